What follows belongs to an exercise in optimizing a design on an open flow for a short achievable clock period and few clock cycles per item; a production flow would make more cautious choices. In this exercise RTL edits were held to simulation tests only and were not proved equivalent to the original. Runs are listed by start time; runs that overlapped did not see each other's results, and the first one shown may already differ from the original design. Some runs may be left out. An edit can pass the tests and still lose a function that they never use. Power figures rest on the tool's default switching activity, not on a simulated workload.

File: flow/config.mk
export PLATFORM = sky130hd
export DESIGN_NAME = dlx_core
export DESIGN_NICKNAME = dlx_core
export VERILOG_FILES = /design/flow/design.v
export SDC_FILE = /design/flow/constraint.sdc
export NUM_CORES = 4
export LEC_CHECK = 0
export ABC_CLOCK_PERIOD_IN_PS = 2000
export CAP_MARGIN = 20
export CORE_MARGIN = 2
export CORE_UTILIZATION = 50
export PLACE_DENSITY = 0.65
export SETUP_SLACK_MARGIN = 3.7
export SLEW_MARGIN = 20
export SYNTH_HIERARCHICAL = 1
File: flow/constraint.sdc
create_clock -name core_clock -period 6.0 [get_ports {clk}]
set_input_delay 1.2000 -clock core_clock [delete_from_list [all_inputs] [get_ports {clk}]]
set_output_delay 1.2000 -clock core_clock [all_outputs]
set_load 0.01 [all_outputs]
File: flow/design.v
package dlx_pkg;
    typedef logic [32-1:0] word_t;
    typedef logic [$clog2(32)-1:0] reg_idx_t;
    typedef enum logic [2:0] {
        ALU_ADD,
        ALU_SUB,
        ALU_AND,
        ALU_OR,
        ALU_XOR,
        ALU_SLL,
        ALU_SRL,
        ALU_SLT
    } alu_op_t;
    typedef enum logic [1:0] {
        FWD_REG = 2'd0,
        FWD_MEM = 2'd1,
        FWD_WB  = 2'd2
    } fwd_sel_t;
    typedef struct packed {
        word_t instr;
        word_t pc;
    } if_id_t;
    typedef struct packed {
        alu_op_t  alu_op;
        word_t    rs1_val;
        word_t    rs2_val;
        word_t    imm;
        logic     use_imm;
        reg_idx_t rs1;
        reg_idx_t rs2;
        reg_idx_t rd;
        logic     reg_write;
        logic     mem_read;
        logic     mem_write;
    } id_ex_t;
    typedef struct packed {
        word_t    alu_result;
        word_t    store_data;
        reg_idx_t rd;
        logic     reg_write;
        logic     mem_read;
        logic     mem_write;
    } ex_mem_t;
    typedef struct packed {
        word_t    result;
        reg_idx_t rd;
        logic     reg_write;
    } mem_wb_t;
endpackage
`timescale 1ns/1ps
module dlx_a22oi (input logic a1, input logic a2, input logic b1, input logic b2, output logic y);
    assign y = ~((a1 & a2) | (b1 & b2));
endmodule
module dlx_nand4 (input logic a, input logic b, input logic c, input logic d, output logic y);
    assign y = ~(a & b & c & d);
endmodule
module dlx_rf_read (
    input  logic [31:0]       sel,
    input  logic [31:0][31:0] regs,
    output logic [31:0]       val
);
    for (genvar k = 0; k < 32; k++) begin : g_bit
        logic [15:0] l1;
        logic [3:0]  l2;
        logic [1:0]  l3;
        for (genvar j = 0; j < 16; j++) begin : g_l1
            dlx_a22oi u (.a1(sel[2*j]), .a2(regs[2*j][k]), .b1(sel[2*j+1]), .b2(regs[2*j+1][k]),
                         .y(l1[j]));
        end
        for (genvar j = 0; j < 4; j++) begin : g_l2
            dlx_nand4 u (.a(l1[4*j]), .b(l1[4*j+1]), .c(l1[4*j+2]), .d(l1[4*j+3]), .y(l2[j]));
        end
        for (genvar j = 0; j < 2; j++) begin : g_l3
            dlx_nor2 u (.a(l2[2*j]), .b(l2[2*j+1]), .y(l3[j]));
        end
        dlx_nand2 u_l4 (.a(l3[0]), .b(l3[1]), .y(val[k]));
    end
endmodule
module register_file (
    input  logic        clk,
    input  logic        arst_n,
    input  logic [31:0] sel_a,
    input  logic [31:0] sel_b,
    output logic [31:0] val_a,
    output logic [31:0] val_b,
    input  logic [31:0] wsel,
    input  logic [31:0] wdata
);
    logic [31:0][31:0] regs;
    always_ff @(posedge clk or negedge arst_n) begin
        if (!arst_n) begin
            regs <= '0;
        end else begin
            for (int i = 1; i < 32; i++) begin
                if (wsel[i]) regs[i] <= wdata;
            end
        end
    end
    dlx_rf_read u_read_a (.sel(sel_a), .regs(regs), .val(val_a));
    dlx_rf_read u_read_b (.sel(sel_b), .regs(regs), .val(val_b));
endmodule
`timescale 1ns/1ps
module dlx_nand2 (input logic a, input logic b, output logic y);
    assign y = ~(a & b);
endmodule
module dlx_nor2 (input logic a, input logic b, output logic y);
    assign y = ~(a | b);
endmodule
module dlx_inv (input logic a, output logic y);
    assign y = ~a;
endmodule
module dlx_xor2 (input logic a, input logic b, output logic y);
    assign y = a ^ b;
endmodule
module dlx_aoi21 (input logic a1, input logic a2, input logic b1, output logic y);
    assign y = ~((a1 & a2) | b1);
endmodule
module dlx_oai21 (input logic a1, input logic a2, input logic b1, output logic y);
    assign y = ~((a1 | a2) & b1);
endmodule
module dlx_mux2i (input logic a, input logic b, input logic s, output logic y);
    assign y = ~(s ? b : a);
endmodule
module dlx_carry (
    input  logic [31:0] a,
    input  logic [31:0] b,
    input  logic        cin_n,
    output logic [31:0] g_n,
    output logic [31:0] t_n,
    output logic [31:0] c
);
    logic [32:0] gl [6];
    logic [32:0] tl [6];
    assign gl[0][0] = cin_n;
    assign tl[0][0] = 1'b1;
    for (genvar i = 0; i < 32; i++) begin : g_lvl0
        dlx_nand2 u_g (.a(a[i]), .b(b[i]), .y(gl[0][i+1]));
        dlx_nor2  u_t (.a(a[i]), .b(b[i]), .y(tl[0][i+1]));
    end
    for (genvar l = 1; l <= 5; l++) begin : g_lvl
        localparam int D = 1 << (l - 1);
        for (genvar i = 0; i < 33; i++) begin : g_pos
            if (i < D) begin : g_pass
                dlx_inv u_g (.a(gl[l-1][i]), .y(gl[l][i]));
                assign tl[l][i] = 1'b0;
            end else if (l % 2 == 1) begin : g_odd
                dlx_oai21 u_g (.a1(tl[l-1][i]), .a2(gl[l-1][i-D]), .b1(gl[l-1][i]), .y(gl[l][i]));
                if (i - D >= D) begin : g_t
                    dlx_nor2 u_t (.a(tl[l-1][i]), .b(tl[l-1][i-D]), .y(tl[l][i]));
                end else begin : g_t0
                    assign tl[l][i] = 1'b0;
                end
            end else begin : g_even
                dlx_aoi21 u_g (.a1(tl[l-1][i]), .a2(gl[l-1][i-D]), .b1(gl[l-1][i]), .y(gl[l][i]));
                if (i - D >= D) begin : g_t
                    dlx_nand2 u_t (.a(tl[l-1][i]), .b(tl[l-1][i-D]), .y(tl[l][i]));
                end else begin : g_t0
                    assign tl[l][i] = 1'b1;
                end
            end
        end
    end
    assign g_n = gl[0][32:1];
    assign t_n = tl[0][32:1];
    assign c   = gl[5][31:0];
endmodule
module dlx_fwd #(
    parameter int W = 32
) (
    input  logic [W-1:0] x,
    input  logic         s,
    input  logic [W-1:0] r_n,
    output logic [W-1:0] y
);
    logic [W-1:0] m;
    for (genvar i = 0; i < W; i++) begin : g_bit
        dlx_nand2 u_m (.a(x[i]), .b(s), .y(m[i]));
        dlx_nand2 u_y (.a(m[i]), .b(r_n[i]), .y(y[i]));
    end
endmodule
module execute_unit (
    input  logic [31:0] a,
    input  logic [31:0] b,
    input  logic        cin_n,
    input  logic        inv_next,
    output logic [31:0] g_n,
    output logic [31:0] t_n,
    output logic [31:0] p,
    output logic [31:0] sum,
    output logic [31:0] sum_b,
    output logic        lt
);
    logic [31:0] c;
    logic [31:0] pb;
    logic        na31;
    dlx_carry u_carry (
        .a     (a),
        .b     (b),
        .cin_n (cin_n),
        .g_n   (g_n),
        .t_n   (t_n),
        .c     (c)
    );
    for (genvar i = 0; i < 32; i++) begin : g_bit
        dlx_xor2 u_p  (.a(a[i]), .b(b[i]), .y(p[i]));
        dlx_xor2 u_pb (.a(p[i]), .b(inv_next), .y(pb[i]));
        dlx_xor2 u_s  (.a(p[i]), .b(c[i]), .y(sum[i]));
        dlx_xor2 u_sb (.a(pb[i]), .b(c[i]), .y(sum_b[i]));
    end
    dlx_inv   u_na (.a(a[31]), .y(na31));
    dlx_mux2i u_lt (.a(na31), .b(c[31]), .s(p[31]), .y(lt));
endmodule
`timescale 1ns/1ps
module dlx_core (
    input  logic  clk,
    input  logic  arst_n,
    output dlx_pkg::word_t imem_addr,
    input  dlx_pkg::word_t imem_data,
    output dlx_pkg::word_t dmem_addr,
    output dlx_pkg::word_t dmem_wdata,
    output logic  dmem_we,
    input  dlx_pkg::word_t dmem_rdata
);
    logic        stall;
    logic [31:0] pc;
    logic        f_stall;
    always_ff @(posedge clk or negedge arst_n) begin
        if (!arst_n)       pc <= 32'h0000_0000;
        else if (!f_stall) pc <= pc + 32'd4;
    end
    assign imem_addr = pc;
    logic [5:0]  f_op, f_fn;
    logic [4:0]  f_rs, f_rt, f_dest;
    logic        f_rtype;
    logic        f_add, f_sub, f_and, f_or, f_xor, f_sll, f_srl, f_slt;
    logic        f_addi, f_andi, f_ori, f_xori, f_lw, f_sw;
    logic        f_rvalid, f_valid, f_wr, f_use_b;
    logic [31:0] f_imm;
    logic        f_hit_ea, f_hit_eb, f_hit_ma, f_hit_mb;
    logic [31:0] f_sel_a, f_sel_b;
    logic        d_wr, d_ld, d_st;
    logic [4:0]  d_dest;
    logic        e_wr, e_ld, e_st;
    logic [4:0]  e_dest;
    assign f_op    = imem_data[31:26];
    assign f_fn    = imem_data[5:0];
    assign f_rs    = imem_data[25:21];
    assign f_rt    = imem_data[20:16];
    assign f_rtype = f_op == 6'h00;
    assign f_add   = f_rtype && f_fn == 6'h20;
    assign f_sub   = f_rtype && f_fn == 6'h22;
    assign f_and   = f_rtype && f_fn == 6'h24;
    assign f_or    = f_rtype && f_fn == 6'h25;
    assign f_xor   = f_rtype && f_fn == 6'h26;
    assign f_sll   = f_rtype && f_fn == 6'h04;
    assign f_srl   = f_rtype && f_fn == 6'h06;
    assign f_slt   = f_rtype && f_fn == 6'h2a;
    assign f_addi  = f_op == 6'h08;
    assign f_andi  = f_op == 6'h0c;
    assign f_ori   = f_op == 6'h0d;
    assign f_xori  = f_op == 6'h0e;
    assign f_lw    = f_op == 6'h23;
    assign f_sw    = f_op == 6'h2b;
    assign f_rvalid = f_add | f_sub | f_and | f_or | f_xor | f_sll | f_srl | f_slt;
    assign f_valid  = f_rvalid | f_addi | f_andi | f_ori | f_xori | f_lw | f_sw;
    assign f_dest   = f_rtype ? imem_data[15:11] : imem_data[20:16];
    assign f_wr     = f_valid && !f_sw && f_dest != 5'd0;
    assign f_use_b  = f_rvalid | f_sw;
    assign f_imm    = {{16{imem_data[15] & ~(f_andi | f_ori | f_xori)}}, imem_data[15:0]};
    assign f_hit_ea = f_valid && d_wr && !stall && f_rs == d_dest;
    assign f_hit_eb = f_use_b && d_wr && !stall && f_rt == d_dest;
    assign f_hit_ma = f_valid && e_wr && f_rs == e_dest && !f_hit_ea;
    assign f_hit_mb = f_use_b && e_wr && f_rt == e_dest && !f_hit_eb;
    assign f_stall  = d_ld && (f_hit_ea || (f_hit_eb && f_rvalid));
    always_comb begin
        for (int i = 0; i < 32; i++) begin
            f_sel_a[i] = f_rs == 5'(i);
            f_sel_b[i] = f_rt == 5'(i);
        end
    end
    logic        d_use_imm, d_inv, d_rtype_b;
    logic        d_sum, d_and, d_or, d_xor, d_sll, d_srl, d_slt;
    logic [31:0] d_imm;
    logic        d_hit_ea, d_hit_eb, d_hit_ma, d_hit_mb;
    logic [31:0] d_sel_a, d_sel_b;
    logic [31:0] d_wsel;
    always_ff @(posedge clk or negedge arst_n) begin
        if (!arst_n) begin
            stall <= 1'b0;
            d_wr  <= 1'b0;
            d_ld  <= 1'b0;
            d_st  <= 1'b0;
        end else begin
            stall <= f_stall;
            d_wr  <= f_wr;
            d_ld  <= f_lw;
            d_st  <= f_sw;
        end
    end
    always_ff @(posedge clk) begin
        d_dest    <= f_dest;
        d_use_imm <= !f_rtype;
        d_inv     <= f_sub | f_slt;
        d_rtype_b <= f_rvalid;
        d_sum     <= f_add | f_sub | f_addi | f_lw | f_sw;
        d_and     <= f_and | f_andi;
        d_or      <= f_or | f_ori;
        d_xor     <= f_xor | f_xori;
        d_sll     <= f_sll;
        d_srl     <= f_srl;
        d_slt     <= f_slt;
        d_imm     <= f_imm;
        d_hit_ea  <= f_hit_ea;
        d_hit_eb  <= f_hit_eb;
        d_hit_ma  <= f_hit_ma;
        d_hit_mb  <= f_hit_mb;
        d_sel_a   <= f_sel_a;
        d_sel_b   <= f_sel_b;
    end
    always_comb begin
        for (int i = 0; i < 32; i++) d_wsel[i] = d_wr && d_dest == 5'(i);
    end
    logic [31:0] rf_a, rf_b;
    logic [31:0] m_val;
    logic [31:0] m_wsel;
    logic [31:0] d_op_a, d_op_b, d_b_alu;
    register_file register_file_inst (
        .clk    (clk),
        .arst_n (arst_n),
        .sel_a  (d_sel_a),
        .sel_b  (d_sel_b),
        .val_a  (rf_a),
        .val_b  (rf_b),
        .wsel   (m_wsel),
        .wdata  (m_val)
    );
    assign d_op_a  = d_hit_ma ? m_val : rf_a;
    assign d_op_b  = d_hit_mb ? m_val : rf_b;
    assign d_b_alu = d_use_imm ? d_imm : (d_op_b ^ {32{d_inv}});
    logic [31:0] e_a, e_b, e_s, e_sa;
    logic [4:0]  e_sb;
    logic        e_inv_n;
    logic        e_sum, e_and, e_or, e_xor, e_sll, e_srl, e_slt;
    logic        e_ls, e_mem;
    logic [31:0] e_wsel;
    logic        d_fa, d_fb, d_fs, d_sh;
    assign d_fa = d_hit_ea;
    assign d_fb = d_hit_eb && d_rtype_b;
    assign d_fs = d_hit_eb && !e_ld;
    assign d_sh = d_sll | d_srl;
    always_ff @(posedge clk or negedge arst_n) begin
        if (!arst_n) begin
            e_wr   <= 1'b0;
            e_ld   <= 1'b0;
            e_st   <= 1'b0;
            e_wsel <= '0;
        end else if (stall) begin
            e_wr   <= 1'b0;
            e_ld   <= 1'b0;
            e_st   <= 1'b0;
            e_wsel <= '0;
        end else begin
            e_wr   <= d_wr;
            e_ld   <= d_ld;
            e_st   <= d_st;
            e_wsel <= d_wsel;
        end
    end
    logic [31:0] k_gn, k_tn, k_p, k_sum, k_sumb, k_oth;
    logic        k_lt;
    logic [31:0] k_shl, k_shr;
    execute_unit execute_unit_inst (
        .a        (e_a),
        .b        (e_b),
        .cin_n    (e_inv_n),
        .inv_next (d_inv),
        .g_n      (k_gn),
        .t_n      (k_tn),
        .p        (k_p),
        .sum      (k_sum),
        .sum_b    (k_sumb),
        .lt       (k_lt)
    );
    assign k_shl = e_sa << e_sb;
    assign k_shr = e_sa >> e_sb;
    assign k_oth = ({32{e_and}} & ~k_gn)
                 | ({32{e_or}}  & ~k_tn)
                 | ({32{e_xor}} & k_p)
                 | ({32{e_sll}} & k_shl)
                 | ({32{e_srl}} & k_shr);
    logic        s_a_sum, s_a_oth, s_a_d;
    logic        s_b_sum, s_b_oth, s_b_d;
    logic        s_s_sum, s_s_oth, s_s_d;
    logic        s_r_sum, s_r_oth;
    logic [31:0] r_a, r_b, r_s, r_sa, r_r;
    logic [4:0]  r_sb;
    logic [31:0] n_a, n_b, n_s, n_sa, n_r;
    logic [4:0]  n_sb;
    logic [31:0] l_a, l_b, l_s, l_sa, l_r;
    logic [4:0]  l_sb;
    logic [31:0] x_s;
    assign s_a_sum = d_fa && e_sum;
    assign s_a_oth = d_fa && !e_sum;
    assign s_a_d   = !d_fa;
    assign s_b_sum = d_fb && e_sum;
    assign s_b_oth = d_fb && !e_sum;
    assign s_b_d   = !d_fb;
    assign s_s_sum = d_fs && e_sum;
    assign s_s_oth = d_fs && !e_sum;
    assign s_s_d   = !d_fs;
    assign s_r_sum = e_sum;
    assign s_r_oth = !e_sum;
    assign l_a  = {k_sum[31:1], k_lt};
    assign l_b  = {k_sumb[31:1], k_lt ^ d_inv};
    assign l_s  = l_a;
    assign l_sa = l_a;
    assign l_sb = l_b[4:0];
    assign l_r  = l_a;
    always_comb begin
        r_a  = ({32{s_a_oth}} & k_oth) | ({32{s_a_d}} & d_op_a);
        r_b  = ({32{s_b_oth}} & (k_oth ^ {32{d_inv}})) | ({32{s_b_d}} & d_b_alu);
        r_s  = ({32{s_s_oth}} & k_oth) | ({32{s_s_d}} & d_op_b);
        r_r  = {32{s_r_oth}} & k_oth;
        r_a[0] = (s_a_oth & !e_slt & k_oth[0]) | (s_a_d & d_op_a[0]) | (s_a_sum & k_sum[0]);
        r_b[0] = (s_b_oth & !e_slt & (k_oth[0] ^ d_inv)) | (s_b_d & d_b_alu[0])
               | (s_b_sum & k_sumb[0]);
        r_s[0] = (s_s_oth & !e_slt & k_oth[0]) | (s_s_d & d_op_b[0]) | (s_s_sum & k_sum[0]);
        r_r[0] = (s_r_oth & !e_slt & k_oth[0]) | (s_r_sum & k_sum[0]);
        r_sa = d_sh ? r_a : 32'd0;
        r_sb = d_sh ? r_b[4:0] : 5'd0;
    end
    dlx_fwd #(.W(31)) u_fa  (.x(l_a[31:1]),  .s(s_a_sum), .r_n(~r_a[31:1]),  .y(n_a[31:1]));
    dlx_fwd #(.W(31)) u_fb  (.x(l_b[31:1]),  .s(s_b_sum), .r_n(~r_b[31:1]),  .y(n_b[31:1]));
    dlx_fwd #(.W(31)) u_fs  (.x(l_s[31:1]),  .s(s_s_sum), .r_n(~r_s[31:1]),  .y(n_s[31:1]));
    dlx_fwd #(.W(31)) u_fsa (.x(l_sa[31:1]), .s(s_a_sum && d_sh), .r_n(~r_sa[31:1]), .y(n_sa[31:1]));
    dlx_fwd #(.W(4))  u_fsb (.x(l_sb[4:1]),  .s(s_b_sum && d_sh), .r_n(~r_sb[4:1]),  .y(n_sb[4:1]));
    dlx_fwd #(.W(31)) u_fr  (.x(l_r[31:1]),  .s(s_r_sum), .r_n(~r_r[31:1]),  .y(n_r[31:1]));
    dlx_fwd #(.W(1))  u_fa0  (.x(l_a[0]),  .s(s_a_oth && e_slt), .r_n(~r_a[0]),  .y(n_a[0]));
    dlx_fwd #(.W(1))  u_fb0  (.x(l_b[0]),  .s(s_b_oth && e_slt), .r_n(~r_b[0]),  .y(n_b[0]));
    dlx_fwd #(.W(1))  u_fs0  (.x(l_s[0]),  .s(s_s_oth && e_slt), .r_n(~r_s[0]),  .y(n_s[0]));
    dlx_fwd #(.W(1))  u_fsa0 (.x(l_sa[0]), .s(s_a_oth && e_slt && d_sh), .r_n(~r_sa[0]), .y(n_sa[0]));
    dlx_fwd #(.W(1))  u_fsb0 (.x(l_sb[0]), .s(s_b_oth && e_slt && d_sh), .r_n(~r_sb[0]), .y(n_sb[0]));
    dlx_fwd #(.W(1))  u_fr0  (.x(l_r[0]),  .s(s_r_oth && e_slt), .r_n(~r_r[0]),  .y(n_r[0]));
    always_ff @(posedge clk) begin
        e_dest  <= d_dest;
        e_a     <= n_a;
        e_b     <= n_b;
        e_s     <= n_s;
        e_sa    <= n_sa;
        e_sb    <= n_sb;
        e_inv_n <= !d_inv;
        e_sum   <= d_sum;
        e_and   <= d_and;
        e_or    <= d_or;
        e_xor   <= d_xor;
        e_sll   <= d_sll;
        e_srl   <= d_srl;
        e_slt   <= d_slt;
        e_ls    <= d_hit_eb && e_ld;
        e_mem   <= d_ld || d_st;
    end
    assign x_s = e_ls ? dmem_rdata : e_s;
    logic        m_ld;
    logic [31:0] m_res, m_addr, m_wdata;
    logic        m_we;
    always_ff @(posedge clk or negedge arst_n) begin
        if (!arst_n) begin
            m_we   <= 1'b0;
            m_ld   <= 1'b0;
            m_wsel <= '0;
        end else begin
            m_we   <= e_st;
            m_ld   <= e_ld;
            m_wsel <= e_wsel;
        end
    end
    always_ff @(posedge clk) begin
        m_res   <= n_r;
        m_addr  <= {32{e_mem}} & k_sum;
        m_wdata <= {32{e_st}} & x_s;
    end
    assign m_val      = m_ld ? dmem_rdata : m_res;
    assign dmem_addr  = m_addr;
    assign dmem_wdata = m_wdata;
    assign dmem_we    = m_we;
endmodule
File: flow/run.sh
#!/bin/bash
# synth_recipe.tcl (not shown) runs the flow's synth.tcl, then flattens the netlist and writes it again
# the make line also repeats each setting of config.mk as NAME=value (left out here)
make -C /OpenROAD-flow-scripts/flow DESIGN_CONFIG=/design/flow/config.mk WORK_HOME=/design/flow/orfs CLKGATE_MAP_FILE= SYNTH_SCRIPT=/design/flow/synth_recipe.tcl finish
==> out/qor.csv, run 1 <==
metric,value,unit
ios,163,
rrSetupSlack,3230,ps
power_frac_comb,0.066,
ctsHoldBuffers,0,
rsz0062_at_grt,true,
netlist_area,0.0788,mm^2
drv_slew,0,
cts-root-buf,clkbuf_16,
holdCritStartpoint,d_sum,
vias_per_cell,6.75,
slowest_stage,mux4_2,
wl,313000,um
timing.hold.ws,328,ps
tightest_slew,1220,ps
vias,62900,
grt_use_met3,0.0957,
grt_max_degree,149,
drive_gt1_frac,0.520,
clock_latency,820,ps
p_total,21.7,mW
crit_family,multiplexers,
r2r_end,e_a[0],
wire_per_inst,33.5,um
fp.dieW,401,um
ff2ff_path_depth,8,
gp_congestion,1.05,
final-setup-viol-count,0,
cts_num_sinks,1437,
layout_min_cycle_time,2770,ps
ys_warn_count,13,
critPathBufInv,0,
max_stage_delay,620,ps
cts_buffers,158,
timing.fmax,361,MHz
cpMostUsedCell,mux4_2,
cp.arrival,3480,ps
final_hold_viol_count,0,
clock_power_share,0.473,
power_density,228,mW/mm^2
die_area,0.161,mm^2
ir_drop,0.000371,V
grt_use_total,0.373,
status,finished clean,
grt_pass1_vias,62200,
hold_depth,0,
initial_core_util,0.504,
holdPathEnd,e_sum,
drc,0,
first_pass_iters,8,
cp_data_required_time,6710,ps
max-clock-path-buffers,3,
largest_reg_flops,992,
grt_util_met1,0.512,
p_sw_frac,0.252,
drtAntennaViolNets,0,
min_path_type,flop to flop,
p_sw,5.47,mW
top_usage_layer,met2,
cts_tree,done,
nets,7193,
fin_skew,48.3,ps
p_int,16.2,mW
grt_pass1_wl,443000,um
clkTransAtPathRegs,60,ps
worstSetupStartpointType,flop,
slew_headroom,0.186,
port-buffer-count,160,
top_register,register_file_inst.regs,
maxCapViolCount,0,
placementRows,145,
overflow,0,
antenna_found_initial,7,
grt_util_met2,0.540,
syn2layout_area_growth,20.5,%
syn_avg_cell_area,11.9,um^2
critPathCaptureType,flop,
period_share,0.461,
crit_chain,mux4_2 > mux4_2 > nand2_2 > a41o_1 > nor2_2 > a21oi_2 > mux2_4 > nand2_1,
crit_path_max_fanout,7,
fillCellCount,12500,
synthCells,6614,
dp_hpwl,194000,um
coreArea,0.156,mm^2
timing.rr.start,e_sa[31],
h-tree-depth,4,
critPathKind,flop to flop,
power_frac_seq,0.461,
drtIter0Drc,7386,
p_leak,38.9,nW
die-height,401,um
finalSetupTns,0,ps
power by group through the flow:
stage	Clock [mW]	Combinational [mW]	Sequential, mW
6_report	10.2	1.43	9.99
5_1_grt	10.7	1.50	9.99
4_1_cts	10.3	1.31	9.98
3_5_place_dp	0	1.12	10.2
3_3_place_gp	0	1.10	10.2
2_1_floorplan	0	0.432	10.2
stage by stage:
step	worst slack, ps	utilization	cells	cell area [um^2]
after floorplan	3260	-	6678	79200
after global placement	2250	0.526	8669	82200
after detailed placement	2210	0.526	8671	82300
after CTS	3380	0.592	9198	92600
after global routing	3220	0.607	9317	94900
final	3230	0.607	9320	94900
metal layers:
layer	routed length, um	up-vias
li1	-	25600
met3	34200	956
met4	20500	4
met2	133000	4099
met5	27	-
met1	125000	32300
placed cells by master, fill, tap and decap left out, types with 38 or more instances in the layout:
| cell type | count |
|---|---|
| clkinvlp_4 | 49 |
| dfxtp_1 | 207 |
| clkbuf_16 | 170 |
| mux2i_4 | 47 |
| nor2b_1 | 49 |
| nand3_1 | 43 |
| nand2_1 | 617 |
| dfrtp_1 | 1057 |
| mux2i_1 | 85 |
| and2_1 | 41 |
| buf_12 | 55 |
| mux2_4 | 411 |
| nor2_2 | 87 |
| nor2_1 | 337 |
| a21oi_1 | 45 |
| a22oi_2 | 1033 |
| inv_1 | 60 |
| clkdlybuf4s50_1 | 41 |
| dfxtp_4 | 38 |
| o21ai_0 | 53 |
| a21oi_2 | 102 |
| dfxtp_2 | 99 |
| xnor2_1 | 38 |
| mux2_2 | 632 |
| nand4_1 | 266 |
| o21ai_1 | 89 |
| buf_4 | 337 |
| xor2_1 | 139 |
| conb_1 | 66 |
| buf_6 | 130 |
worst max path at each step:
stage,startpoint,endpoint,slack (ps),cells after the start
floorplan,imem_data[26],pc[3],3260,7
global placement,imem_data[20],pc[3],2250,8
detailed placement,imem_data[26],pc[3],2210,8
CTS,pc[18],imem_addr[18],3380,1
global route,e_sb[1],e_a[0],3220,10
finish,e_sa[31],e_a[0],3230,8
what timing repair did:
item	4_1_cts	5_1_grt
pin swaps	149	104
setup endpoints to repair	1114	838
setup buffers	206	105
cloned	28	13
gates resized for setup	1284	296
area by class of cell:
cell class / count / area [um^2] / share of cell area
Clock buffer: 229 / 4740 / 0.0499
Tap cell: 2058 / 2570 / 0.0271
Sequential cell: 1437 / 34600 / 0.364
Multi-Input combinational cell: 4768 / 45100 / 0.475
Antenna cell: 3 / 7.51 / 0.0000791
Inverter: 92 / 442 / 0.00465
Timing Repair Buffer: 646 / 6580 / 0.0693
Clock inverter: 64 / 727 / 0.00766
Timing Repair inverter: 23 / 173 / 0.00182
Testbench counts, summed over its fixed seeds: cycles 40,563, instrs 39,888.
==> inputs of run 2 (changes only) <==
--- a/flow/design.v
+++ b/flow/design.v
@@ -83,8 +83,11 @@
     input  logic [31:0] sel_b,
     output logic [31:0] val_a,
     output logic [31:0] val_b,
-    input  logic [31:0] wsel,
-    input  logic [31:0] wdata
+    input  logic [31:0] bypass,
+    input  logic [31:0] wsel_ld,
+    input  logic [31:0] wsel_alu,
+    input  logic [31:0] ld_data,
+    input  logic [31:0] alu_data
 );
     logic [31:0][31:0] regs;
     always_ff @(posedge clk or negedge arst_n) begin
@@ -92,12 +95,18 @@
             regs <= '0;
         end else begin
             for (int i = 1; i < 32; i++) begin
-                if (wsel[i]) regs[i] <= wdata;
+                regs[i] <= ({32{wsel_ld[i]}} & ld_data) | ({32{wsel_alu[i]}} & alu_data)
+                         | ({32{!(wsel_ld[i] | wsel_alu[i])}} & regs[i]);
             end
         end
     end
-    dlx_rf_read u_read_a (.sel(sel_a), .regs(regs), .val(val_a));
-    dlx_rf_read u_read_b (.sel(sel_b), .regs(regs), .val(val_b));
+    logic [31:0][31:0] src;
+    always_comb begin
+        src    = regs;
+        src[0] = bypass;
+    end
+    dlx_rf_read u_read_a (.sel(sel_a), .regs(src), .val(val_a));
+    dlx_rf_read u_read_b (.sel(sel_b), .regs(src), .val(val_b));
 endmodule
 `timescale 1ns/1ps
 module dlx_nand2 (input logic a, input logic b, output logic y);
@@ -122,21 +131,15 @@
     assign y = ~(s ? b : a);
 endmodule
 module dlx_carry (
-    input  logic [31:0] a,
-    input  logic [31:0] b,
-    input  logic        cin_n,
-    output logic [31:0] g_n,
-    output logic [31:0] t_n,
-    output logic [31:0] c
+    input  logic [31:0] g,
+    input  logic [31:0] t,
+    input  logic        cin,
+    output logic [31:0] c_n
 );
     logic [32:0] gl [6];
     logic [32:0] tl [6];
-    assign gl[0][0] = cin_n;
-    assign tl[0][0] = 1'b1;
-    for (genvar i = 0; i < 32; i++) begin : g_lvl0
-        dlx_nand2 u_g (.a(a[i]), .b(b[i]), .y(gl[0][i+1]));
-        dlx_nor2  u_t (.a(a[i]), .b(b[i]), .y(tl[0][i+1]));
-    end
+    assign gl[0] = {g, cin};
+    assign tl[0] = {t, 1'b0};
     for (genvar l = 1; l <= 5; l++) begin : g_lvl
         localparam int D = 1 << (l - 1);
         for (genvar i = 0; i < 33; i++) begin : g_pos
@@ -144,25 +147,23 @@
                 dlx_inv u_g (.a(gl[l-1][i]), .y(gl[l][i]));
                 assign tl[l][i] = 1'b0;
             end else if (l % 2 == 1) begin : g_odd
-                dlx_oai21 u_g (.a1(tl[l-1][i]), .a2(gl[l-1][i-D]), .b1(gl[l-1][i]), .y(gl[l][i]));
+                dlx_aoi21 u_g (.a1(tl[l-1][i]), .a2(gl[l-1][i-D]), .b1(gl[l-1][i]), .y(gl[l][i]));
                 if (i - D >= D) begin : g_t
-                    dlx_nor2 u_t (.a(tl[l-1][i]), .b(tl[l-1][i-D]), .y(tl[l][i]));
+                    dlx_nand2 u_t (.a(tl[l-1][i]), .b(tl[l-1][i-D]), .y(tl[l][i]));
                 end else begin : g_t0
-                    assign tl[l][i] = 1'b0;
+                    assign tl[l][i] = 1'b1;
                 end
             end else begin : g_even
-                dlx_aoi21 u_g (.a1(tl[l-1][i]), .a2(gl[l-1][i-D]), .b1(gl[l-1][i]), .y(gl[l][i]));
+                dlx_oai21 u_g (.a1(tl[l-1][i]), .a2(gl[l-1][i-D]), .b1(gl[l-1][i]), .y(gl[l][i]));
                 if (i - D >= D) begin : g_t
-                    dlx_nand2 u_t (.a(tl[l-1][i]), .b(tl[l-1][i-D]), .y(tl[l][i]));
+                    dlx_nor2 u_t (.a(tl[l-1][i]), .b(tl[l-1][i-D]), .y(tl[l][i]));
                 end else begin : g_t0
-                    assign tl[l][i] = 1'b1;
+                    assign tl[l][i] = 1'b0;
                 end
             end
         end
     end
-    assign g_n = gl[0][32:1];
-    assign t_n = tl[0][32:1];
-    assign c   = gl[5][31:0];
+    assign c_n = gl[5][31:0];
 endmodule
 module dlx_fwd #(
     parameter int W = 32
@@ -178,37 +179,161 @@
         dlx_nand2 u_y (.a(m[i]), .b(r_n[i]), .y(y[i]));
     end
 endmodule
+module dlx_xnor2 (input logic a, input logic b, output logic y);
+    assign y = ~(a ^ b);
+endmodule
 module execute_unit (
     input  logic [31:0] a,
     input  logic [31:0] b,
-    input  logic        cin_n,
+    input  logic [31:0] rd,
+    input  logic [31:0] la,
+    input  logic [31:0] lb,
+    input  logic        cin,
     input  logic        inv_next,
-    output logic [31:0] g_n,
-    output logic [31:0] t_n,
+    output logic [31:0] g,
+    output logic [31:0] t,
     output logic [31:0] p,
     output logic [31:0] sum,
     output logic [31:0] sum_b,
     output logic        lt
 );
-    logic [31:0] c;
-    logic [31:0] pb;
-    logic        na31;
+    logic [31:0] a_n, b_n, c_n, pb;
+    logic        a31;
+    for (genvar i = 0; i < 32; i++) begin : g_bit
+        dlx_aoi21  u_an (.a1(la[i]), .a2(rd[i]), .b1(a[i]), .y(a_n[i]));
+        dlx_aoi21  u_bn (.a1(lb[i]), .a2(rd[i]), .b1(b[i]), .y(b_n[i]));
+        dlx_nor2  u_g  (.a(a_n[i]), .b(b_n[i]), .y(g[i]));
+        dlx_nand2 u_t  (.a(a_n[i]), .b(b_n[i]), .y(t[i]));
+        dlx_xor2  u_p  (.a(a_n[i]), .b(b_n[i]), .y(p[i]));
+        dlx_xor2  u_pb (.a(p[i]), .b(inv_next), .y(pb[i]));
+        dlx_xnor2 u_s  (.a(p[i]), .b(c_n[i]), .y(sum[i]));
+        dlx_xnor2 u_sb (.a(pb[i]), .b(c_n[i]), .y(sum_b[i]));
+    end
     dlx_carry u_carry (
-        .a     (a),
-        .b     (b),
-        .cin_n (cin_n),
-        .g_n   (g_n),
-        .t_n   (t_n),
-        .c     (c)
+        .g   (g),
+        .t   (t),
+        .cin (cin),
+        .c_n (c_n)
     );
-    for (genvar i = 0; i < 32; i++) begin : g_bit
-        dlx_xor2 u_p  (.a(a[i]), .b(b[i]), .y(p[i]));
-        dlx_xor2 u_pb (.a(p[i]), .b(inv_next), .y(pb[i]));
-        dlx_xor2 u_s  (.a(p[i]), .b(c[i]), .y(sum[i]));
-        dlx_xor2 u_sb (.a(pb[i]), .b(c[i]), .y(sum_b[i]));
+    dlx_inv  u_a31 (.a(a_n[31]), .y(a31));
+    dlx_mux2 u_lt  (.a(a31), .b(c_n[31]), .s(p[31]), .y(lt));
+endmodule
+module dlx_nand2b (input logic a_n, input logic b, output logic y);
+    assign y = ~(~a_n & b);
+endmodule
+module dlx_o221a (input logic a1, input logic a2, input logic b1, input logic b2,
+                  input logic c1, output logic y);
+    assign y = (a1 | a2) & (b1 | b2) & c1;
+endmodule
+module dlx_fwd3 #(
+    parameter int W = 32
+) (
+    input  logic [W-1:0] x1,
+    input  logic [W-1:0] s1,
+    input  logic [W-1:0] x2n,
+    input  logic         s2n,
+    input  logic [W-1:0] x3n,
+    input  logic         s3n,
+    input  logic [W-1:0] e_n,
+    output logic [W-1:0] y
+);
+    for (genvar i = 0; i < W; i++) begin : g_bit
+        logic m1, m2;
+        dlx_nand2 u_m1 (.a(x1[i]), .b(s1[i]), .y(m1));
+        dlx_o221a u_m2 (.a1(x2n[i]), .a2(s2n), .b1(x3n[i]), .b2(s3n), .c1(e_n[i]), .y(m2));
+        dlx_nand2 u_y  (.a(m1), .b(m2), .y(y[i]));
     end
-    dlx_inv   u_na (.a(a[31]), .y(na31));
-    dlx_mux2i u_lt (.a(na31), .b(c[31]), .s(p[31]), .y(lt));
+endmodule
+module dlx_shift #(
+    parameter bit LEFT = 1
+) (
+    input  logic [31:0]     a,
+    input  logic [4:0][3:0] b,
+    output logic [31:0]     y_n
+);
+    logic [31:0] s [6];
+    assign s[0] = a;
+    for (genvar l = 0; l < 5; l++) begin : g_lvl
+        for (genvar i = 0; i < 32; i++) begin : g_bit
+            localparam int J = LEFT ? i - (1 << l) : i + (1 << l);
+            if (J < 0 || J > 31) begin : g_zero
+                if (l % 2 == 0) begin : g_t
+                    dlx_nand2b u (.a_n(b[l][i / 8]), .b(s[l][i]), .y(s[l+1][i]));
+                end else begin : g_n
+                    dlx_nor2 u (.a(b[l][i / 8]), .b(s[l][i]), .y(s[l+1][i]));
+                end
+            end else begin : g_mux
+                dlx_mux2i u (.a(s[l][i]), .b(s[l][J]), .s(b[l][i / 8]), .y(s[l+1][i]));
+            end
+        end
+    end
+    assign y_n = s[5];
+endmodule
+module dlx_flag (
+    input  logic clk,
+    input  logic d,
+    output logic q
+);
+    always_ff @(posedge clk) q <= d;
+endmodule
+module dlx_or2 (input logic a, input logic b, output logic y);
+    assign y = a | b;
+endmodule
+module dlx_mux2 (input logic a, input logic b, input logic s, output logic y);
+    assign y = s ? b : a;
+endmodule
+module dlx_nand3 (input logic a, input logic b, input logic c, output logic y);
+    assign y = ~(a & b & c);
+endmodule
+module dlx_fwd4 #(
+    parameter int W = 32
+) (
+    input  logic [W-1:0] x1,
+    input  logic [W-1:0] s1,
+    input  logic [W-1:0] x2n,
+    input  logic         s2n,
+    input  logic [W-1:0] x3n,
+    input  logic         s3n,
+    input  logic [W-1:0] x4,
+    input  logic         s4,
+    input  logic [W-1:0] e_n,
+    output logic [W-1:0] y
+);
+    for (genvar i = 0; i < W; i++) begin : g_bit
+        logic m1, m2, m3;
+        dlx_nand2 u_m1 (.a(x1[i]), .b(s1[i]), .y(m1));
+        dlx_o221a u_m2 (.a1(x2n[i]), .a2(s2n), .b1(x3n[i]), .b2(s3n), .c1(e_n[i]), .y(m2));
+        dlx_nand2 u_m3 (.a(x4[i]), .b(s4), .y(m3));
+        dlx_nand3 u_y  (.a(m1), .b(m2), .c(m3), .y(y[i]));
+    end
+endmodule
+module dlx_a221oi (input logic a1, input logic a2, input logic b1, input logic b2,
+                   input logic c1, output logic y);
+    assign y = ~((a1 & a2) | (b1 & b2) | c1);
+endmodule
+module dlx_inc4 (
+    input  logic [31:0] a,
+    output logic [31:0] y
+);
+    logic [29:0] pl [6];
+    assign pl[0] = a[31:2];
+    for (genvar l = 1; l <= 5; l++) begin : g_lvl
+        localparam int D = 1 << (l - 1);
+        for (genvar p = 0; p < 30; p++) begin : g_pos
+            if (p < D) begin : g_pass
+                dlx_inv u (.a(pl[l-1][p]), .y(pl[l][p]));
+            end else if (l % 2 == 1) begin : g_odd
+                dlx_nand2 u (.a(pl[l-1][p]), .b(pl[l-1][p-D]), .y(pl[l][p]));
+            end else begin : g_even
+                dlx_nor2 u (.a(pl[l-1][p]), .b(pl[l-1][p-D]), .y(pl[l][p]));
+            end
+        end
+    end
+    dlx_inv u_y2 (.a(a[2]), .y(y[2]));
+    for (genvar p = 1; p < 30; p++) begin : g_sum
+        dlx_xnor2 u (.a(a[p+2]), .b(pl[5][p-1]), .y(y[p+2]));
+    end
+    assign y[1:0] = a[1:0];
 endmodule
 `timescale 1ns/1ps
 module dlx_core (
@@ -222,11 +347,12 @@
     input  dlx_pkg::word_t dmem_rdata
 );
     logic        stall;
-    logic [31:0] pc;
+    logic [31:0] pc, pc_inc;
     logic        f_stall;
-    always_ff @(posedge clk or negedge arst_n) begin
+    dlx_inc4 u_inc (.a(pc), .y(pc_inc));
+    always_ff @(posedge clk) begin
         if (!arst_n)       pc <= 32'h0000_0000;
-        else if (!f_stall) pc <= pc + 32'd4;
+        else if (!f_stall) pc <= pc_inc;
     end
     assign imem_addr = pc;
     logic [5:0]  f_op, f_fn;
@@ -239,6 +365,7 @@
     logic        f_hit_ea, f_hit_eb, f_hit_ma, f_hit_mb;
     logic [31:0] f_sel_a, f_sel_b;
     logic        d_wr, d_ld, d_st;
+    logic        d_stb;
     logic [4:0]  d_dest;
     logic        e_wr, e_ld, e_st;
     logic [4:0]  e_dest;
@@ -271,12 +398,15 @@
     assign f_hit_eb = f_use_b && d_wr && !stall && f_rt == d_dest;
     assign f_hit_ma = f_valid && e_wr && f_rs == e_dest && !f_hit_ea;
     assign f_hit_mb = f_use_b && e_wr && f_rt == e_dest && !f_hit_eb;
-    assign f_stall  = d_ld && (f_hit_ea || (f_hit_eb && f_rvalid));
+    assign f_stall  = (d_stb && f_hit_eb && (f_sub || f_slt))
+                   || (d_ld && (f_sll || f_srl) && (f_hit_ea || f_hit_eb));
     always_comb begin
-        for (int i = 0; i < 32; i++) begin
-            f_sel_a[i] = f_rs == 5'(i);
-            f_sel_b[i] = f_rt == 5'(i);
+        for (int i = 1; i < 32; i++) begin
+            f_sel_a[i] = f_rs == 5'(i) && !f_hit_ma;
+            f_sel_b[i] = f_rt == 5'(i) && !f_hit_mb;
         end
+        f_sel_a[0] = f_hit_ma;
+        f_sel_b[0] = f_hit_mb;
     end
     logic        d_use_imm, d_inv, d_rtype_b;
     logic        d_sum, d_and, d_or, d_xor, d_sll, d_srl, d_slt;
@@ -309,6 +439,7 @@
         d_sll     <= f_sll;
         d_srl     <= f_srl;
         d_slt     <= f_slt;
+        d_stb     <= f_sll | f_srl | f_slt | f_lw;
         d_imm     <= f_imm;
         d_hit_ea  <= f_hit_ea;
         d_hit_eb  <= f_hit_eb;
@@ -322,7 +453,7 @@
     end
     logic [31:0] rf_a, rf_b;
     logic [31:0] m_val;
-    logic [31:0] m_wsel;
+    logic [31:0] m_wld, m_walu;
     logic [31:0] d_op_a, d_op_b, d_b_alu;
     register_file register_file_inst (
         .clk    (clk),
@@ -331,23 +462,26 @@
         .sel_b  (d_sel_b),
         .val_a  (rf_a),
         .val_b  (rf_b),
-        .wsel   (m_wsel),
-        .wdata  (m_val)
+        .bypass (m_val),
+        .wsel_ld  (m_wld),
+        .wsel_alu (m_walu),
+        .ld_data  (dmem_rdata),
+        .alu_data (m_res)
     );
-    assign d_op_a  = d_hit_ma ? m_val : rf_a;
-    assign d_op_b  = d_hit_mb ? m_val : rf_b;
-    assign d_b_alu = d_use_imm ? d_imm : (d_op_b ^ {32{d_inv}});
-    logic [31:0] e_a, e_b, e_s, e_sa;
-    logic [4:0]  e_sb;
-    logic        e_inv_n;
+    assign d_op_a  = rf_a;
+    assign d_op_b  = rf_b;
+    assign d_b_alu = d_op_b ^ {32{d_inv}};
+    logic [31:0] e_a, e_b, e_s, e_la, e_ra;
+    logic [4:0][3:0] e_lb, e_rb;
+    logic        e_inv;
+    logic [7:0]  e_la_a, e_la_b;
     logic        e_sum, e_and, e_or, e_xor, e_sll, e_srl, e_slt;
     logic        e_ls, e_mem;
     logic [31:0] e_wsel;
-    logic        d_fa, d_fb, d_fs, d_sh;
-    assign d_fa = d_hit_ea;
-    assign d_fb = d_hit_eb && d_rtype_b;
+    logic        d_fa, d_fb, d_fs;
+    assign d_fa = d_hit_ea && !e_ld;
+    assign d_fb = d_hit_eb && d_rtype_b && !e_ld;
     assign d_fs = d_hit_eb && !e_ld;
-    assign d_sh = d_sll | d_srl;
     always_ff @(posedge clk or negedge arst_n) begin
         if (!arst_n) begin
             e_wr   <= 1'b0;
@@ -366,89 +500,129 @@
             e_wsel <= d_wsel;
         end
     end
-    logic [31:0] k_gn, k_tn, k_p, k_sum, k_sumb, k_oth;
+    logic [31:0] k_g, k_t, k_p, k_sum, k_sumb, k_logic;
+    logic [31:0] q_la, q_lb;
+    always_comb begin
+        for (int i = 0; i < 32; i++) begin
+            q_la[i] = e_la_a[i / 4];
+            q_lb[i] = e_la_b[i / 4];
+        end
+    end
+    for (genvar k = 0; k < 8; k++) begin : g_lflag
+        dlx_flag u_a  (.clk(clk), .d(d_hit_ea && e_ld), .q(e_la_a[k]));
+        dlx_flag u_b (.clk(clk), .d(d_hit_eb && d_rtype_b && e_ld), .q(e_la_b[k]));
+    end
     logic        k_lt;
-    logic [31:0] k_shl, k_shr;
+    logic [31:0] k_shl_n, k_shr_n;
     execute_unit execute_unit_inst (
         .a        (e_a),
         .b        (e_b),
-        .cin_n    (e_inv_n),
+        .rd       (dmem_rdata),
+        .la       (q_la),
+        .lb       (q_lb),
+        .cin      (e_inv),
         .inv_next (d_inv),
-        .g_n      (k_gn),
-        .t_n      (k_tn),
+        .g        (k_g),
+        .t        (k_t),
         .p        (k_p),
         .sum      (k_sum),
         .sum_b    (k_sumb),
         .lt       (k_lt)
     );
-    assign k_shl = e_sa << e_sb;
-    assign k_shr = e_sa >> e_sb;
-    assign k_oth = ({32{e_and}} & ~k_gn)
-                 | ({32{e_or}}  & ~k_tn)
-                 | ({32{e_xor}} & k_p)
-                 | ({32{e_sll}} & k_shl)
-                 | ({32{e_srl}} & k_shr);
+    for (genvar l = 0; l < 5; l++) begin : g_amt
+        for (genvar k = 0; k < 4; k++) begin : g_cp
+            dlx_flag u_l (.clk(clk), .d(n_lb[l]), .q(e_lb[l][k]));
+            dlx_flag u_r (.clk(clk), .d(n_rb[l]), .q(e_rb[l][k]));
+        end
+    end
+    dlx_shift #(.LEFT(1)) u_shl (.a(e_la), .b(e_lb), .y_n(k_shl_n));
+    dlx_shift #(.LEFT(0)) u_shr (.a(e_ra), .b(e_rb), .y_n(k_shr_n));
+    assign k_logic = ({32{e_and}} & k_g)
+                   | ({32{e_or}}  & k_t)
+                   | ({32{e_xor}} & k_p);
     logic        s_a_sum, s_a_oth, s_a_d;
     logic        s_b_sum, s_b_oth, s_b_d;
     logic        s_s_sum, s_s_oth, s_s_d;
-    logic        s_r_sum, s_r_oth;
-    logic [31:0] r_a, r_b, r_s, r_sa, r_r;
-    logic [4:0]  r_sb;
-    logic [31:0] n_a, n_b, n_s, n_sa, n_r;
-    logic [4:0]  n_sb;
-    logic [31:0] l_a, l_b, l_s, l_sa, l_r;
-    logic [4:0]  l_sb;
+    logic [31:0] x_a, x_b;
+    logic [31:0] v_a, v_b, v_s, v_r;
+    logic [31:0] n_a, n_b, n_s, n_la, n_ra, n_r;
+    logic [4:0]  n_lb, n_rb;
     logic [31:0] x_s;
     assign s_a_sum = d_fa && e_sum;
     assign s_a_oth = d_fa && !e_sum;
-    assign s_a_d   = !d_fa;
+    assign s_a_d   = !d_hit_ea;
     assign s_b_sum = d_fb && e_sum;
     assign s_b_oth = d_fb && !e_sum;
-    assign s_b_d   = !d_fb;
+    assign s_b_d   = !(d_hit_eb && d_rtype_b);
     assign s_s_sum = d_fs && e_sum;
     assign s_s_oth = d_fs && !e_sum;
     assign s_s_d   = !d_fs;
-    assign s_r_sum = e_sum;
-    assign s_r_oth = !e_sum;
-    assign l_a  = {k_sum[31:1], k_lt};
-    assign l_b  = {k_sumb[31:1], k_lt ^ d_inv};
-    assign l_s  = l_a;
-    assign l_sa = l_a;
-    assign l_sb = l_b[4:0];
-    assign l_r  = l_a;
+    assign x_a = {k_sum[31:1], k_lt};
+    assign x_b = {k_sumb[31:1], k_lt};
     always_comb begin
-        r_a  = ({32{s_a_oth}} & k_oth) | ({32{s_a_d}} & d_op_a);
-        r_b  = ({32{s_b_oth}} & (k_oth ^ {32{d_inv}})) | ({32{s_b_d}} & d_b_alu);
-        r_s  = ({32{s_s_oth}} & k_oth) | ({32{s_s_d}} & d_op_b);
-        r_r  = {32{s_r_oth}} & k_oth;
-        r_a[0] = (s_a_oth & !e_slt & k_oth[0]) | (s_a_d & d_op_a[0]) | (s_a_sum & k_sum[0]);
-        r_b[0] = (s_b_oth & !e_slt & (k_oth[0] ^ d_inv)) | (s_b_d & d_b_alu[0])
-               | (s_b_sum & k_sumb[0]);
-        r_s[0] = (s_s_oth & !e_slt & k_oth[0]) | (s_s_d & d_op_b[0]) | (s_s_sum & k_sum[0]);
-        r_r[0] = (s_r_oth & !e_slt & k_oth[0]) | (s_r_sum & k_sum[0]);
-        r_sa = d_sh ? r_a : 32'd0;
-        r_sb = d_sh ? r_b[4:0] : 5'd0;
-    end
-    dlx_fwd #(.W(31)) u_fa  (.x(l_a[31:1]),  .s(s_a_sum), .r_n(~r_a[31:1]),  .y(n_a[31:1]));
-    dlx_fwd #(.W(31)) u_fb  (.x(l_b[31:1]),  .s(s_b_sum), .r_n(~r_b[31:1]),  .y(n_b[31:1]));
-    dlx_fwd #(.W(31)) u_fs  (.x(l_s[31:1]),  .s(s_s_sum), .r_n(~r_s[31:1]),  .y(n_s[31:1]));
-    dlx_fwd #(.W(31)) u_fsa (.x(l_sa[31:1]), .s(s_a_sum && d_sh), .r_n(~r_sa[31:1]), .y(n_sa[31:1]));
-    dlx_fwd #(.W(4))  u_fsb (.x(l_sb[4:1]),  .s(s_b_sum && d_sh), .r_n(~r_sb[4:1]),  .y(n_sb[4:1]));
-    dlx_fwd #(.W(31)) u_fr  (.x(l_r[31:1]),  .s(s_r_sum), .r_n(~r_r[31:1]),  .y(n_r[31:1]));
-    dlx_fwd #(.W(1))  u_fa0  (.x(l_a[0]),  .s(s_a_oth && e_slt), .r_n(~r_a[0]),  .y(n_a[0]));
-    dlx_fwd #(.W(1))  u_fb0  (.x(l_b[0]),  .s(s_b_oth && e_slt), .r_n(~r_b[0]),  .y(n_b[0]));
-    dlx_fwd #(.W(1))  u_fs0  (.x(l_s[0]),  .s(s_s_oth && e_slt), .r_n(~r_s[0]),  .y(n_s[0]));
-    dlx_fwd #(.W(1))  u_fsa0 (.x(l_sa[0]), .s(s_a_oth && e_slt && d_sh), .r_n(~r_sa[0]), .y(n_sa[0]));
-    dlx_fwd #(.W(1))  u_fsb0 (.x(l_sb[0]), .s(s_b_oth && e_slt && d_sh), .r_n(~r_sb[0]), .y(n_sb[0]));
-    dlx_fwd #(.W(1))  u_fr0  (.x(l_r[0]),  .s(s_r_oth && e_slt), .r_n(~r_r[0]),  .y(n_r[0]));
+        v_a = {32{s_a_oth}} & k_logic;
+        v_b = ({32{s_b_oth}} & (k_logic ^ {32{d_inv}})) | ({32{s_b_d && d_use_imm}} & d_imm);
+        v_s = {32{s_s_oth}} & k_logic;
+        v_r = {32{!e_sum}} & k_logic;
+        v_a[0] = v_a[0] | (s_a_sum & k_sum[0]);
+        v_b[0] = v_b[0] | (s_b_sum & k_sumb[0]);
+        v_s[0] = v_s[0] | (s_s_sum & k_sum[0]);
+        v_r[0] = v_r[0] | (e_sum & !e_ld & k_sum[0]);
+    end
+    function automatic logic [31:0] sel1(input logic s_sum, input logic s_slt);
+        sel1 = {{31{s_sum}}, s_slt};
+    endfunction
+    dlx_fwd4 #(.W(32)) u_fa (
+        .x1 (x_a), .s1 (sel1(s_a_sum, s_a_oth && e_slt)),
+        .x2n(k_shl_n), .s2n(!(s_a_oth && e_sll)), .x3n(k_shr_n), .s3n(!(s_a_oth && e_srl)),
+        .e_n(~v_a), .x4(d_op_a), .s4(s_a_d),
+        .y(n_a));
+    dlx_fwd4 #(.W(32)) u_fb (
+        .x1 (x_b), .s1 (sel1(s_b_sum, s_b_oth && e_slt)),
+        .x2n(k_shl_n), .s2n(!(s_b_oth && e_sll)), .x3n(k_shr_n), .s3n(!(s_b_oth && e_srl)),
+        .e_n(~v_b), .x4(d_b_alu), .s4(s_b_d && !d_use_imm),
+        .y(n_b));
+    dlx_fwd4 #(.W(32)) u_fs (
+        .x1 (x_a), .s1 (sel1(s_s_sum, s_s_oth && e_slt)),
+        .x2n(k_shl_n), .s2n(!(s_s_oth && e_sll)), .x3n(k_shr_n), .s3n(!(s_s_oth && e_srl)),
+        .e_n(~v_s), .x4(d_op_b), .s4(s_s_d),
+        .y(n_s));
+    dlx_fwd3 #(.W(32)) u_fr (
+        .x1 (x_a), .s1 (sel1(e_sum && !e_ld, e_slt)),
+        .x2n(k_shl_n), .s2n(!e_sll), .x3n(k_shr_n), .s3n(!e_srl),
+        .e_n(~v_r), .y(n_r));
+    dlx_fwd4 #(.W(32)) u_fla (
+        .x1 (x_a), .s1 (sel1(s_a_sum && d_sll, s_a_oth && e_slt && d_sll)),
+        .x2n(k_shl_n), .s2n(!(s_a_oth && e_sll && d_sll)),
+        .x3n(k_shr_n), .s3n(!(s_a_oth && e_srl && d_sll)),
+        .e_n(~({32{d_sll}} & v_a)), .x4(d_op_a), .s4(s_a_d && d_sll),
+        .y(n_la));
+    dlx_fwd4 #(.W(5)) u_flb (
+        .x1 (x_b[4:0]), .s1 (sel1(s_b_sum && d_sll, s_b_oth && e_slt && d_sll) & 5'h1f),
+        .x2n(k_shl_n[4:0]), .s2n(!(s_b_oth && e_sll && d_sll)),
+        .x3n(k_shr_n[4:0]), .s3n(!(s_b_oth && e_srl && d_sll)),
+        .e_n(~({5{d_sll}} & v_b[4:0])), .x4(d_b_alu[4:0]), .s4(s_b_d && !d_use_imm && d_sll),
+        .y(n_lb));
+    dlx_fwd4 #(.W(32)) u_fra (
+        .x1 (x_a), .s1 (sel1(s_a_sum && d_srl, s_a_oth && e_slt && d_srl)),
+        .x2n(k_shl_n), .s2n(!(s_a_oth && e_sll && d_srl)),
+        .x3n(k_shr_n), .s3n(!(s_a_oth && e_srl && d_srl)),
+        .e_n(~({32{d_srl}} & v_a)), .x4(d_op_a), .s4(s_a_d && d_srl),
+        .y(n_ra));
+    dlx_fwd4 #(.W(5)) u_frb (
+        .x1 (x_b[4:0]), .s1 (sel1(s_b_sum && d_srl, s_b_oth && e_slt && d_srl) & 5'h1f),
+        .x2n(k_shl_n[4:0]), .s2n(!(s_b_oth && e_sll && d_srl)),
+        .x3n(k_shr_n[4:0]), .s3n(!(s_b_oth && e_srl && d_srl)),
+        .e_n(~({5{d_srl}} & v_b[4:0])), .x4(d_b_alu[4:0]), .s4(s_b_d && !d_use_imm && d_srl),
+        .y(n_rb));
     always_ff @(posedge clk) begin
         e_dest  <= d_dest;
         e_a     <= n_a;
         e_b     <= n_b;
         e_s     <= n_s;
-        e_sa    <= n_sa;
-        e_sb    <= n_sb;
-        e_inv_n <= !d_inv;
+        e_la    <= n_la;
+        e_ra    <= n_ra;
+        e_inv   <= d_inv;
         e_sum   <= d_sum;
         e_and   <= d_and;
         e_or    <= d_or;
@@ -467,11 +641,13 @@
         if (!arst_n) begin
             m_we   <= 1'b0;
             m_ld   <= 1'b0;
-            m_wsel <= '0;
+            m_wld  <= '0;
+            m_walu <= '0;
         end else begin
             m_we   <= e_st;
             m_ld   <= e_ld;
-            m_wsel <= e_wsel;
+            m_wld  <= {32{e_ld}} & e_wsel;
+            m_walu <= {32{!e_ld}} & e_wsel;
         end
     end
     always_ff @(posedge clk) begin
@@ -479,7 +655,13 @@
         m_addr  <= {32{e_mem}} & k_sum;
         m_wdata <= {32{e_st}} & x_s;
     end
-    assign m_val      = m_ld ? dmem_rdata : m_res;
+    logic [7:0] m_ld_cp;
+    for (genvar k = 0; k < 8; k++) begin : g_mld
+        dlx_flag u_f (.clk(clk), .d(e_ld), .q(m_ld_cp[k]));
+    end
+    always_comb begin
+        for (int i = 0; i < 32; i++) m_val[i] = m_res[i] | (m_ld_cp[i / 4] & dmem_rdata[i]);
+    end
     assign dmem_addr  = m_addr;
     assign dmem_wdata = m_wdata;
     assign dmem_we    = m_we;
--- a/flow/config.mk
+++ b/flow/config.mk
@@ -8,8 +8,10 @@
 export ABC_CLOCK_PERIOD_IN_PS = 2000
 export CAP_MARGIN = 20
 export CORE_MARGIN = 2
-export CORE_UTILIZATION = 50
-export PLACE_DENSITY = 0.65
+export CORE_UTILIZATION = 55
+export CTS_CLUSTER_DIAMETER = 60
+export CTS_CLUSTER_SIZE = 30
+export PLACE_DENSITY = 0.7
 export SETUP_SLACK_MARGIN = 3.7
 export SLEW_MARGIN = 20
 export SYNTH_HIERARCHICAL = 1
==> run 2 against run 1 <==
Maximum frequency is 6.0% higher; count of clock-buffer cells in the layout decreased by 60; critical path type is now flop to output pin; register-to-register slack improved by 160 ps; critical endpoint is now dmem_we; sequential power is 7% higher; wire length is 39% higher.
==> out/qor.csv, run 2 <==
metric,value,unit,change
drv_slew,0,,unchanged
rrSetupSlack,3390,ps,+160 ps
crit_family,flip-flops,,
register_area,0.0371,mm^2,+7.4%
layout_min_cycle_time,2610,ps,-156 ps
finalSetupTns,0,ps,unchanged
status,finished clean,,
crit_chain,buf_6,,
r2r_end,e_la[23],,
gp_congestion,1.08,,+2.7%
min_path_type,flop to flop,,
clkTransAtPathRegs,90,ps,+30 ps
nets,8800,,+22%
cts_buffers,141,,-11%
holdPathEnd,e_xor,,
cts_num_sinks,1559,,+8.5%
final_hold_viol_count,0,,unchanged
top_register,register_file_inst.regs,,
syn2layout_area_growth,18.9,%,
grt_pass1_wl,596000,um,+35%
ctsHoldBuffers,0,,unchanged
drtIter0Drc,14100,,+91%
drc,0,,unchanged
crit_path_max_fanout,1,,-6
overflow,0,,unchanged
layout.cells.non_filler,11000,,+18%
layout_commonest_cell,dfrtp_1,,
die_area,0.168,mm^2,+4.4%
final-setup-viol-count,0,,unchanged
ys_warn_count,25,,+12
maxCapViolCount,0,,unchanged
rsz0062_at_grt,true,,
hold_depth,0,,unchanged
dp_hpwl,264000,um,+36%
grt_pass1_vias,79400,,+28%
timing.rr.start,d_sel_a[13],,
coreArea,0.163,mm^2,+4.3%
wire_per_inst,39.3,um,+17%
cts-root-buf,clkbuf_16,,
max-clock-path-buffers,3,,unchanged
fillCellCount,12600,,+1.2%
grt_max_degree,179,,+20%
h-tree-depth,4,,unchanged
first_pass_iters,10,,+2
power_density,207,mW/mm^2,-9.2%
ff2ff_path_depth,7,,-1
timing.fmax,383,MHz,+6.0%
drive_gt1_frac,0.352,,-0.168
largest_reg_flops,992,,unchanged
period_share,0.435,,-0.0260
synthCells,8541,,+29%
fin_skew,49.0,ps,+0.625 ps
die-height,410,um,+2.2%
slew_headroom,0.121,,-0.0646
cp.arrival,1410,ps,-2070 ps
slowest_stage,dfrtp_2,,
dpl.cell_count,10400,,+20%
cp_data_required_time,4800,ps,-1910 ps
ios,163,,unchanged
grt_use_total,0.494,,+0.120
holdCritStartpoint,d_xor,,
antenna_found_initial,14,,+7
drtAntennaViolNets,0,,unchanged
fp.dieW,410,um,+2.2%
clock_latency,840,ps,+20 ps
syn_avg_cell_area,10.6,um^2,-11%
critPathCaptureType,output pin,,
tightest_slew,1320,ps,+96.9 ps
cts_tree,done,,
worstSetupStartpointType,flop,,
initial_core_util,0.555,,+0.0511
critPathBufInv,1,,+1
multi_input_area,0.0551,mm^2,+22%
wl,434000,um,+39%
netlist_area,0.0905,mm^2,+15%
placementRows,148,,+2.1%
vias_per_cell,7.74,,+15%
port-buffer-count,162,,+1.3%
max_stage_delay,460,ps,-160 ps
final_cell_mix,"dfrtp_1, a21o_1, a22oi_2",,
p_leak,50.1,nW,+29%
vias,85500,,+36%
critPathKind,flop to output pin,,
ir_drop,0.000312,V,-16%
run 2: area by class of cell:
cell class / count / area share
Antenna cell: 17 / 0.000395
Tap cell: 2175 / 0.0253
Inverter: 110 / 0.00453
Multi-Input combinational cell: 6219 / 0.512
Timing Repair Buffer: 703 / 0.0669
Clock buffer: 169 / 0.0362
Sequential cell: 1559 / 0.345
Clock inverter: 91 / 0.00963
run 2: how the worst max path moves through the flow:
| stage | startpoint | end | slack, ps | cells past startpoint |
|---|---|---|---|---|
| 6_report | m_we | dmem_we | 3390 | 1 |
| 3_5_place_dp | imem_data[30] | d_sel_b[16] | 1570 | 7 |
| 2_1_floorplan | imem_data[26] | pc[23] | 3240 | 6 |
| 4_1_cts | m_we | dmem_we | 3360 | 1 |
| 3_3_place_gp | imem_data[30] | d_sel_b[7] | 1450 | 6 |
| 5_1_grt | m_we | dmem_we | 3380 | 1 |
run 2: report_power, final:
group | total [mW] | internal (mW) | switching [mW]
Combinational | 1.60 | 0.411 | 1.19
Sequential | 10.7 | 10.5 | 0.189
Clock | 9.97 | 5.11 | 4.86
Total | 22.3 | 16.1 | 6.24
run 2: what timing repair did:
item	in CTS	in global routing
hold endpoints to repair	0	0
pin swaps	182	256
endpoints found under the setup margin	496	466
setup buffers	181	109
cloned	17	3
resized for setup	1377	486
run 2: metal layers:
metal	share of wire	track usage
met5	0.0020	0.0195
met4	0.092	0.361
met3	0.16	0.230
met2	0.39	0.658
met1	0.36	0.617
run 2: through the flow:
step | power, mW | cell area [um^2] | setup WS [ps] | hold WS [ps] | utilization
final | 22.3 | 108000 | 3390 | 329 | 0.660
after global routing | 22.7 | 108000 | 3380 | 334 | 0.659
after CTS | 22.1 | 104000 | 3360 | 331 | 0.639
after detailed placement | 12.3 | 94000 | 1570 | 313 | 0.576
after global placement | 12.3 | 93900 | 1450 | 315 | 0.576
after floorplan | 11.5 | 91900 | 3240 | 310 | -
Testbench counts for the RTL of run 2, summed over its fixed seeds: cycles 40,235, instrs 39,888.
==> inputs of run 3 (changes only) <==
--- a/flow/design.v
+++ b/flow/design.v
@@ -84,10 +84,8 @@
     output logic [31:0] val_a,
     output logic [31:0] val_b,
     input  logic [31:0] bypass,
-    input  logic [31:0] wsel_ld,
-    input  logic [31:0] wsel_alu,
-    input  logic [31:0] ld_data,
-    input  logic [31:0] alu_data
+    input  logic [31:0] wsel,
+    input  logic [31:0] wdata
 );
     logic [31:0][31:0] regs;
     always_ff @(posedge clk or negedge arst_n) begin
@@ -95,8 +93,7 @@
             regs <= '0;
         end else begin
             for (int i = 1; i < 32; i++) begin
-                regs[i] <= ({32{wsel_ld[i]}} & ld_data) | ({32{wsel_alu[i]}} & alu_data)
-                         | ({32{!(wsel_ld[i] | wsel_alu[i])}} & regs[i]);
+                if (wsel[i]) regs[i] <= wdata;
             end
         end
     end
@@ -194,6 +191,7 @@
     output logic [31:0] t,
     output logic [31:0] p,
     output logic [31:0] sum,
+    output logic [31:0] sum2,
     output logic [31:0] sum_b,
     output logic        lt
 );
@@ -207,6 +205,7 @@
         dlx_xor2  u_p  (.a(a_n[i]), .b(b_n[i]), .y(p[i]));
         dlx_xor2  u_pb (.a(p[i]), .b(inv_next), .y(pb[i]));
         dlx_xnor2 u_s  (.a(p[i]), .b(c_n[i]), .y(sum[i]));
+        dlx_xnor2 u_s2 (.a(p[i]), .b(c_n[i]), .y(sum2[i]));
         dlx_xnor2 u_sb (.a(pb[i]), .b(c_n[i]), .y(sum_b[i]));
     end
     dlx_carry u_carry (
@@ -453,7 +452,7 @@
     end
     logic [31:0] rf_a, rf_b;
     logic [31:0] m_val;
-    logic [31:0] m_wld, m_walu;
+    logic [31:0] m_wsel;
     logic [31:0] d_op_a, d_op_b, d_b_alu;
     register_file register_file_inst (
         .clk    (clk),
@@ -463,10 +462,8 @@
         .val_a  (rf_a),
         .val_b  (rf_b),
         .bypass (m_val),
-        .wsel_ld  (m_wld),
-        .wsel_alu (m_walu),
-        .ld_data  (dmem_rdata),
-        .alu_data (m_res)
+        .wsel   (m_wsel),
+        .wdata  (m_val)
     );
     assign d_op_a  = rf_a;
     assign d_op_b  = rf_b;
@@ -500,7 +497,7 @@
             e_wsel <= d_wsel;
         end
     end
-    logic [31:0] k_g, k_t, k_p, k_sum, k_sumb, k_logic;
+    logic [31:0] k_g, k_t, k_p, k_sum, k_sum2, k_sumb, k_logic;
     logic [31:0] q_la, q_lb;
     always_comb begin
         for (int i = 0; i < 32; i++) begin
@@ -526,6 +523,7 @@
         .t        (k_t),
         .p        (k_p),
         .sum      (k_sum),
+        .sum2     (k_sum2),
         .sum_b    (k_sumb),
         .lt       (k_lt)
     );
@@ -543,7 +541,7 @@
     logic        s_a_sum, s_a_oth, s_a_d;
     logic        s_b_sum, s_b_oth, s_b_d;
     logic        s_s_sum, s_s_oth, s_s_d;
-    logic [31:0] x_a, x_b;
+    logic [31:0] x_a, x_r, x_b;
     logic [31:0] v_a, v_b, v_s, v_r;
     logic [31:0] n_a, n_b, n_s, n_la, n_ra, n_r;
     logic [4:0]  n_lb, n_rb;
@@ -558,6 +556,7 @@
     assign s_s_oth = d_fs && !e_sum;
     assign s_s_d   = !d_fs;
     assign x_a = {k_sum[31:1], k_lt};
+    assign x_r = {k_sum2[31:1], k_lt};
     assign x_b = {k_sumb[31:1], k_lt};
     always_comb begin
         v_a = {32{s_a_oth}} & k_logic;
@@ -583,12 +582,12 @@
         .e_n(~v_b), .x4(d_b_alu), .s4(s_b_d && !d_use_imm),
         .y(n_b));
     dlx_fwd4 #(.W(32)) u_fs (
-        .x1 (x_a), .s1 (sel1(s_s_sum, s_s_oth && e_slt)),
+        .x1 (x_r), .s1 (sel1(s_s_sum, s_s_oth && e_slt)),
         .x2n(k_shl_n), .s2n(!(s_s_oth && e_sll)), .x3n(k_shr_n), .s3n(!(s_s_oth && e_srl)),
         .e_n(~v_s), .x4(d_op_b), .s4(s_s_d),
         .y(n_s));
     dlx_fwd3 #(.W(32)) u_fr (
-        .x1 (x_a), .s1 (sel1(e_sum && !e_ld, e_slt)),
+        .x1 (x_r), .s1 (sel1(e_sum && !e_ld, e_slt)),
         .x2n(k_shl_n), .s2n(!e_sll), .x3n(k_shr_n), .s3n(!e_srl),
         .e_n(~v_r), .y(n_r));
     dlx_fwd4 #(.W(32)) u_fla (
@@ -641,18 +640,16 @@
         if (!arst_n) begin
             m_we   <= 1'b0;
             m_ld   <= 1'b0;
-            m_wld  <= '0;
-            m_walu <= '0;
+            m_wsel <= '0;
         end else begin
             m_we   <= e_st;
             m_ld   <= e_ld;
-            m_wld  <= {32{e_ld}} & e_wsel;
-            m_walu <= {32{!e_ld}} & e_wsel;
+            m_wsel <= e_wsel;
         end
     end
     always_ff @(posedge clk) begin
         m_res   <= n_r;
-        m_addr  <= {32{e_mem}} & k_sum;
+        m_addr  <= {32{e_mem}} & k_sum2;
         m_wdata <= {32{e_st}} & x_s;
     end
     logic [7:0] m_ld_cp;
--- a/flow/config.mk
+++ b/flow/config.mk
@@ -9,8 +9,8 @@
 export CAP_MARGIN = 20
 export CORE_MARGIN = 2
 export CORE_UTILIZATION = 55
-export CTS_CLUSTER_DIAMETER = 60
-export CTS_CLUSTER_SIZE = 30
+export CTS_CLUSTER_DIAMETER = 100
+export CTS_CLUSTER_SIZE = 20
 export PLACE_DENSITY = 0.7
 export SETUP_SLACK_MARGIN = 3.7
 export SLEW_MARGIN = 20
==> run 3 against run 2 <==
Power shrank 17%; register-to-register slack gained 180 ps; sequential power is essentially flat; cell count shrank 14%; die area shrank 7.6%; non-clock buffer count shrank 132; via count shrank 21%; synthesized cell count shrank 17%; count of clock-buffer cells in the layout shrank 31; wire length shrank 24%; global-route usage shrank 8.4 points; highest routed layer unchanged; clock power shrank 34%.
==> out/qor.csv, run 3 <==
metric,value,unit,change
wl,331000,um,-24%
ctsHoldBuffers,0,,unchanged
ios,163,,unchanged
cp_data_required_time,4800,ps,about the same
final_cell_mix,"dfrtp_1, a22oi_2, nand2_1",,
fin_skew,49.6,ps,+0.625 ps
cts_tree,done,,
critPathKind,flop to output pin,,
largest_reg_flops,992,,unchanged
synthCells,7078,,-17%
gp_congestion,1.01,,-6.5%
die_area,0.155,mm^2,-7.6%
netlist_area,0.0836,mm^2,-7.7%
layout.cells.non_filler,9505,,-14%
h-tree-depth,3,,-1
nets,7478,,-15%
slew_headroom,0.159,,+0.0377
drv_slew,0,,unchanged
dpl.cell_count,9087,,-13%
critPathBufInv,1,,unchanged
syn2layout_area_growth,17.5,%,
grt_use_total,0.410,,-0.0838
antenna_found_initial,10,,-4
crit_chain,buf_6,,
fp.dieW,394,um,-3.9%
maxCapViolCount,0,,unchanged
finalSetupTns,0,ps,unchanged
grt_max_degree,142,,-21%
p_leak,38.7,nW,-23%
final-setup-viol-count,0,,unchanged
min_path_type,flop to flop,,
grt_pass1_vias,66300,,-16%
vias_per_cell,7.09,,-8.4%
die-height,394,um,-3.9%
cp.arrival,1300,ps,-110 ps
layout_commonest_cell,dfrtp_1,,
coreArea,0.151,mm^2,-7.2%
drtIter0Drc,9060,,-36%
crit_family,flip-flops,,
drive_gt1_frac,0.491,,+0.139
max_stage_delay,420,ps,-40 ps
dp_hpwl,202000,um,-23%
p_total,18.4,mW,-17%
max-clock-path-buffers,3,,unchanged
ys_warn_count,25,,unchanged
first_pass_iters,9,,-1
worstSetupStartpointType,flop,,
period_share,0.416,,-0.0190
fillCellCount,11500,,-9.0%
drc,0,,unchanged
vias,67400,,-21%
timing.hold.ws,333,ps,+4.22 ps
drtAntennaViolNets,0,,unchanged
port-buffer-count,162,,unchanged
cts_num_sinks,1528,,-2.0%
crit_path_max_fanout,1,,unchanged
initial_core_util,0.552,,-0.00272
wire_per_inst,34.9,um,-11%
clkTransAtPathRegs,90,ps,about the same
rsz0062_at_grt,true,,
cts-root-buf,clkbuf_16,,
tightest_slew,1260,ps,-56.5 ps
power_density,188,mW/mm^2,-9.4%
timing.fmax,401,MHz,+4.6%
slowest_stage,dfxtp_4,,
grt_pass1_wl,468000,um,-21%
placementRows,143,,-3.4%
top_register,register_file_inst.regs,,
cts_buffers,87,,-38%
clock_latency,770,ps,-70 ps
final_hold_viol_count,0,,unchanged
ir_drop,0.000226,V,-28%
overflow,0,,unchanged
status,finished clean,,
critPathCaptureType,output pin,,
layout_min_cycle_time,2500,ps,-114 ps
syn_avg_cell_area,11.8,um^2,+11%
-- run 3: final cells by class --
class	count	area [um^2]	area share
diodes	6	15.0	0.000153
clock buffers	138	2430	0.0248
clock inverters	8	138	0.00140
inverters	110	430	0.00438
multi-input cells	5114	50300	0.513
flip-flops and latches	1528	36400	0.370
well taps	2030	2540	0.0259
repair buffers	571	5950	0.0606
-- run 3: layer usage --
layer	vias up	track usage	routed length, um
met5	-	0	21
met4	4	0.270	26600
met3	1294	0.119	40800
met2	4924	0.594	139000
met1	34000	0.533	125000
li1	27100	-	-
-- run 3: where the power goes --
part	leakage, nW	switching [mW]	internal [mW]
logic	18.8	0.899	0.432
clock network	1.22	3.70	2.87
registers	18.7	0.220	10.3
total	38.7	4.82	13.6
-- run 3: final timing paths --
check                      slack [ps]  depth (start not counted)                      endpoint        from
hold reg to reg                   330                          0                         e_slt       d_slt
setup reg to reg                 3570                          7        g_amt[1].g_cp[2].u_r.q       e_xor
max in group asynchronous        4050                          2  register_file_inst.regs[158]      arst_n
setup / recovery                 3500                          1                 dmem_addr[14]  m_addr[14]
hold / removal                    330                          0                         e_slt       d_slt
min in group asynchronous         400                          1  register_file_inst.regs[852]      arst_n
-- run 3: repair_timing --
item	in CTS	in global routing
hold endpoints to repair	0	0
setup buffers	145	103
pin swaps	181	196
setup endpoints to repair	787	436
resized for setup	1328	450
cloned	17	1
-- run 3: through the flow --
step / util / area (um^2) / setup WS [ps]
after global routing: 0.649 / 98200 / 3490
after CTS: 0.628 / 95000 / 3500
after floorplan: - / 84800 / 3040
final: 0.649 / 98200 / 3500
after global placement: 0.582 / 88100 / 1870
after detailed placement: 0.582 / 88200 / 1740
Testbench counts for the RTL of run 3, summed over its fixed seeds: cycles 40,235, instrs 39,888.
==> inputs of run 4 (changes only) <==
--- a/flow/config.mk
+++ b/flow/config.mk
@@ -9,8 +9,8 @@
 export CAP_MARGIN = 20
 export CORE_MARGIN = 2
 export CORE_UTILIZATION = 55
-export CTS_CLUSTER_DIAMETER = 100
-export CTS_CLUSTER_SIZE = 20
+export CTS_CLUSTER_DIAMETER = 60
+export CTS_CLUSTER_SIZE = 30
 export PLACE_DENSITY = 0.7
 export SETUP_SLACK_MARGIN = 3.7
 export SLEW_MARGIN = 20
==> run 4 against run 3 <==
Clock power grew 43%; via count grew 1.5%; non-clock buffer count grew 14; wire length grew 1.4%; power grew 15%; die area is the same; synthesized cell count is the same; synthesized area is the same; critical path depth grew 9; first-iteration DRC count grew 6.0%; setup slack lost 85 ps; global-route usage grew 0.27 points.
==> out/qor.csv, run 4 <==
metric,value,unit,change
cts_tree,done,,
coreArea,0.151,mm^2,unchanged
netlist_area,0.0836,mm^2,unchanged
cts_num_sinks,1528,,unchanged
layout_min_cycle_time,2580,ps,+85.0 ps
die-height,394,um,unchanged
clock_latency,820,ps,+50 ps
ios,163,,unchanged
antenna_found_initial,11,,+1
critPathLaunch,imem_data[27],,
gp_congestion,1.01,,unchanged
crit_path_max_fanout,8,,+7
cp_data_required_time,6660,ps,+1860 ps
final_cell_mix,"dfrtp_1, a22oi_2, nand2_1",,
cp.arrival,3250,ps,+1950 ps
ys_warn_count,25,,unchanged
rsz0062_at_grt,true,,
clkTransAtPathRegs,90,ps,about the same
wl,336000,um,+1.4%
grt_use_total,0.413,,+0.00271
fin_ws,3420,ps,-85.0 ps
layout.cells.non_filler,9617,,+1.2%
critPathCaptureType,flop,,
synthCells,7078,,unchanged
port-buffer-count,162,,unchanged
syn2layout_area_growth,20.2,%,
ir_drop,0.000288,V,+28%
grt_pass1_wl,470000,um,+0.52%
critPathKind,primary input to flop,,
fin_skew,42.7,ps,-6.86 ps
layout_commonest_cell,dfrtp_1,,
power_density,212,mW/mm^2,+13%
tightest_slew,1180,ps,-80.0 ps
h-tree-depth,4,,+1
finalSetupTns,0,ps,unchanged
fillCellCount,11200,,-2.4%
grt_pass1_vias,66500,,+0.32%
grt_max_degree,142,,unchanged
status,finished clean,,
vias,68400,,+1.5%
dp_hpwl,202000,um,unchanged
max-clock-path-buffers,3,,unchanged
dpl.cell_count,9087,,unchanged
rrSetupSlack,3540,ps,-30 ps
final-setup-viol-count,0,,unchanged
drc,0,,unchanged
drtAntennaViolNets,0,,unchanged
placementRows,143,,unchanged
nets,7539,,+0.82%
ff2ff_path_depth,10,,+3
cts-root-buf,clkbuf_16,,
pre_cts_slack,1740,ps,unchanged
largest_reg_flops,992,,unchanged
syn_avg_cell_area,11.8,um^2,unchanged
wire_per_inst,34.9,um,+0.21%
min_path_type,flop to flop,,
maxCapViolCount,0,,unchanged
worstSetupStartpointType,primary input,,
first_pass_iters,10,,+1
p_leak,39.8,nW,+3.0%
drive_gt1_frac,0.507,,+0.0162
ctsHoldBuffers,0,,unchanged
vias_per_cell,7.11,,+0.31%
timing.fmax,387,MHz,-3.3%
slew_headroom,0.212,,+0.0533
cp-endpoint,d_sel_b[22],,
r2r_end,g_amt[0].g_cp[0].u_r.q,,
overflow,0,,unchanged
final_hold_viol_count,0,,unchanged
cts_buffers,134,,+54%
period_share,0.430,,+0.0142
drtIter0Drc,9608,,+6.0%
fp.dieW,394,um,unchanged
top_register,register_file_inst.regs,,
die_area,0.155,mm^2,unchanged
drv_slew,0,,unchanged
initial_core_util,0.552,,unchanged
timing.rr.start,g_amt[0].g_cp[2].u_r.q,,
[run 4: cell count changes in the layout (fill, tap and decap cells not counted), moves of 10 or more]
cell        before  now
clkbuf_16       90  140
clkbuf_1        48   10
inv_6            4   27
mux2i_1        254  236
clkinv_8         1   16
o21ai_2         27   42
dfxtp_2        106   92
mux2i_2         24   37
xnor2_4         20    7
buf_12          76   87
clkinvlp_4       1   12
dfxtp_4         74   85
clkinv_2         0   10
[run 4: how the worst min path moves through the flow]
stage | cells after the start | from | end
after detailed placement | 0 | d_slt | e_slt
after CTS | 0 | d_sum | e_sum
final | 0 | d_sum | e_sum
after floorplan | 0 | d_and | e_and
after global routing | 0 | d_sum | e_sum
after global placement | 0 | d_and | e_and
[run 4: final cells by class]
cell class,count,area (um^2),area share
clock buffers,155,3610,0.0359
inverters,110,423,0.00421
repair buffers,585,6230,0.0620
flip-flops and latches,1528,36400,0.362
clock inverters,92,1080,0.0107
well taps,2030,2540,0.0253
diodes,3,7.51,0.0000747
multi-input cells,5114,50200,0.500
[run 4: metrics by stage]
step	hold WS [ps]	util	cell area, um^2	power, mW
6_report	334	0.664	100000	21.2
3_3_place_gp	315	0.582	88100	11.8
4_1_cts	335	0.638	96600	21.1
2_1_floorplan	310	-	84800	11.2
5_1_grt	344	0.664	100000	21.8
3_5_place_dp	314	0.582	88200	11.8
[run 4: critical path, stage by stage]
cell and delay, ps:
buf_8 100, or4_4 590, buf_6 150, nor3_4 220, o21ai_4 190, a211oi_4 250
buf_6 180, buf_12 130, buf_12 160, nor3_4 60
[run 4: timing repair]
item                                    in CTS  in global routing
gates cloned                                14                  3
pin swaps                                  142                216
hold endpoints to repair                     0                  0
setup buffers                              130                133
endpoints found under the setup margin     770                449
gates resized for setup                   1250                542
[run 4: power breakdown]
group	switching, mW	internal, mW
sequential	0.208	10.3
combinational	0.908	0.417
clock	4.62	4.78
total	5.73	15.5
[run 4: layer usage]
layer  GRT usage  part of all wire  vias to the layer above
li1            -                 -                    27300
met1       0.538              0.38                    34500
met2       0.600              0.42                     5271
met3       0.123              0.13                     1328
met4       0.258             0.076                        4
met5           0          0.000080                        -
==> inputs of run 5 (changes only) <==
--- a/flow/design.v
+++ b/flow/design.v
@@ -195,14 +195,16 @@
     output logic [31:0] sum_b,
     output logic        lt
 );
-    logic [31:0] a_n, b_n, c_n, pb;
+    logic [31:0] a_n, b_n, a_n2, b_n2, c_n, pb;
     logic        a31;
     for (genvar i = 0; i < 32; i++) begin : g_bit
         dlx_aoi21  u_an (.a1(la[i]), .a2(rd[i]), .b1(a[i]), .y(a_n[i]));
         dlx_aoi21  u_bn (.a1(lb[i]), .a2(rd[i]), .b1(b[i]), .y(b_n[i]));
+        dlx_aoi21  u_an2 (.a1(la[i]), .a2(rd[i]), .b1(a[i]), .y(a_n2[i]));
+        dlx_aoi21  u_bn2 (.a1(lb[i]), .a2(rd[i]), .b1(b[i]), .y(b_n2[i]));
         dlx_nor2  u_g  (.a(a_n[i]), .b(b_n[i]), .y(g[i]));
         dlx_nand2 u_t  (.a(a_n[i]), .b(b_n[i]), .y(t[i]));
-        dlx_xor2  u_p  (.a(a_n[i]), .b(b_n[i]), .y(p[i]));
+        dlx_xor2  u_p  (.a(a_n2[i]), .b(b_n2[i]), .y(p[i]));
         dlx_xor2  u_pb (.a(p[i]), .b(inv_next), .y(pb[i]));
         dlx_xnor2 u_s  (.a(p[i]), .b(c_n[i]), .y(sum[i]));
         dlx_xnor2 u_s2 (.a(p[i]), .b(c_n[i]), .y(sum2[i]));
@@ -214,7 +216,7 @@
         .cin (cin),
         .c_n (c_n)
     );
-    dlx_inv  u_a31 (.a(a_n[31]), .y(a31));
+    dlx_inv  u_a31 (.a(a_n2[31]), .y(a31));
     dlx_mux2 u_lt  (.a(a31), .b(c_n[31]), .s(p[31]), .y(lt));
 endmodule
 module dlx_nand2b (input logic a_n, input logic b, output logic y);
@@ -363,6 +365,7 @@
     logic [31:0] f_imm;
     logic        f_hit_ea, f_hit_eb, f_hit_ma, f_hit_mb;
     logic [31:0] f_sel_a, f_sel_b;
+    logic [31:0] d_wsel, e_wsel;
     logic        d_wr, d_ld, d_st;
     logic        d_stb;
     logic [4:0]  d_dest;
@@ -401,8 +404,8 @@
                    || (d_ld && (f_sll || f_srl) && (f_hit_ea || f_hit_eb));
     always_comb begin
         for (int i = 1; i < 32; i++) begin
-            f_sel_a[i] = f_rs == 5'(i) && !f_hit_ma;
-            f_sel_b[i] = f_rt == 5'(i) && !f_hit_mb;
+            f_sel_a[i] = f_rs == 5'(i) && !(e_wsel[i] && !(d_wsel[i] && !stall));
+            f_sel_b[i] = f_rt == 5'(i) && !(e_wsel[i] && !(d_wsel[i] && !stall));
         end
         f_sel_a[0] = f_hit_ma;
         f_sel_b[0] = f_hit_mb;
@@ -412,7 +415,6 @@
     logic [31:0] d_imm;
     logic        d_hit_ea, d_hit_eb, d_hit_ma, d_hit_mb;
     logic [31:0] d_sel_a, d_sel_b;
-    logic [31:0] d_wsel;
     always_ff @(posedge clk or negedge arst_n) begin
         if (!arst_n) begin
             stall <= 1'b0;
@@ -474,7 +476,6 @@
     logic [7:0]  e_la_a, e_la_b;
     logic        e_sum, e_and, e_or, e_xor, e_sll, e_srl, e_slt;
     logic        e_ls, e_mem;
-    logic [31:0] e_wsel;
     logic        d_fa, d_fb, d_fs;
     assign d_fa = d_hit_ea && !e_ld;
     assign d_fb = d_hit_eb && d_rtype_b && !e_ld;
--- a/flow/config.mk
+++ b/flow/config.mk
@@ -9,8 +9,8 @@
 export CAP_MARGIN = 20
 export CORE_MARGIN = 2
 export CORE_UTILIZATION = 55
-export CTS_CLUSTER_DIAMETER = 60
-export CTS_CLUSTER_SIZE = 30
+export CTS_CLUSTER_DIAMETER = 100
+export CTS_CLUSTER_SIZE = 20
 export PLACE_DENSITY = 0.7
 export SETUP_SLACK_MARGIN = 3.7
 export SLEW_MARGIN = 20
==> run 5 against run 4 <==
Power shrank 15%; clock power shrank 32%; clock skew grew 8.3 ps; combinational power shrank 11%; count of clock-buffer cells in the layout shrank 32; maximum frequency grew 1.7%; hold slack lost 5.7 ps; utilization shrank 1.8 points; flip-flop and latch count is the same; critical path type is now flop to output pin.
==> out/qor.csv, run 5 <==
metric,value,unit,change
clock_latency,770,ps,-50 ps
ios,163,,unchanged
vias_per_cell,7.15,,+0.60%
crit_path_max_fanout,1,,-7
vias,68000,,-0.57%
final_util,0.646,,-0.0182
drc,0,,unchanged
nets,7492,,-0.62%
p_sw_frac,0.260,,-0.00985
final_cell_mix,"dfrtp_1, a22oi_2, nand2_1",,
crit_chain,buf_6,,
wl,343000,um,+1.9%
timing.fmax,394,MHz,+1.7%
drv_slew,0,,unchanged
cts_buffers,86,,-36%
layout_min_cycle_time,2540,ps,-42.6 ps
max-clock-path-buffers,3,,unchanged
p_sw,4.70,mW,-18%
final_hold_viol_count,0,,unchanged
drive_gt1_frac,0.487,,-0.0200
syn_avg_cell_area,11.8,um^2,about the same
power_frac_seq,0.582,,+0.087
synthCells,7107,,+0.41%
max_stage_delay,440,ps,-150 ps
cts_tree,done,,
grt_use_total,0.424,,+0.0116
die-height,395,um,+0.23%
power_density,185,mW/mm^2,-13%
dp_hpwl,212000,um,+4.8%
grt_pass1_wl,482000,um,+2.5%
critPathCaptureType,output pin,,
power_frac_comb,0.066,,+0.004
placementRows,143,,unchanged
die_area,0.156,mm^2,+0.46%
final-setup-viol-count,0,,unchanged
timing.hold.ws,329,ps,-5.66 ps
cts-root-buf,clkbuf_16,,
fp.dieW,395,um,+0.23%
layout_commonest_cell,dfrtp_1,,
cts_num_sinks,1528,,unchanged
status,finished clean,,
rsz0062_at_grt,true,,
period_share,0.423,,-0.00710
fin_skew,51.1,ps,+8.34 ps
drtAntennaViolNets,0,,unchanged
netlist_area,0.0840,mm^2,+0.46%
crit_family,flip-flops,,
p_leak,38.4,nW,-3.6%
syn2layout_area_growth,16.7,%,
critPathBufInv,1,,-4
grt_max_degree,117,,-18%
clock_power_share,0.353,,-0.089
ir_drop,0.000207,V,-28%
finalSetupTns,0,ps,unchanged
final_area,0.0979,mm^2,-2.5%
placed_area,0.0885,mm^2,+0.40%
tightest_slew,1230,ps,+50.5 ps
drtIter0Drc,9351,,-2.7%
antenna_found_initial,13,,+2
grt_pass1_vias,67300,,+1.2%
first_pass_iters,8,,-2
slew_headroom,0.177,,-0.0348
gp_congestion,1.04,,+2.9%
ys_warn_count,25,,unchanged
critPathKind,flop to output pin,,
wire_per_inst,36.0,um,+3.1%
p_int,13.4,mW,-14%
initial_core_util,0.553,,+0.00124
slowest_stage,dfxtp_4,,
worstSetupStartpointType,flop,,
overflow,0,,unchanged
cp.arrival,1340,ps,-1910 ps
top_register,register_file_inst.regs,,
largest_reg_flops,992,,unchanged
maxCapViolCount,0,,unchanged
min_path_type,flop to flop,,
port-buffer-count,162,,unchanged
h-tree-depth,3,,-1
clkTransAtPathRegs,90,ps,about the same
cp_data_required_time,4800,ps,-1860 ps
coreArea,0.152,mm^2,+0.24%
run 5: per-layer routing:
metal | GRT usage | wire length [um] | up-vias | share of wire
li1 | - | - | 27100 | -
met1 | 0.527 | 125000 | 34300 | 0.37
met2 | 0.620 | 145000 | 5098 | 0.42
met3 | 0.152 | 45500 | 1424 | 0.13
met4 | 0.281 | 26200 | 12 | 0.076
met5 | 0.000924 | 303 | - | 0.00088
run 5: what timing repair did:
action / CTS / global route
hold endpoints to repair: 0 / 0
gates cloned: 14 / 1
setup buffers: 115 / 113
pin swaps: 71 / 190
setup endpoints to repair: 870 / 386
gates resized for setup: 1300 / 491
hold buffers: 0 / 0
run 5: path summary, 6_finish.rpt:
check,slack [ps],to,cells after the start,start
min in group asynchronous,500,register_file_inst.regs[412],1,arst_n
worst max-delay path,3460,dmem_addr[16],1,m_addr[16]
worst min register to register,330,e_and,0,d_and
worst max register to register,3580,e_b[29],8,g_amt[0].g_cp[0].u_l.q
worst min-delay path,330,e_and,0,d_and
max in group asynchronous,4050,register_file_inst.regs[877],2,arst_n
run 5: power by group through the flow:
stage,combinational [mW],sequential (mW),clock [mW]
global placement,0.958,10.7,0
global route,1.24,10.5,6.76
CTS,1.05,10.5,6.38
detailed placement,0.973,10.8,0
floorplan,0.463,10.7,0
finish,1.19,10.5,6.37
run 5: metrics by stage:
stage          power (mW)  setup WS (ps)  instances
2_1_floorplan        11.2           3090       7107
3_3_place_gp         11.7           1760       9125
3_5_place_dp         11.7           1720       9125
4_1_cts              17.9           3460       9386
5_1_grt              18.5           3480       9503
6_report             18.1           3460       9505
run 5: area by class of cell:
type / instances / area (um^2)
flip-flops and latches: 1528 / 36500
multi-input cells: 5127 / 50400
clock inverters: 9 / 118
clock buffers: 123 / 2290
repair buffers: 531 / 5530
fillers: 11500 / 53800
inverters: 152 / 593
diodes: 5 / 12.5
well taps: 2030 / 2540
Testbench counts for the RTL of run 5, summed over its fixed seeds: cycles 40,235, instrs 39,888.
==> inputs of run 6 (changes only) <==
--- a/flow/config.mk
+++ b/flow/config.mk
@@ -12,6 +12,6 @@
 export CTS_CLUSTER_DIAMETER = 100
 export CTS_CLUSTER_SIZE = 20
 export PLACE_DENSITY = 0.7
-export SETUP_SLACK_MARGIN = 3.7
+export SETUP_SLACK_MARGIN = 4.0
 export SLEW_MARGIN = 20
 export SYNTH_HIERARCHICAL = 1
==> run 6 against run 5 <==
Global-route usage barely moved; clock power is 2% higher; die area did not move; power up 1.2%; count of clock-buffer cells in the layout is 1 lower; utilization rose by 1.2 points; critical path depth increased by 9; clock skew decreased by 12 ps; cell count is 0.78% higher; synthesized area unchanged.
==> out/qor.csv, run 6 <==
metric,value,unit,change
cts_num_sinks,1528,,unchanged
die_area,0.156,mm^2,unchanged
vias,67900,,-0.18%
die-height,395,um,unchanged
critPathKind,flop to flop,,
drv_slew,0,,unchanged
period_share,0.414,,-0.00871
top_layer_used,met5,,
h-tree-depth,3,,unchanged
wl,342000,um,-0.29%
ir_drop,0.000221,V,+6.7%
grt_pass1_vias,67400,,+0.15%
ios,163,,unchanged
drc,0,,unchanged
fin_skew,39.3,ps,-11.8 ps
wl_met1,126000,um,+0.34%
syn2layout_area_growth,18.8,%,
gp_congestion,1.00,,-3.4%
power_density,183,mW/mm^2,-0.69%
slowest_stage,dfxtp_4,,
coreArea,0.152,mm^2,unchanged
wire_per_inst,35.7,um,-1.1%
crit_chain,buf_6 > mux2i_4 > mux2i_1 > mux2i_1 > mux2i_2 > mux2i_4 > buf_12 > buf_8 > o221a_1 > nand3_2,,
finalSetupTns,0,ps,unchanged
final-setup-viol-count,0,,unchanged
drtAntennaViolNets,0,,unchanged
maxCapViolCount,0,,unchanged
critPathBufInv,3,,+2
overflow,0,,unchanged
clkTransAtPathRegs,90,ps,about the same
antenna_found_initial,18,,+5
final_hold_viol_count,0,,unchanged
syn_avg_cell_area,11.8,um^2,unchanged
largest_reg_flops,992,,unchanged
met2_length,148000,um,+2.1%
drtIter0Drc,8549,,-8.6%
rsz0062_at_grt,true,,
timing.fmax,402,MHz,+2.1%
vias_per_cell,7.09,,-0.95%
synthCells,7107,,unchanged
min_path_type,flop to flop,,
initial_core_util,0.553,,unchanged
cts_buffers,88,,+2.3%
first_pass_iters,11,,+3
crit_family,multiplexers,,
layout_commonest_cell,dfrtp_1,,
cp_data_required_time,6640,ps,+1840 ps
critPathCaptureType,flop,,
layout_min_cycle_time,2490,ps,-52.2 ps
ctsHoldBuffers,0,,unchanged
slew_headroom,0.225,,+0.0476
p_total,18.3,mW,+1.2%
crit_path_max_fanout,8,,+7
final_cell_mix,"dfrtp_1, a22oi_2, nand2_1",,
ys_warn_count,25,,unchanged
top_register,register_file_inst.regs,,
clock_latency,770,ps,about the same
grt_use_total,0.424,,about the same
nets,7566,,+0.99%
grt_pass1_wl,483000,um,+0.34%
drive_gt1_frac,0.505,,+0.0180
worstSetupStartpointType,flop,,
placementRows,143,,unchanged
max-clock-path-buffers,3,,unchanged
tightest_slew,1160,ps,-69.6 ps
wl_met3,41000,um,-9.8%
dp_hpwl,211000,um,about the same
p_leak,39.3,nW,+2.4%
cts_tree,done,,
fp.dieW,395,um,unchanged
port-buffer-count,162,,unchanged
cts-root-buf,clkbuf_16,,
grt_max_degree,146,,+25%
max_stage_delay,490,ps,+50 ps
status,finished clean,,
cp.arrival,3130,ps,+1790 ps
netlist_area,0.0840,mm^2,unchanged
-- run 6: per-stage QoR --
| step | utilization | instances | cell area (um^2) | hold slack (ps) | worst slack (ps) |
|---|---|---|---|---|---|
| after CTS | 0.645 | 9496 | 97800 | 328 | 3510 |
| after floorplan | - | 7107 | 85200 | 310 | 3100 |
| after global placement | 0.583 | 9123 | 88500 | 315 | 1840 |
| final | 0.658 | 9579 | 99800 | 328 | 3510 |
| after detailed placement | 0.584 | 9123 | 88500 | 313 | 1820 |
| after global routing | 0.658 | 9578 | 99800 | 331 | 3480 |
-- run 6: what timing repair did --
| item | in CTS | in global routing |
|---|---|---|
| endpoints found under the setup margin | 1384 | 536 |
| setup buffers | 228 | 77 |
| gates cloned | 11 | 1 |
| pin swaps | 244 | 142 |
| hold endpoints to repair | 0 | 0 |
| gates resized for setup | 1715 | 260 |
-- run 6: routing by layer --
metal,vias to the layer above,global-route usage
met5,-,0
met4,16,0.277
met3,1378,0.137
met2,4672,0.634
met1,34500,0.527
li1,27300,-
-- run 6: where the power goes --
part	switching (mW)	internal (mW)	leakage, nW
registers	0.212	10.3	18.7
clock network	3.71	2.81	1.22
logic	0.819	0.426	19.4
-- run 6: path summary, 6_finish.rpt --
kind                                        startpoint                      endpoint  slack (ps)  depth (start not counted)
worst max-delay path            g_amt[0].g_cp[2].u_r.q                        e_b[3]        3510                         10
worst min-delay path                             d_sum                         e_sum         330                          0
worst max register to register  g_amt[0].g_cp[2].u_r.q                        e_b[3]        3510                         10
worst min register to register                   d_sum                         e_sum         330                          0
max in group asynchronous                       arst_n  register_file_inst.regs[873]        4110                          2
min in group asynchronous                       arst_n  register_file_inst.regs[278]         510                          1
-- run 6: cell type report --
class	count	area (um^2)
clock buffers	122	2380
clock inverters	12	144
well taps	2030	2540
flip-flops and latches	1528	36400
fillers	11400	52000
inverters	152	646
repair buffers	604	6260
multi-input cells	5126	51400
diodes	5	12.5
-- run 6: worst register-to-register path, cell delays in order (launching register included) --
cell and delay (ps):
dfxtp_4 490, buf_6 160, mux2i_4 270, mux2i_1 140, mux2i_1 330, mux2i_2 190, mux2i_4 210, buf_12 160
buf_8 120, o221a_1 210, nand3_2 90

static timing again, ports no longer ideal:
The flow's constraints put no driver on any port. The routed layouts listed below were extracted and timed again, unchanged, in two steps. Step 1: set_driving_cell puts a clkbuf_16 on clk and a buf_2 on each other input, an assumption about the parent block. Step 2, shift: input delay + t, output delay - t, t = (earliest + latest rising clock arrival at the registers) / 2. This alone moves slack from input paths to output paths. a / b / c = ideal ports / drivers / drivers and shift; a / b = the first two.
run | t (ns) | setup WS [ns] | hold WS [ns] | worst data-port slew with drivers (ns) | pins driven straight from the clock port
run 1 | 0.885 | 3.233 / 3.233 / 2.540 | 0.328 / 0.328 / 0.328 | 0.09 | 1
run 2 | 0.919 | 3.389 / 3.288 / 2.527 | 0.329 / 0.329 / 0.329 | 0.24 | 1
run 3 | 0.839 | 3.503 / 3.410 / 2.727 | 0.333 / 0.333 / 0.333 | 0.20 | 1
run 4 | 0.881 | 3.418 / 3.383 / 2.578 | 0.334 / 0.323 / 0.334 | 0.20 | 1
run 5 | 0.831 | 3.461 / 3.379 / 2.717 | 0.329 / 0.329 / 0.329 | 0.20 | 1
run 6 | 0.844 | 3.513 / 3.420 / 2.637 | 0.328 / 0.328 / 0.328 | 0.25 | 1
After both steps setup and hold are still met in every run listed. For run 6, which loses most, drivers alone change the setup slack by -0.093 ns; drivers and shift together by -0.876 ns.
